Background: an optimization exercise with open tools, aiming at small area and a short achievable clock period. Do not read the settings as production practice.
The RTL was checked by simulation tests, not by an equivalence proof against the original design.
The runs stand in the order in which they began. Some may have run side by side, so a run need not build on the results above it, and the first need not be the original design.
Not every run is shown, and edits may drop behaviour that the tests do not exercise.
Power figures rest on the tool's default switching activity, not on a simulated workload.

==> flow/config.mk <==
export PLATFORM = sky130hd
export DESIGN_NAME = tetris_top
export DESIGN_NICKNAME = tetris_top
export VERILOG_FILES = /design/flow/design.v
export SDC_FILE = /design/flow/constraint.sdc
export NUM_CORES = 4
export LEC_CHECK = 0
export CAP_MARGIN = 20
export CORE_MARGIN = 2
export CORE_UTILIZATION = 25
export SLEW_MARGIN = 20
==> flow/constraint.sdc <==
create_clock -name core_clock -period 8.0 [get_ports {Clk}]
set_input_delay 1.6000 -clock core_clock [delete_from_list [all_inputs] [get_ports {Clk}]]
set_output_delay 1.6000 -clock core_clock [all_outputs]
set_load 0.01 [all_outputs]
==> flow/design.v <==
package tetris_board_pkg;
    localparam int BOARD_COLS = 10;
    localparam int BOARD_ROWS = 22;
    localparam int ROW_IDX_W  = 5;
    localparam logic [ROW_IDX_W-1:0] TOP_ROW = ROW_IDX_W'(BOARD_ROWS - 1);
    localparam int SPAWN_TOP = 21;
    localparam int SPAWN_LOW = 20;
    typedef logic [BOARD_COLS-1:0] row_t;
    typedef logic [BOARD_ROWS*BOARD_COLS-1:0] board_t;
endpackage
package tetris_game_pkg;
    typedef enum logic [1:0] {
        SPAWN = 2'd0,
        FALL  = 2'd1,
        LOCK  = 2'd2,
        CLEAR = 2'd3
    } state_t;
    localparam logic [7:0] KEY_LEFT  = 8'h04;
    localparam logic [7:0] KEY_RIGHT = 8'h07;
    localparam logic [2:0] LFSR_SEED = 3'b001;
    localparam logic [69:0] PIECE_TOP = {
        10'h020, 10'h008, 10'h018, 10'h030, 10'h038, 10'h030, 10'h078
    };
    localparam logic [69:0] PIECE_LOW = {
        10'h038, 10'h038, 10'h030, 10'h018, 10'h010, 10'h030, 10'h000
    };
    localparam int SCORE_W = 16;
    localparam logic [SCORE_W-1:0] SCORE_PER_ROW  = SCORE_W'(10);
    localparam logic [SCORE_W-1:0] ROWS_PER_CLEAR = SCORE_W'(1);
endpackage
`timescale 1ns/1ps
module piece_source (
    input  logic                   Clk,
    input  logic                   reset,
    input  logic                   step,
    output tetris_board_pkg::row_t spawn_top,
    output tetris_board_pkg::row_t spawn_low
);
    logic [2:0] lfsr;
    logic       feedback;
    logic [2:0] shape_idx;
    assign feedback = lfsr[2] ^ lfsr[1];
    always_ff @(posedge Clk) begin
        if (reset) begin
            lfsr <= tetris_game_pkg::LFSR_SEED;
        end else if (step) begin
            lfsr <= {lfsr[1:0], feedback};
        end
    end
    assign shape_idx = lfsr - 3'd1;
    assign spawn_top = tetris_game_pkg::PIECE_TOP[shape_idx*10 +: 10];
    assign spawn_low = tetris_game_pkg::PIECE_LOW[shape_idx*10 +: 10];
endmodule
`timescale 1ns/1ps
module falling_piece (
    input  logic                     Clk,
    input  logic                     reset,
    input  logic                     step,
    input  tetris_game_pkg::state_t  state,
    input  logic [7:0]               keycode,
    input  tetris_board_pkg::row_t   spawn_top,
    input  tetris_board_pkg::row_t   spawn_low,
    input  tetris_board_pkg::board_t settled_rows,
    output tetris_board_pkg::board_t falling_rows,
    output logic                     landed,
    output logic                     spawn_blocked
);
    localparam int ROWS = tetris_board_pkg::BOARD_ROWS;
    localparam int COLS = tetris_board_pkg::BOARD_COLS;
    tetris_board_pkg::board_t moved;
    tetris_board_pkg::board_t layer_d;
    logic [ROWS-1:0] left_blk;
    logic [ROWS-1:0] right_blk;
    logic [ROWS-1:0] row_used;
    logic [ROWS-1:0] rest_on;
    logic left_ok;
    logic right_ok;
    logic go_left;
    logic go_right;
    logic layer_empty;
    for (genvar r = 0; r < ROWS; r++) begin : g_row
        assign left_blk[r]  = falling_rows[r*COLS] ||
                              ((falling_rows[r*COLS +: COLS] >> 1) & settled_rows[r*COLS +: COLS]) != '0;
        assign right_blk[r] = falling_rows[r*COLS + COLS-1] ||
                              ((falling_rows[r*COLS +: COLS] << 1) & settled_rows[r*COLS +: COLS]) != '0;
        assign row_used[r]  = falling_rows[r*COLS +: COLS] != '0;
        assign moved[r*COLS +: COLS] = go_left  ? (falling_rows[r*COLS +: COLS] >> 1) :
                                   go_right ? (falling_rows[r*COLS +: COLS] << 1) :
                                              falling_rows[r*COLS +: COLS];
    end
    assign left_ok     = left_blk == '0;
    assign right_ok    = right_blk == '0;
    assign layer_empty = row_used == '0;
    assign go_left  = (state == tetris_game_pkg::FALL) &&
                      (keycode == tetris_game_pkg::KEY_LEFT) && left_ok;
    assign go_right = (state == tetris_game_pkg::FALL) &&
                      (keycode == tetris_game_pkg::KEY_RIGHT) && right_ok;
    assign rest_on[0] = moved[0 +: COLS] != '0;
    for (genvar r = 1; r < ROWS; r++) begin : g_rest
        assign rest_on[r] = (moved[r*COLS +: COLS] & settled_rows[(r-1)*COLS +: COLS]) != '0;
    end
    assign landed = rest_on != '0;
    assign spawn_blocked =
        ((spawn_top & settled_rows[tetris_board_pkg::SPAWN_TOP*COLS +: COLS]) != '0) ||
        ((spawn_low & settled_rows[tetris_board_pkg::SPAWN_LOW*COLS +: COLS]) != '0);
    tetris_board_pkg::board_t spawned;
    tetris_board_pkg::board_t dropped;
    always_comb begin
        spawned = '0;
        spawned[tetris_board_pkg::SPAWN_TOP*COLS +: COLS] = spawn_top;
        spawned[tetris_board_pkg::SPAWN_LOW*COLS +: COLS] = spawn_low;
    end
    assign dropped = {{COLS{1'b0}}, moved[ROWS*COLS-1:COLS]};
    always_comb begin
        case (state)
            tetris_game_pkg::SPAWN: begin
                layer_d = layer_empty ? spawned : falling_rows;
            end
            tetris_game_pkg::FALL: begin
                layer_d = landed ? moved : dropped;
            end
            tetris_game_pkg::LOCK: begin
                layer_d = '0;
            end
            default: begin
                layer_d = falling_rows;
            end
        endcase
    end
    always_ff @(posedge Clk) begin
        if (reset) begin
            falling_rows <= '0;
        end else if (step) begin
            falling_rows <= layer_d;
        end
    end
endmodule
`timescale 1ns/1ps
module playfield (
    input  logic                                Clk,
    input  logic                                reset,
    input  logic                                step,
    input  tetris_game_pkg::state_t             state,
    input  tetris_board_pkg::board_t            falling_rows,
    input  logic [tetris_board_pkg::ROW_IDX_W-1:0] view_row,
    output tetris_board_pkg::board_t            settled_rows,
    output logic                                full_found,
    output tetris_board_pkg::row_t              view_data
);
    localparam int ROWS = tetris_board_pkg::BOARD_ROWS;
    localparam int COLS = tetris_board_pkg::BOARD_COLS;
    logic [ROWS-1:0] is_full;
    logic [ROWS-1:0] shift_down;
    tetris_board_pkg::board_t locked;
    tetris_board_pkg::board_t cleared;
    tetris_board_pkg::board_t settled_d;
    for (genvar r = 0; r < ROWS; r++) begin : g_full
        assign is_full[r] = &settled_rows[r*COLS +: COLS];
        if (r == 0) begin : g_first
            assign shift_down[r] = is_full[r];
        end else begin : g_next
            assign shift_down[r] = shift_down[r-1] | is_full[r];
        end
    end
    assign full_found = shift_down[ROWS-1];
    for (genvar r = 0; r < ROWS; r++) begin : g_next_row
        assign locked[r*COLS +: COLS] = settled_rows[r*COLS +: COLS] | falling_rows[r*COLS +: COLS];
        if (r < ROWS - 1) begin : g_below
            assign cleared[r*COLS +: COLS] = shift_down[r] ? settled_rows[(r+1)*COLS +: COLS] : settled_rows[r*COLS +: COLS];
        end else begin : g_top
            assign cleared[r*COLS +: COLS] = shift_down[r] ? '0 : settled_rows[r*COLS +: COLS];
        end
    end
    always_comb begin
        case (state)
            tetris_game_pkg::LOCK:  settled_d = locked;
            tetris_game_pkg::CLEAR: settled_d = cleared;
            default:                settled_d = settled_rows;
        endcase
    end
    always_ff @(posedge Clk) begin
        if (reset) begin
            settled_rows <= '0;
        end else if (step) begin
            settled_rows <= settled_d;
        end
    end
    always_comb begin
        if (view_row <= tetris_board_pkg::TOP_ROW) begin
            view_data = settled_rows[view_row*COLS +: COLS] | falling_rows[view_row*COLS +: COLS];
        end else begin
            view_data = '0;
        end
    end
endmodule
`timescale 1ns/1ps
module game_sequencer (
    input  logic                                Clk,
    input  logic                                reset,
    input  logic                                step,
    input  logic                                landed,
    input  logic                                spawn_blocked,
    input  logic                                full_found,
    output tetris_game_pkg::state_t             state,
    output logic [tetris_game_pkg::SCORE_W-1:0] score,
    output logic [tetris_game_pkg::SCORE_W-1:0] rows_cleared,
    output logic                                game_over
);
    always_ff @(posedge Clk) begin
        if (reset) begin
            state        <= tetris_game_pkg::SPAWN;
            score        <= '0;
            rows_cleared <= '0;
            game_over    <= 1'b0;
        end else if (step && !game_over) begin
            case (state)
                tetris_game_pkg::SPAWN: begin
                    if (spawn_blocked) begin
                        game_over <= 1'b1;
                    end else begin
                        state <= tetris_game_pkg::FALL;
                    end
                end
                tetris_game_pkg::FALL: begin
                    if (landed) begin
                        state <= tetris_game_pkg::LOCK;
                    end
                end
                tetris_game_pkg::LOCK: begin
                    state <= tetris_game_pkg::CLEAR;
                end
                tetris_game_pkg::CLEAR: begin
                    if (full_found) begin
                        rows_cleared <= rows_cleared + tetris_game_pkg::ROWS_PER_CLEAR;
                        score        <= score + tetris_game_pkg::SCORE_PER_ROW;
                    end else begin
                        state <= tetris_game_pkg::SPAWN;
                    end
                end
                default: begin
                    state <= tetris_game_pkg::SPAWN;
                end
            endcase
        end
    end
endmodule
`timescale 1ns/1ps
module tetris_top (
    input  logic                                   Clk,
    input  logic                                   reset,
    input  logic                                   step,
    input  logic [7:0]                             keycode,
    input  logic [tetris_board_pkg::ROW_IDX_W-1:0] view_row,
    output tetris_board_pkg::row_t                 view_data,
    output logic [tetris_game_pkg::SCORE_W-1:0]    score,
    output logic [tetris_game_pkg::SCORE_W-1:0]    rows_cleared,
    output logic                                   game_over
);
    tetris_game_pkg::state_t state;
    tetris_board_pkg::row_t  spawn_top;
    tetris_board_pkg::row_t  spawn_low;
    tetris_board_pkg::board_t  settled_rows;
    tetris_board_pkg::board_t  falling_rows;
    logic landed;
    logic spawn_blocked;
    logic full_found;
    game_sequencer u_sequencer (
        .Clk(Clk), .reset(reset), .step(step),
        .landed(landed), .spawn_blocked(spawn_blocked), .full_found(full_found),
        .state(state), .score(score), .rows_cleared(rows_cleared), .game_over(game_over)
    );
    piece_source u_source (
        .Clk(Clk), .reset(reset), .step(step),
        .spawn_top(spawn_top), .spawn_low(spawn_low)
    );
    falling_piece u_falling (
        .Clk(Clk), .reset(reset), .step(step), .state(state), .keycode(keycode),
        .spawn_top(spawn_top), .spawn_low(spawn_low),
        .settled_rows(settled_rows), .falling_rows(falling_rows),
        .landed(landed), .spawn_blocked(spawn_blocked)
    );
    playfield u_playfield (
        .Clk(Clk), .reset(reset), .step(step), .state(state),
        .falling_rows(falling_rows), .view_row(view_row),
        .settled_rows(settled_rows), .full_found(full_found), .view_data(view_data)
    );
endmodule
==> flow/run.sh <==
#!/bin/bash
# synth_recipe.tcl (not shown) runs the flow's synth.tcl, then flattens the netlist and writes it again
# the make line also repeats each setting of config.mk as NAME=value (left out here)
make -C /OpenROAD-flow-scripts/flow DESIGN_CONFIG=/design/flow/config.mk WORK_HOME=/design/flow/orfs CLKGATE_MAP_FILE= SYNTH_SCRIPT=/design/flow/synth_recipe.tcl finish
==> impl_metrics.csv, run 1 <==
group,metric,value,unit
floorplan,dieArea,0.131,mm^2
logic_synthesis,post_synth_and_or_nand_nor_area_fraction,18.7,%
grt,maximum_number_of_pins_on_one_net_before_global_route_repair,90,
flow_run,timing.max_cap.violations,0,
logic_synthesis,synth_ff_type,"sky130_fd_sc_hd__dfxtp_1",
sta,rsz0062_at_grt,"no",
status,run_status,"finished clean",
detailed_routing,vias_per_cell,6.75,
pwr,power.density_cell_area,173,mW/mm^2
place,post_placement_worst_setup_slack,-0.0366,ns
sta,finalWorstSetupSlack,0.554,ns
place,buffer_ports.inserted,57,
place,hpwlAfterDp,255000,um
floorplan,floorplan.initialDensity,25.2,%
detailed_routing,antenna_left,0,
logic_synthesis,syn_area,0.0321,mm^2
clocking,cts_buffers,67,
clocking,cts_tree,"built",
clocking,cts_root_buffer,"sky130_fd_sc_hd__clkbuf_16",
worst_setup_path,worst-setup-path-type,"flop to flop",
clocking,cts_buffer_depth,3,
grt,grt_pass1_vias,37800,
sta,worst-slew-pin-transition,1.38,ns
grt,grt_first_pass_wirelength,409000,um
logic_synthesis,synth_cells,4289,
logic_synthesis,yosys-mux-area-fraction,12.1,%
worst_setup_path,cp-end-kind,"flop",
grt,antenna_found_initial,77,
worst_setup_path,critical_path_required,8.62,ns
logic_synthesis,fraction_of_registers_with_async_set_or_reset_after_synthesis,0,%
logic_synthesis,number_of_flops_mapped_to_enable_cells_by_yosys,0,
detailed_routing,drt_pre_antenna_iters,9,
worst_setup_path,data_arrival_time_at_the_worst_slack_endpoint,8.07,ns
detailed_routing,drc,0,
sta,setup-violations-final,0,
logic_synthesis,yosysUniqueCellTypes,75,
clocking,postCtsSetupRepairBufs,0,
cells_and_area,ff_latch_area,0.00955,mm^2
logic_synthesis,synth_sequential_area_ratio,29.7,%
logic_synthesis,synth_adder_area_share,0.413,%
worst_setup_path,worstPathMaxFanout,33,
floorplan,die_height,362,um
logic_synthesis,syn-mean-instance-area,7.49,um^2
floorplan,floorplan.io_pins,59,
grt,grt-ovfl-total,0,
sta,post-route-min-period,7.45,ns
logic_synthesis,combinational_family_with_the_most_area_after_synthesis,"compound AO/OA/AOI/OAI gates",
clocking,clkTransAtPathRegs,0.06,ns
detailed_routing,route.detailed.wl_per_inst,50.7,um
sta,max-slew-margin-rel,7.93,%
clocking,cts_hold_buffers,0,
pwr,worst_case_vdd_ir_drop,0.000147,V
cells_and_area,drive_above_1_share,18.3,%
grt,grt_util_overall,47.4,%
sta,max_clock_freq,0.134,GHz
cells_and_area,post_layout_nonfiller_instances,6353,
cells_and_area,syn2layout_area_growth,26.4,%
logic_synthesis,register_bit_total_from_synthesis,477,
cells_and_area,final_net_count,4632,
pwr,static-leakage-power,16.0,nW
sta,final_max_slew_viol_count,0,
logic_synthesis,synth_nets,4314,
place,numPlacedInstances,6198,
clocking,clock_insertion_delay_at_the_later_pin_of_the_skew_report,0.72,ns
sta,hold_violations,0,
logic_synthesis,share_of_the_synthesized_area_in_compound_gates_ao_oa_aoi_oai,30.6,%
place,gpl.final_weighted_congestion,1.13,
floorplan,coreArea,0.128,mm^2
clocking,h-tree-depth,3,
floorplan,floorplan.rows,131,
min_path,hold_path_class,"flop to flop",
sta,fin_skew,0.0254,ns
cells_and_area,final.fill_count,13700,
logic_synthesis,synth_xor_xnor_area_share,0.736,%
clocking,postCtsResizedCells,0,
cells_and_area,multi_input_comb_area,0.0202,mm^2
detailed_routing,drtIter0Drc,8212,
floorplan,dieWidth,362,um
clocking,numClockSinks,477,
sta,final_min_period_over_clock_period,93.1,%
detailed_routing,via_count,42900,
logic_synthesis,synth.yosys.warnings,4,
worst_setup_path,timing.critical_path.from_type,"flop",
detailed_routing,drt_wl_total,322000,um
## state kept, by name (all words and copies together), names as in the netlist
| register | count |
|---|---|
| u_falling.falling_rows | 220 |
| u_playfield.settled_rows | 220 |
| u_sequencer.rows_cleared | 16 |
| u_sequencer.score | 15 |
| u_source.lfsr | 3 |
| u_sequencer.state | 2 |
| u_sequencer.game_over | 1 |
## placed cells by master, fill, tap and decap left out, drive strengths merged, types with 97 or more instances in the layout
master	netlist	final
nor3	135	135
dfxtp	477	477
mux2i	336	336
a22o	109	109
o21ai	268	268
o21a	168	168
inv	98	101
a22oi	116	116
a21oi	272	272
buf	110	666
o22ai	264	264
nand2	299	299
nor2	592	592
nand4	97	97
## cell type report
| type | instances | share of cell area [%] |
|---|---|---|
| antenna | 31 | 0.191 |
| timing repair buffer | 721 | 14.9 |
| multi-input combinational | 3242 | 49.8 |
| clock buffer | 92 | 4.71 |
| inverter | 98 | 0.906 |
| tap | 1662 | 5.12 |
| clock inverter | 30 | 0.906 |
| sequential | 477 | 23.5 |
## report_power, final
part / switching, mW / internal [mW]
logic: 0.951 / 0.318
clock network: 1.36 / 1.88
registers: 0.0966 / 2.40
## metal layers
metal  global-route usage (%)  wire length [um]  up-vias
li1                         -                 -    16500
met1                     60.2            126000    21300
met2                     64.9            124000     3984
met3                     17.7             41600     1085
met4                     34.4             29900       40
met5                    0.592               271        -
## synth_stat cells (26+ instances only)
cell | instances | area share, %
sky130_fd_sc_hd__nor2_1 | 591 | 6.9
sky130_fd_sc_hd__dfxtp_1 | 477 | 30
sky130_fd_sc_hd__clkbuf_1 | 360 | 4.2
sky130_fd_sc_hd__mux2i_1 | 336 | 10
sky130_fd_sc_hd__nand2_1 | 299 | 3.5
sky130_fd_sc_hd__a21oi_1 | 272 | 4.2
sky130_fd_sc_hd__o22ai_1 | 264 | 5.1
sky130_fd_sc_hd__o21a_1 | 168 | 3.9
sky130_fd_sc_hd__o21ai_0 | 145 | 2.3
sky130_fd_sc_hd__nor3_1 | 135 | 2.1
sky130_fd_sc_hd__o21ai_1 | 123 | 1.9
sky130_fd_sc_hd__a22oi_1 | 116 | 2.7
sky130_fd_sc_hd__a22o_1 | 109 | 3.0
sky130_fd_sc_hd__inv_1 | 97 | 1.1
sky130_fd_sc_hd__nand4_1 | 96 | 1.9
sky130_fd_sc_hd__a211oi_1 | 72 | 1.7
sky130_fd_sc_hd__a221oi_1 | 68 | 1.9
sky130_fd_sc_hd__nor4_1 | 60 | 1.2
sky130_fd_sc_hd__a31oi_1 | 56 | 1.1
sky130_fd_sc_hd__buf_2 | 43 | 0.67
sky130_fd_sc_hd__nand2b_1 | 37 | 0.72
sky130_fd_sc_hd__nand3_1 | 35 | 0.55
sky130_fd_sc_hd__mux2_2 | 30 | 1.1
sky130_fd_sc_hd__buf_1 | 26 | 0.30
## logic make-up (layout without fill, tap and decap cells)
kind of cell | Yosys count | after routing
compound gates | 1497 | 1497
simple gates | 1332 | 1332
buf+inv | 570 | 941
flops | 477 | 477
mux | 374 | 374
xor+xnor | 27 | 27
fa+ha+maj | 11 | 11
other cells | 1 | 32
## worst paths after layout
path,startpoint,endpoint,slack [ns],cells past startpoint
max reg2reg,u_falling.falling_rows[190]$_SDFFE_PP0P_,u_falling.falling_rows[121]$_SDFFE_PP0P_,0.55,23
min reg2reg,u_falling.falling_rows[142]$_SDFFE_PP0P_,u_falling.falling_rows[142]$_SDFFE_PP0P_,0.49,1
min,u_falling.falling_rows[142]$_SDFFE_PP0P_,u_falling.falling_rows[142]$_SDFFE_PP0P_,0.49,1
max,u_falling.falling_rows[190]$_SDFFE_PP0P_,u_falling.falling_rows[121]$_SDFFE_PP0P_,0.55,23
## critical path: stages, from the launching register on
cell and delay (ns):
sky130_fd_sc_hd__dfxtp_1 0.57, sky130_fd_sc_hd__or4_1 0.56, sky130_fd_sc_hd__nor4_1 0.53, sky130_fd_sc_hd__buf_4 0.23, sky130_fd_sc_hd__nand4_1 0.10, sky130_fd_sc_hd__buf_4 0.24, sky130_fd_sc_hd__or4_1 0.56, sky130_fd_sc_hd__or4_4 0.55
sky130_fd_sc_hd__buf_12 0.16, sky130_fd_sc_hd__buf_12 0.15, sky130_fd_sc_hd__buf_4 0.28, sky130_fd_sc_hd__o21ai_0 0.22, sky130_fd_sc_hd__a31oi_1 0.06, sky130_fd_sc_hd__buf_4 0.22, sky130_fd_sc_hd__nor4_1 0.65, sky130_fd_sc_hd__nand4_1 0.18
sky130_fd_sc_hd__buf_4 0.19, sky130_fd_sc_hd__nor4_2 0.25, sky130_fd_sc_hd__nand4_2 0.25, sky130_fd_sc_hd__nor2_4 0.20, sky130_fd_sc_hd__buf_12 0.33, sky130_fd_sc_hd__buf_12 0.25, sky130_fd_sc_hd__mux2_2 0.35, sky130_fd_sc_hd__o22ai_1 0.13
## per-stage QoR
stage	total power [mW]	setup TNS [ns]	hold WS [ns]	instance area, um^2	util, %
after floorplan	3.09	0	0.468	32100	-
after global placement	3.73	-205.57	0.462	38200	29.9
after detailed placement	3.74	-0.0466	0.476	38200	30.0
after CTS	6.93	0	0.494	40500	31.8
after global routing	7.07	0	0.518	40500	31.8
final	7.01	0	0.488	40600	31.8
==> inputs of run 2 (changes only) <==
==> flow/design.v (replaced) <==
package tetris_board_pkg;
    localparam int BOARD_COLS = 10;
    localparam int BOARD_ROWS = 22;
    localparam int ROW_IDX_W  = 5;
    localparam logic [ROW_IDX_W-1:0] TOP_ROW = ROW_IDX_W'(BOARD_ROWS - 1);
    localparam int SPAWN_TOP = 21;
    localparam int SPAWN_LOW = 20;
    typedef logic [BOARD_COLS-1:0] row_t;
    typedef logic [BOARD_ROWS*BOARD_COLS-1:0] board_t;
endpackage
package tetris_game_pkg;
    typedef enum logic [1:0] {
        SPAWN = 2'd0,
        FALL  = 2'd1,
        LOCK  = 2'd2,
        CLEAR = 2'd3
    } state_t;
    localparam logic [7:0] KEY_LEFT  = 8'h04;
    localparam logic [7:0] KEY_RIGHT = 8'h07;
    localparam logic [2:0] LFSR_SEED = 3'b001;
    localparam logic [69:0] PIECE_TOP = {
        10'h020, 10'h008, 10'h018, 10'h030, 10'h038, 10'h030, 10'h078
    };
    localparam logic [69:0] PIECE_LOW = {
        10'h038, 10'h038, 10'h030, 10'h018, 10'h010, 10'h030, 10'h000
    };
    localparam int SCORE_W = 16;
    localparam logic [SCORE_W-1:0] SCORE_PER_ROW  = SCORE_W'(10);
    localparam logic [SCORE_W-1:0] ROWS_PER_CLEAR = SCORE_W'(1);
endpackage
`timescale 1ns/1ps
module tetris_top (
    input  logic                                   Clk,
    input  logic                                   reset,
    input  logic                                   step,
    input  logic [7:0]                             keycode,
    input  logic [tetris_board_pkg::ROW_IDX_W-1:0] view_row,
    output tetris_board_pkg::row_t                 view_data,
    output logic [tetris_game_pkg::SCORE_W-1:0]    score,
    output logic [tetris_game_pkg::SCORE_W-1:0]    rows_cleared,
    output logic                                   game_over
);
    localparam int ROWS = tetris_board_pkg::BOARD_ROWS;
    localparam int COLS = tetris_board_pkg::BOARD_COLS;
    tetris_game_pkg::state_t  state;
    tetris_board_pkg::board_t settled;    
    logic [2:0]               lfsr;       
    logic [14:0]              score_hi;   
    logic [4:0]               py;
    tetris_board_pkg::row_t   tp, lp;
    tetris_board_pkg::row_t   w0, w1, w2;
    logic is_spawn, is_fall, is_lock, is_clear;
    assign is_spawn = state == tetris_game_pkg::SPAWN;
    assign is_fall  = state == tetris_game_pkg::FALL;
    assign is_lock  = state == tetris_game_pkg::LOCK;
    assign is_clear = state == tetris_game_pkg::CLEAR;
    logic piece_on;
    assign piece_on = is_fall | is_lock | game_over;
    tetris_board_pkg::row_t spawn_top, spawn_low;
    always_comb begin
        case (lfsr)
            3'd1:    begin spawn_top = 10'h078; spawn_low = 10'h000; end
            3'd2:    begin spawn_top = 10'h030; spawn_low = 10'h030; end
            3'd3:    begin spawn_top = 10'h038; spawn_low = 10'h010; end
            3'd4:    begin spawn_top = 10'h030; spawn_low = 10'h018; end
            3'd5:    begin spawn_top = 10'h018; spawn_low = 10'h030; end
            3'd6:    begin spawn_top = 10'h008; spawn_low = 10'h038; end
            3'd7:    begin spawn_top = 10'h020; spawn_low = 10'h038; end
            default: begin spawn_top = 10'h000; spawn_low = 10'h000; end
        endcase
    end
    logic spawn_blocked;
    assign spawn_blocked = ((spawn_top & settled[21*COLS +: COLS]) != '0) ||
                           ((spawn_low & settled[20*COLS +: COLS]) != '0);
    logic [ROWS-1:0] ysel;
    for (genvar r = 0; r < ROWS; r++) begin : g_ydec
        assign ysel[r] = py == 5'(r);
    end
    tetris_board_pkg::row_t below;
    always_comb begin
        below = (ysel[0] | ysel[1] | ysel[2]) ? '1 : '0;
        for (int r = 3; r < ROWS; r++) begin
            below = below | (ysel[r] ? settled[(r-3)*COLS +: COLS] : '0);
        end
    end
    logic left_ok, right_ok, go_left, go_right, landed;
    tetris_board_pkg::row_t tm, lm;
    assign left_ok  = !tp[0] && !lp[0] &&
                      (((tp >> 1) & w0) == '0) && (((lp >> 1) & w1) == '0);
    assign right_ok = !tp[COLS-1] && !lp[COLS-1] &&
                      (((tp << 1) & w0) == '0) && (((lp << 1) & w1) == '0);
    assign go_left  = is_fall && (keycode == tetris_game_pkg::KEY_LEFT)  && left_ok;
    assign go_right = is_fall && (keycode == tetris_game_pkg::KEY_RIGHT) && right_ok;
    assign tm = go_left ? (tp >> 1) : go_right ? (tp << 1) : tp;
    assign lm = go_left ? (lp >> 1) : go_right ? (lp << 1) : lp;
    assign landed = ((tm & w1) != '0) || ((lm & w2) != '0);
    logic [ROWS-1:0] is_full, shift_down;
    for (genvar r = 0; r < ROWS; r++) begin : g_full
        assign is_full[r] = &settled[r*COLS +: COLS];
        if (r == 0) begin : g_first
            assign shift_down[r] = is_full[r];
        end else begin : g_next
            assign shift_down[r] = shift_down[r-1] | is_full[r];
        end
    end
    logic full_found;
    assign full_found = shift_down[ROWS-1];
    always_ff @(posedge Clk) begin
        if (reset) begin
            state        <= tetris_game_pkg::SPAWN;
            score_hi     <= '0;
            rows_cleared <= '0;
            game_over    <= 1'b0;
        end else if (step && !game_over) begin
            case (state)
                tetris_game_pkg::SPAWN: begin
                    if (spawn_blocked) game_over <= 1'b1;
                    else               state <= tetris_game_pkg::FALL;
                end
                tetris_game_pkg::FALL: begin
                    if (landed) state <= tetris_game_pkg::LOCK;
                end
                tetris_game_pkg::LOCK: begin
                    state <= tetris_game_pkg::CLEAR;
                end
                default: begin
                    if (full_found) begin
                        rows_cleared <= rows_cleared + 16'd1;
                        score_hi     <= score_hi + 15'd5;
                    end else begin
                        state <= tetris_game_pkg::SPAWN;
                    end
                end
            endcase
        end
    end
    assign score = {score_hi, 1'b0};
    always_ff @(posedge Clk) begin
        if (reset) begin
            lfsr <= tetris_game_pkg::LFSR_SEED;
        end else if (step) begin
            lfsr <= {lfsr[1:0], lfsr[2] ^ lfsr[1]};
        end
    end
    always_ff @(posedge Clk) begin
        if (step && is_spawn && !game_over) begin
            py <= 5'd21;
            tp <= spawn_top;
            lp <= spawn_low;
            w0 <= settled[21*COLS +: COLS];
            w1 <= settled[20*COLS +: COLS];
            w2 <= settled[19*COLS +: COLS];
        end else if (step && is_fall) begin
            tp <= tm;
            lp <= lm;
            if (!landed) begin
                py <= py - 5'd1;
                w0 <= w1;
                w1 <= w2;
                w2 <= below;
            end
        end
    end
    tetris_board_pkg::board_t settled_d;
    for (genvar r = 0; r < ROWS; r++) begin : g_next_row
        tetris_board_pkg::row_t piece_r;
        if (r < ROWS - 1) begin : g_below
            assign piece_r = (ysel[r] ? tp : '0) | (ysel[r+1] ? lp : '0);
            assign settled_d[r*COLS +: COLS] =
                is_lock ? (settled[r*COLS +: COLS] | piece_r) :
                (is_clear && shift_down[r]) ? settled[(r+1)*COLS +: COLS] :
                settled[r*COLS +: COLS];
        end else begin : g_top
            assign piece_r = ysel[r] ? tp : '0;
            assign settled_d[r*COLS +: COLS] =
                is_lock ? (settled[r*COLS +: COLS] | piece_r) :
                (is_clear && shift_down[r]) ? '0 :
                settled[r*COLS +: COLS];
        end
    end
    always_ff @(posedge Clk) begin
        if (reset) begin
            settled <= '0;
        end else if (step) begin
            settled <= settled_d;
        end
    end
    tetris_board_pkg::row_t view_settled;
    always_comb begin
        view_settled = '0;
        for (int r = 0; r < ROWS; r++) begin
            view_settled = view_settled | ((view_row == 5'(r)) ? settled[r*COLS +: COLS] : '0);
        end
    end
    logic hit_top, hit_low;
    assign hit_top = piece_on && (view_row == py);
    assign hit_low = piece_on && (view_row == py - 5'd1);
    assign view_data = view_settled | (hit_top ? tp : '0) | (hit_low ? lp : '0);
endmodule
==> run 2 against run 1 <==
Net effect: via count shrank 45%; first-iteration DRC count shrank 54%; worst setup slack gained 0.70 ns; synthesized cell count shrank 39%; highest routed layer unchanged.
==> impl_metrics.csv, run 2 <==
group,metric,value,unit
worst_setup_path,worstPathMaxFanout,7,
worst_setup_path,cp.buffers_inverters,3,
grt,grt_pass1_vias,21100,
worst_setup_path,data_arrival_time_at_the_worst_slack_endpoint,5.14,ns
logic_synthesis,synth_cells,2635,
cells_and_area,mostFrequentLayoutCell,"sky130_fd_sc_hd__nor2_1",
cells_and_area,syn2layout_area_growth,15.4,%
pwr,static-leakage-power,7.37,nW
clocking,clock_insertion_delay_at_the_later_pin_of_the_skew_report,0.59,ns
clocking,h-tree-depth,2,
clocking,cts_buffers,38,
logic_synthesis,synthTopCellsByArea,"sky130_fd_sc_hd__dfxtp_1 (26%), sky130_fd_sc_hd__edfxtp_1 (7.5%), sky130_fd_sc_hd__nor2_1 (7.1%)",
detailed_routing,drt_pre_antenna_iters,8,
logic_synthesis,synth_nets,2664,
sta,max-slew-margin-rel,18.7,%
worst_setup_path,timing.critical_path.from_type,"input pin",
sta,final_max_slew_viol_count,0,
detailed_routing,wl_met2,46700,um
sta,max_clock_freq,0.148,GHz
place,gpl.final_weighted_congestion,1.05,
clocking,cts_tree,"built",
detailed_routing,wl_met3,13200,um
detailed_routing,drc,0,
pwr,power.density_cell_area,231,mW/mm^2
grt,antenna_found_initial,4,
logic_synthesis,syn_area,0.0202,mm^2
clocking,numClockSinks,312,
min_path,hold_path_class,"flop to flop",
clocking,postCtsResizedCells,0,
sta,rsz0062_at_grt,"no",
logic_synthesis,cell_type_with_the_largest_total_area_after_synthesis,"sky130_fd_sc_hd__dfxtp_1",
sta,final_min_period_over_clock_period,84.3,%
clocking,cts_hold_buffers,0,
worst_setup_path,worst-setup-path-type,"input pin to output port",
sta,final.setup.tns,0,ns
clocking,clkTransAtPathRegs,0.06,ns
worst_setup_path,critical_path_required,6.40,ns
logic_synthesis,yosysMostFrequentCell,"sky130_fd_sc_hd__nor2_1",
detailed_routing,route.top_layer_used,"met5",
cells_and_area,largest_reg_flops,220,
detailed_routing,antenna_left,0,
worst_setup_path,cp_cell_sequence,"clkdlybuf4s50_1 > or3b_2 > nor2_1 > buf_4 > a22o_1 > a221o_1 > a221oi_1 > nand4_1 > a211oi_1 > o21ai_0 > clkdlybuf4s50_1",
pwr,power.total,5.37,mW
worst_setup_path,cpMaxStageDelayCell,"sky130_fd_sc_hd__nor2_1",
worst_setup_path,critical_path.most_common_cell,"sky130_fd_sc_hd__clkdlybuf4s50_1",
floorplan,coreArea,0.0802,mm^2
sta,hold_violations,0,
detailed_routing,via_count,23400,
flow_run,timing.max_cap.violations,0,
cells_and_area,final_net_count,2609,
place,buffer_ports.inserted,57,
grt,maximum_number_of_pins_on_one_net_before_global_route_repair,112,
logic_synthesis,syn-mean-instance-area,7.65,um^2
cells_and_area,regMostFlops,"settled",
pwr,worst_case_vdd_ir_drop,0.000151,V
min_path,timing.hold.worst_path_depth,2,
grt,grt-ovfl-total,0,
cells_and_area,post-route-util,29.0,%
detailed_routing,drt-met1-wl,45100,um
sta,setup-violations-final,0,
worst_setup_path,critical-path-max-stage-delay,0.72,ns
grt,grt_util_overall,26.7,%
floorplan,floorplan.io_pins,59,
logic_synthesis,synth.yosys.warnings,1,
logic_synthesis,synth_ff_type,"sky130_fd_sc_hd__dfxtp_1",
sta,post-route-min-period,6.74,ns
floorplan,floorplan.initialDensity,25.1,%
floorplan,dieArea,0.0829,mm^2
logic_synthesis,yosysUniqueCellTypes,67,
logic_synthesis,register_bit_total_from_synthesis,312,
status,run_status,"finished clean",
worst_setup_path,cp.depth,11,
logic_synthesis,fraction_of_registers_with_async_set_or_reset_after_synthesis,0,%
grt,grt_first_pass_wirelength,162000,um
place,post_placement_worst_setup_slack,1.36,ns
clocking,cts_buffer_depth,3,
worst_setup_path,cp-end-kind,"output port",
sta,worst-slew-pin-transition,1.22,ns
cells_and_area,drive_above_1_share,8.09,%
logic_synthesis,netlist_top_cells_count,"sky130_fd_sc_hd__nor2_1 (379), sky130_fd_sc_hd__dfxtp_1 (262), sky130_fd_sc_hd__clkbuf_1 (254)",
logic_synthesis,synth_largest_type_area_fraction,26.0,%
worst_setup_path,worst_r2r_path_depth,10,
cells_and_area,most-common-layout-cells,"sky130_fd_sc_hd__nor2_1 (369), sky130_fd_sc_hd__dfxtp_1 (262), sky130_fd_sc_hd__nand2_1 (232)",
floorplan,dieWidth,288,um
detailed_routing,vias_per_cell,6.39,
cells_and_area,largest_registers,"settled: 220 flops, rows_cleared: 16 flops, score_hi: 15 flops",
sta,finalWorstSetupSlack,1.26,ns
clocking,postCtsSetupRepairBufs,0,
logic_synthesis,number_of_flops_mapped_to_enable_cells_by_yosys,50,
worst_setup_path,critPathTopFamily,"buffers and inverters",
sta,fin_skew,0.0283,ns
clocking,cts_root_buffer,"sky130_fd_sc_hd__clkbuf_16",
place,hpwlAfterDp,77200,um
detailed_routing,drt_wl_total,114000,um
detailed_routing,drtIter0Drc,3815,
logic_synthesis,synth_sequential_area_ratio,33.5,%
detailed_routing,route.detailed.wl_per_inst,31.1,um
floorplan,die_height,288,um
floorplan,floorplan.rows,104,
-- run 2: changes by cell type after synthesis, moves of 62 or more --
cell and change:
sky130_fd_sc_hd__o21a_1 -163, sky130_fd_sc_hd__nand2_1 -66, sky130_fd_sc_hd__mux2i_1 -301, sky130_fd_sc_hd__o22ai_1 -262
sky130_fd_sc_hd__nor3_1 +96, sky130_fd_sc_hd__o21ai_0 -86, sky130_fd_sc_hd__nor2_1 -212, sky130_fd_sc_hd__clkbuf_1 -106
sky130_fd_sc_hd__a211oi_1 -62, sky130_fd_sc_hd__a21oi_1 -141, sky130_fd_sc_hd__a2111oi_0 +87, sky130_fd_sc_hd__o21ai_1 -115
sky130_fd_sc_hd__dfxtp_1 -215
-- run 2: worst paths after layout --
| path | from | to | slack (ns) |
|---|---|---|---|
| max | view_row[4] | view_data[7] | 1.26 |
| min | rows_cleared[15]$_SDFFE_PP0P_ | rows_cleared[15]$_SDFFE_PP0P_ | 0.53 |
| max reg2reg | lp[3]$_DFFE_PP_ | w0[2]$_DFFE_PP_ | 2.90 |
| min reg2reg | rows_cleared[15]$_SDFFE_PP0P_ | rows_cleared[15]$_SDFFE_PP0P_ | 0.53 |
-- run 2: final cells by class --
| cell class | instances | area [um^2] |
|---|---|---|
| diodes | 1 | 2.50 |
| clock buffers | 51 | 1090 |
| fillers | 8646 | 56900 |
| multi-input cells | 2017 | 12300 |
| flip-flops and latches | 312 | 6750 |
| well taps | 1060 | 1330 |
| repair buffers | 173 | 1440 |
| clock inverters | 16 | 208 |
| inverters | 38 | 144 |
-- run 2: kinds of logic (layout without fill, tap and decap cells) --
| group | Yosys count | after routing | synth area share [%] |
|---|---|---|---|
| adder cells (fa/ha/maj) | 13 | 13 | 0.807 |
| AO/OA/AOI/OAI | 808 | 808 | 30.6 |
| multiplexers | 35 | 35 | 1.74 |
| XOR/XNOR | 34 | 34 | 1.48 |
| buffers and inverters | 306 | 278 | 5.83 |
| other | 1 | 2 | 0.0186 |
| flip-flops | 312 | 312 | 33.5 |
| AND/OR/NAND/NOR | 1126 | 1126 | 26.1 |
-- run 2: report_power, final --
group          total [mW]  switching, mW  internal, mW
Sequential           2.05          0.285          1.76
Combinational        1.48           1.12         0.362
Clock                1.85          0.756          1.09
Total                5.37           2.16          3.22
-- run 2: layer usage --
metal | vias to the layer above | global-route usage, %
met1 | 11200 | 35.6
met3 | 425 | 6.14
li1 | 10000 | -
met4 | 4 | 17.3
met5 | - | 0
met2 | 1742 | 38.3
-- run 2: worst min-delay path, stage by stage, from the launching register on --
cell and delay [ns]:
sky130_fd_sc_hd__dfxtp_1 0.35, sky130_fd_sc_hd__xnor2_1 0.08, sky130_fd_sc_hd__nor2_1 0.07
-- run 2: stage by stage --
| step | hold slack, ns | instance area (um^2) | cells |
|---|---|---|---|
| 6_report | 0.535 | 23300 | 3668 |
| 4_1_cts | 0.540 | 23200 | 3666 |
| 3_3_place_gp | 0.505 | 21900 | 3599 |
| 3_5_place_dp | 0.525 | 21900 | 3599 |
| 5_1_grt | 0.574 | 23300 | 3668 |
| 2_1_floorplan | 0.471 | 20200 | 2635 |
==> inputs of run 3 (changes only) <==
--- a/flow/design.v
+++ b/flow/design.v
@@ -45,9 +45,10 @@
     tetris_game_pkg::state_t  state;
     tetris_board_pkg::board_t settled;    
+    logic [ROWS-1:0]          row_ok;     
     logic [2:0]               lfsr;       
-    logic [14:0]              score_hi;   
+    logic [12:0]              score_hi;   
     logic [4:0]               py;
     tetris_board_pkg::row_t   tp, lp;
-    tetris_board_pkg::row_t   w0, w1, w2;
+    tetris_board_pkg::row_t   w0, w1;
     logic is_spawn, is_fall, is_lock, is_clear;
     assign is_spawn = state == tetris_game_pkg::SPAWN;
@@ -70,16 +71,18 @@
         endcase
     end
+    tetris_board_pkg::row_t row21, row20;
+    assign row21 = row_ok[21] ? settled[21*COLS +: COLS] : '0;
+    assign row20 = row_ok[20] ? settled[20*COLS +: COLS] : '0;
     logic spawn_blocked;
-    assign spawn_blocked = ((spawn_top & settled[21*COLS +: COLS]) != '0) ||
-                           ((spawn_low & settled[20*COLS +: COLS]) != '0);
+    assign spawn_blocked = ((spawn_top & row21) != '0) || ((spawn_low & row20) != '0);
     logic [ROWS-1:0] ysel;
     for (genvar r = 0; r < ROWS; r++) begin : g_ydec
         assign ysel[r] = py == 5'(r);
     end
-    tetris_board_pkg::row_t below;
+    tetris_board_pkg::row_t w2;
     always_comb begin
-        below = (ysel[0] | ysel[1] | ysel[2]) ? '1 : '0;
-        for (int r = 3; r < ROWS; r++) begin
-            below = below | (ysel[r] ? settled[(r-3)*COLS +: COLS] : '0);
+        w2 = (ysel[0] | ysel[1]) ? '1 : '0;
+        for (int r = 2; r < ROWS; r++) begin
+            w2 = w2 | ((ysel[r] && row_ok[r-2]) ? settled[(r-2)*COLS +: COLS] : '0);
         end
     end
@@ -97,5 +100,5 @@
     logic [ROWS-1:0] is_full, shift_down;
     for (genvar r = 0; r < ROWS; r++) begin : g_full
-        assign is_full[r] = &settled[r*COLS +: COLS];
+        assign is_full[r] = row_ok[r] && (&settled[r*COLS +: COLS]);
         if (r == 0) begin : g_first
             assign shift_down[r] = is_full[r];
@@ -127,5 +130,5 @@
                     if (full_found) begin
                         rows_cleared <= rows_cleared + 16'd1;
-                        score_hi     <= score_hi + 15'd5;
+                        score_hi     <= score_hi + ((rows_cleared[1:0] == 2'b11) ? 13'd2 : 13'd1);
                     end else begin
                         state <= tetris_game_pkg::SPAWN;
@@ -135,5 +138,5 @@
         end
     end
-    assign score = {score_hi, 1'b0};
+    assign score = {score_hi, rows_cleared[1:0], 1'b0};
     always_ff @(posedge Clk) begin
         if (reset) begin
@@ -148,7 +151,6 @@
             tp <= spawn_top;
             lp <= spawn_low;
-            w0 <= settled[21*COLS +: COLS];
-            w1 <= settled[20*COLS +: COLS];
-            w2 <= settled[19*COLS +: COLS];
+            w0 <= row21;
+            w1 <= row20;
         end else if (step && is_fall) begin
             tp <= tm;
@@ -158,30 +160,37 @@
                 w0 <= w1;
                 w1 <= w2;
-                w2 <= below;
             end
         end
     end
     tetris_board_pkg::board_t settled_d;
+    logic [ROWS-1:0] row_ok_d;
     for (genvar r = 0; r < ROWS; r++) begin : g_next_row
         tetris_board_pkg::row_t piece_r;
+        logic lock_t, lock_l, clr, sh;
+        assign lock_t = step && is_lock && ysel[r];
+        assign clr    = step && is_clear && shift_down[r];
         if (r < ROWS - 1) begin : g_below
-            assign piece_r = (ysel[r] ? tp : '0) | (ysel[r+1] ? lp : '0);
-            assign settled_d[r*COLS +: COLS] =
-                is_lock ? (settled[r*COLS +: COLS] | piece_r) :
-                (is_clear && shift_down[r]) ? settled[(r+1)*COLS +: COLS] :
-                settled[r*COLS +: COLS];
+            assign lock_l  = step && is_lock && ysel[r+1];
+            assign piece_r = (lock_t ? tp : '0) | (lock_l ? lp : '0);
+            assign sh = clr || (!row_ok[r] && !lock_t && !lock_l);
+            assign settled_d[r*COLS +: COLS] = sh ? settled[(r+1)*COLS +: COLS] :
+                                                    (settled[r*COLS +: COLS] | piece_r);
+            assign row_ok_d[r] = clr ? row_ok[r+1] : (row_ok[r] | lock_t | lock_l);
         end else begin : g_top
-            assign piece_r = ysel[r] ? tp : '0;
-            assign settled_d[r*COLS +: COLS] =
-                is_lock ? (settled[r*COLS +: COLS] | piece_r) :
-                (is_clear && shift_down[r]) ? '0 :
-                settled[r*COLS +: COLS];
-        end
+            assign lock_l  = 1'b0;
+            assign piece_r = lock_t ? tp : '0;
+            assign sh = clr || (!row_ok[r] && !lock_t);
+            assign settled_d[r*COLS +: COLS] = sh ? '0 : (settled[r*COLS +: COLS] | piece_r);
+            assign row_ok_d[r] = clr ? 1'b0 : (row_ok[r] | lock_t);
+        end
+    end
+    always_ff @(posedge Clk) begin
+        settled <= settled_d;
     end
     always_ff @(posedge Clk) begin
         if (reset) begin
-            settled <= '0;
-        end else if (step) begin
-            settled <= settled_d;
+            row_ok <= '0;
+        end else begin
+            row_ok <= row_ok_d;
         end
     end
@@ -190,5 +199,6 @@
         view_settled = '0;
         for (int r = 0; r < ROWS; r++) begin
-            view_settled = view_settled | ((view_row == 5'(r)) ? settled[r*COLS +: COLS] : '0);
+            view_settled = view_settled |
+                (((view_row == 5'(r)) && row_ok[r]) ? settled[r*COLS +: COLS] : '0);
         end
     end
--- a/flow/config.mk
+++ b/flow/config.mk
@@ -8,4 +8,6 @@
 export CAP_MARGIN = 20
 export CORE_MARGIN = 2
-export CORE_UTILIZATION = 25
+export CORE_UTILIZATION = 45
+export SETUP_SLACK_MARGIN = 3.5
 export SLEW_MARGIN = 20
+export TNS_END_PERCENT = 5
==> run 3 against run 2 <==
Net effect: die area fell by 49%; critical path type unchanged; largest cell class unchanged; register-to-register slack improved by 0.39 ns; critical path depth fell by 1; first-iteration DRC count rose by 8.1%.
==> impl_metrics.csv, run 3 <==
group,metric,value,unit
logic_synthesis,yosysMostFrequentCell,"sky130_fd_sc_hd__dfxtp_1",
logic_synthesis,number_of_flops_mapped_to_enable_cells_by_yosys,40,
grt,grt-ovfl-total,0,
cells_and_area,largest_reg_flops,220,
status,run_status,"finished clean",
min_path,hold_path_class,"flop to flop",
cells_and_area,most-common-layout-cells,"sky130_fd_sc_hd__dfxtp_1 (282), sky130_fd_sc_hd__nor2_1 (266), sky130_fd_sc_hd__a221oi_1 (206)",
sta,worst-slew-pin-transition,1.15,ns
floorplan,coreArea,0.0397,mm^2
logic_synthesis,yosysUniqueCellTypes,76,
detailed_routing,drc,0,
place,buffer_ports.inserted,57,
sta,final.setup.tns,0,ns
floorplan,dieWidth,205,um
place,gpl.final_weighted_congestion,1.09,
floorplan,dieArea,0.0419,mm^2
clocking,h-tree-depth,2,
grt,grtUsageMet3,25.1,%
place,hpwlAfterDp,77900,um
worst_setup_path,critical_path_required,6.40,ns
logic_synthesis,synthTopCellsByArea,"sky130_fd_sc_hd__dfxtp_1 (31%), sky130_fd_sc_hd__a221oi_1 (11%), sky130_fd_sc_hd__edfxtp_1 (6.6%)",
cells_and_area,multi_input_comb_area,0.0109,mm^2
logic_synthesis,netlist_top_cells_count,"sky130_fd_sc_hd__dfxtp_1 (282), sky130_fd_sc_hd__nor2_1 (272), sky130_fd_sc_hd__a221oi_1 (232)",
logic_synthesis,post_synth_and_or_nand_nor_area_fraction,20.7,%
floorplan,die_height,205,um
pwr,worst_case_vdd_ir_drop,0.000182,V
place,post_placement_worst_setup_slack,1.60,ns
grt,gr-max-usage-layer,"met2",
cells_and_area,drive_above_1_share,13.6,%
detailed_routing,vias_per_cell,7.91,
clocking,cts_hold_buffers,0,
cells_and_area,final.fill_count,3615,
sta,fin_skew,0.0310,ns
clocking,cts_root_buffer,"sky130_fd_sc_hd__clkbuf_16",
grt,grt_util_overall,53.2,%
pwr,power.density_cell_area,187,mW/mm^2
cells_and_area,regMostFlops,"settled",
cells_and_area,ff_latch_area,0.00685,mm^2
grt,met2_grt_util,73.2,%
grt,antenna_found_initial,11,
logic_synthesis,syn-mean-instance-area,8.08,um^2
logic_synthesis,register_bit_total_from_synthesis,322,
sta,rsz0062_at_grt,"yes",
cells_and_area,largest_registers,"settled: 220 flops, row_ok: 22 flops, rows_cleared: 16 flops",
sta,max-slew-margin-rel,23.3,%
sta,hold_violations,0,
logic_synthesis,fraction_of_registers_with_async_set_or_reset_after_synthesis,0,%
logic_synthesis,cell_type_with_the_largest_total_area_after_synthesis,"sky130_fd_sc_hd__dfxtp_1",
cells_and_area,final_net_count,2246,
logic_synthesis,synth_largest_type_area_fraction,31.1,%
clocking,cts_buffer_depth,3,
cells_and_area,syn2layout_area_growth,16.9,%
worst_setup_path,worst-setup-path-type,"input pin to output port",
grt,grt_first_pass_wirelength,155000,um
sta,final_max_slew_viol_count,0,
pwr,comb_power_share,12.8,%
pwr,clockPowerShare,42.8,%
logic_synthesis,synth_nets,2273,
clocking,clkTransAtPathRegs,0.06,ns
pwr,static-leakage-power,7.27,nW
grt,grt_pass1_vias,19800,
pwr,p_int,2.77,mW
logic_synthesis,synth_adder_area_share,1.08,%
detailed_routing,antenna_left,0,
clocking,cts_tree,"built",
floorplan,floorplan.io_pins,59,
cells_and_area,mostFrequentLayoutCell,"sky130_fd_sc_hd__dfxtp_1",
logic_synthesis,synth_sequential_area_ratio,37.8,%
grt,met1_usage_grt,64.7,%
worst_setup_path,cp-end-kind,"output port",
detailed_routing,drt_pre_antenna_iters,10,
grt,maximum_number_of_pins_on_one_net_before_global_route_repair,57,
sta,finalWorstSetupSlack,2.92,ns
clocking,clock_insertion_delay_at_the_later_pin_of_the_skew_report,0.58,ns
logic_synthesis,synth_cells,2242,
sta,hold-worst-slack,0.498,ns
worst_setup_path,data_arrival_time_at_the_worst_slack_endpoint,3.48,ns
logic_synthesis,share_of_the_synthesized_area_in_compound_gates_ao_oa_aoi_oai,31.4,%
logic_synthesis,synth_ff_type,"sky130_fd_sc_hd__dfxtp_1",
worst_setup_path,timing.critical_path.from_type,"input pin",
sta,post-route-min-period,5.08,ns
sta,final_min_period_over_clock_period,63.6,%
logic_synthesis,yosys-mux-area-fraction,1.71,%
logic_synthesis,combinational_family_with_the_most_area_after_synthesis,"compound AO/OA/AOI/OAI gates",
detailed_routing,route.detailed.wl_per_inst,41.4,um
logic_synthesis,synth.yosys.warnings,1,
sta,setup-violations-final,0,
logic_synthesis,synth_xor_xnor_area_share,1.40,%
detailed_routing,drtIter0Drc,4123,
detailed_routing,via_count,21900,
clocking,cts_buffers,35,
detailed_routing,drt_wl_total,115000,um
pwr,pwr-share-seq,44.4,%
worst_setup_path,worstPathMaxFanout,5,
clocking,numClockSinks,322,
flow_run,timing.max_cap.violations,0,
sta,max_clock_freq,0.197,GHz
floorplan,floorplan.rows,73,
floorplan,floorplan.initialDensity,45.6,%
logic_synthesis,syn_area,0.0181,mm^2
pwr,swShare,30.0,%
pwr,p_sw,1.19,mW
run 3: cell types whose count changed after synthesis, moves of 21 or more:
cell,previous run,this run
sky130_fd_sc_hd__a22o_1,83,34
sky130_fd_sc_hd__a31oi_1,28,7
sky130_fd_sc_hd__nor2_1,379,272
sky130_fd_sc_hd__nor4_1,65,5
sky130_fd_sc_hd__a21oi_1,131,205
sky130_fd_sc_hd__a211o_1,51,1
sky130_fd_sc_hd__o21ai_0,59,108
sky130_fd_sc_hd__clkbuf_1,254,209
sky130_fd_sc_hd__nor3_1,231,42
sky130_fd_sc_hd__nand3_1,45,80
sky130_fd_sc_hd__and3_1,29,59
sky130_fd_sc_hd__a221oi_1,113,232
sky130_fd_sc_hd__nand2_1,233,154
sky130_fd_sc_hd__a2111oi_0,99,2
run 3: routing by layer:
| metal | part of all wire [%] | up-vias |
|---|---|---|
| met5 | 0.055 | - |
| met4 | 9.0 | 6 |
| met3 | 16 | 658 |
| met2 | 40 | 2273 |
| met1 | 35 | 10400 |
| li1 | - | 8632 |
run 3: what timing repair did:
item / CTS / global route
setup buffers: 35 / 16
resized for setup: 166 / 40
pin swaps: 32 / 31
setup endpoints to repair: 59 / 75
cloned: 2 / 2
run 3: power groups by stage:
stage | registers, mW | logic [mW] | clock network (mW)
after floorplan | 1.74 | 0.244 | 0
after global placement | 1.79 | 0.426 | 0
after detailed placement | 1.79 | 0.435 | 0
after CTS | 1.75 | 0.445 | 1.68
after global routing | 1.76 | 0.505 | 1.75
final | 1.76 | 0.509 | 1.70
run 3: final cells by class:
cell class	count	area share, %
diodes	8	0.0945
clock buffers	52	4.97
clock inverters	11	0.579
inverters	31	0.549
multi-input cells	1657	51.4
flip-flops and latches	322	32.3
well taps	525	3.10
repair buffers	168	6.97
run 3: critical path, stage by stage:
cell and delay (ns):
sky130_fd_sc_hd__buf_12 0.11, sky130_fd_sc_hd__and2_4 0.19, sky130_fd_sc_hd__and3_4 0.20, sky130_fd_sc_hd__buf_8 0.15
sky130_fd_sc_hd__a22o_1 0.22, sky130_fd_sc_hd__a221oi_2 0.18, sky130_fd_sc_hd__nand4_1 0.24, sky130_fd_sc_hd__a211oi_2 0.27
sky130_fd_sc_hd__o21ai_1 0.15, sky130_fd_sc_hd__buf_2 0.18
run 3: kinds of logic after synthesis:
logic type               after synthesis
AO/OA/AOI/OAI                        805
XOR/XNOR                              29
adder cells (fa/ha/maj)               15
buffers and inverters                266
flip-flops                           322
multiplexers                          29
other                                  1
AND/OR/NAND/NOR                      775
run 3: path summary, 6_finish.rpt:
kind	start	endpoint	slack (ns)	cells after the start
max	view_row[1]	view_data[4]	2.92	10
min	score_hi[12]$_SDFFE_PP0P_	score_hi[12]$_SDFFE_PP0P_	0.50	2
max reg2reg	py[4]$_SDFFE_PP1P_	w0[2]$_DFFE_PP_	3.29	9
min reg2reg	score_hi[12]$_SDFFE_PP0P_	score_hi[12]$_SDFFE_PP0P_	0.50	2
run 3: metrics by stage:
step	instances	instance area [um^2]	util, %	power [mW]
2_1_floorplan	2242	18200	-	1.99
3_3_place_gp	2647	18900	47.6	2.21
3_5_place_dp	2648	18900	47.6	2.22
4_1_cts	2748	20700	52.2	3.88
5_1_grt	2766	21200	53.3	4.01
6_report	2774	21200	53.3	3.97
==> inputs of run 4 (changes only) <==
--- a/flow/config.mk
+++ b/flow/config.mk
@@ -9,4 +9,7 @@
 export CORE_MARGIN = 2
 export CORE_UTILIZATION = 45
+export CTS_BUF_LIST = sky130_fd_sc_hd__clkbuf_16
+export CTS_CLUSTER_DIAMETER = 100
+export CTS_CLUSTER_SIZE = 20
 export SETUP_SLACK_MARGIN = 3.5
 export SLEW_MARGIN = 20
==> run 4 against run 3 <==
Net effect: still clean; first-iteration DRC count shrank 6.8%; global-route usage decreased by 0.66 points; clock-buffer cell count is 32 lower; cell area shrank 3.1%; wire length shrank 1.2%.
==> impl_metrics.csv, run 4 <==
group,metric,value,unit
grt,antenna_found_initial,8,
logic_synthesis,synth_ff_type,"sky130_fd_sc_hd__dfxtp_1",
detailed_routing,drc,0,
grt,grt_first_pass_wirelength,153000,um
pwr,clockPowerShare,31.6,%
floorplan,floorplan.rows,73,
detailed_routing,drt_wl_total,113000,um
detailed_routing,route.top_layer_used,"met5",
sta,hold_violations,0,
sta,setup-violations-final,0,
pwr,p_int,2.25,mW
worst_setup_path,cp-end-kind,"output port",
pwr,power.density_cell_area,162,mW/mm^2
pwr,pwr-share-seq,53.0,%
logic_synthesis,synth_sequential_area_ratio,37.8,%
place,buffer_ports.inserted,57,
status,run_status,"finished clean",
logic_synthesis,synth_nets,2273,
cells_and_area,post_layout_nonfiller_instances,2729,
pwr,comb_power_share,15.4,%
clocking,cts_buffer_depth,3,
logic_synthesis,fraction_of_registers_with_async_set_or_reset_after_synthesis,0,%
worst_setup_path,critical-path-max-stage-delay,0.35,ns
place,placement.cell_area,0.0189,mm^2
sta,max-slew-margin-rel,26.9,%
min_path,hold_path_class,"flop to flop",
sta,finalWorstSetupSlack,2.94,ns
cells_and_area,syn2layout_area_growth,13.3,%
place,post_placement_worst_setup_slack,1.60,ns
grt,maximum_number_of_pins_on_one_net_before_global_route_repair,57,
floorplan,floorplan.io_pins,59,
grt,grt-ovfl-total,0,
pwr,swShare,32.1,%
detailed_routing,vias_per_cell,7.86,
floorplan,dieArea,0.0419,mm^2
detailed_routing,wl_met2,44400,um
logic_synthesis,synth_largest_type_area_fraction,31.1,%
sta,rsz0062_at_grt,"yes",
clocking,h-tree-depth,1,
logic_synthesis,netlist_top_cells_count,"sky130_fd_sc_hd__dfxtp_1 (282), sky130_fd_sc_hd__nor2_1 (272), sky130_fd_sc_hd__a221oi_1 (232)",
place,gpl.final_weighted_congestion,1.09,
sta,final.setup.tns,0,ns
logic_synthesis,number_of_flops_mapped_to_enable_cells_by_yosys,40,
worst_setup_path,worst-setup-path-type,"input pin to output port",
detailed_routing,drt-met1-wl,40300,um
grt,grt_util_overall,52.6,%
cells_and_area,final_net_count,2225,
detailed_routing,drt_pre_antenna_iters,9,
cells_and_area,multi_input_comb_area,0.0109,mm^2
cells_and_area,regMostFlops,"settled",
worst_setup_path,critical_path_required,6.40,ns
clocking,cts_root_buffer,"sky130_fd_sc_hd__clkbuf_16",
clocking,numClockSinks,322,
detailed_routing,route.detailed.wl_per_inst,41.6,um
detailed_routing,antenna_left,0,
place,numPlacedInstances,2648,
cells_and_area,final.fill_count,3712,
worst_setup_path,worstPathMaxFanout,5,
cells_and_area,drive_above_1_share,12.3,%
clocking,cts_tree,"built",
logic_synthesis,yosysMostFrequentCell,"sky130_fd_sc_hd__dfxtp_1",
pwr,worst_case_vdd_ir_drop,0.000206,V
detailed_routing,via_count,21400,
sta,post-route-min-period,5.06,ns
floorplan,die_height,205,um
flow_run,timing.max_cap.violations,0,
worst_setup_path,cpMaxStageDelayCell,"sky130_fd_sc_hd__a22oi_1",
cells_and_area,ff_latch_area,0.00685,mm^2
cells_and_area,most-common-layout-cells,"sky130_fd_sc_hd__dfxtp_1 (281), sky130_fd_sc_hd__nor2_1 (266), sky130_fd_sc_hd__a221oi_1 (210)",
logic_synthesis,register_bit_total_from_synthesis,322,
logic_synthesis,synth_cells,2242,
worst_setup_path,data_arrival_time_at_the_worst_slack_endpoint,3.46,ns
sta,hold-worst-slack,0.501,ns
floorplan,floorplan.initialDensity,45.6,%
logic_synthesis,synthTopCellsByArea,"sky130_fd_sc_hd__dfxtp_1 (31%), sky130_fd_sc_hd__a221oi_1 (11%), sky130_fd_sc_hd__edfxtp_1 (6.6%)",
sta,worst-slew-pin-transition,1.09,ns
logic_synthesis,synth.yosys.warnings,1,
cells_and_area,largest_registers,"settled: 220 flops, row_ok: 22 flops, rows_cleared: 16 flops",
detailed_routing,wl_met3,18100,um
clocking,cts_buffers,20,
detailed_routing,drtIter0Drc,3841,
sta,final_min_period_over_clock_period,63.2,%
pwr,p_sw,1.06,mW
place,hpwlAfterDp,77900,um
pwr,static-leakage-power,6.92,nW
sta,final_max_slew_viol_count,0,
logic_synthesis,syn_area,0.0181,mm^2
grt,grt_pass1_vias,19500,
cells_and_area,mostFrequentLayoutCell,"sky130_fd_sc_hd__dfxtp_1",
clocking,clkTransAtPathRegs,0.08,ns
floorplan,dieWidth,205,um
worst_setup_path,timing.critical_path.from_type,"input pin",
cells_and_area,stdcell_area,0.0205,mm^2
floorplan,coreArea,0.0397,mm^2
pwr,power.total,3.32,mW
logic_synthesis,cell_type_with_the_largest_total_area_after_synthesis,"sky130_fd_sc_hd__dfxtp_1",
worst_setup_path,cp_cell_sequence,"buf_12 > and2_4 > buf_4 > and3_2 > a22oi_1 > nand3_1 > a211oi_2 > o21ai_2 > buf_2",
sta,fin_skew,0.0639,ns
sta,max_clock_freq,0.198,GHz
logic_synthesis,yosysUniqueCellTypes,76,
logic_synthesis,syn-mean-instance-area,8.08,um^2
clocking,clock_insertion_delay_at_the_later_pin_of_the_skew_report,0.59,ns
cells_and_area,post-route-util,51.7,%
cells_and_area,largest_reg_flops,220,
clocking,cts_hold_buffers,0,
==> run 4: cell counts after synthesis <==
Identical to the previous run, type by type.
==> run 4: routing by layer <==
metal  track usage (%)  vias to the layer above
li1                  -                     8554
met3              23.6                      647
met1              64.3                    10100
met4              36.3                       10
met2              73.1                     2172
met5                 0                        -
==> run 4: power by group through the flow <==
stage	registers (mW)	logic, mW	clock network [mW]
after floorplan	1.74	0.244	0
after global placement	1.79	0.426	0
after detailed placement	1.79	0.435	0
after CTS	1.75	0.447	1.05
after global routing	1.76	0.505	1.11
final	1.76	0.510	1.05
==> run 4: repair_timing <==
action | 4_1_cts | 5_1_grt
setup buffers | 34 | 10
pin swaps | 32 | 17
setup endpoints to repair | 59 | 74
gates resized for setup | 176 | 34
gates cloned | 2 | 3
hold endpoints to repair | 0 | 0
==> run 4: worst max-delay path, delay by kind of cell <==
family / cells / cell delay (ns)
AOI/OAI and AO/OA: 3 / 0.83
buffers and inverters: 3 / 0.42
and+or+nand+nor: 3 / 0.59
==> run 4: final timing paths <==
kind                                   from                        end  slack [ns]  depth (start not counted)
setup / recovery                view_row[1]               view_data[3]        2.94                          9
hold / removal    score_hi[12]$_SDFFE_PP0P_  score_hi[12]$_SDFFE_PP0P_        0.50                          2
setup reg to reg         py[1]$_SDFFE_PP0P_            w1[3]$_DFFE_PP_        3.27                         10
hold reg to reg   score_hi[12]$_SDFFE_PP0P_  score_hi[12]$_SDFFE_PP0P_        0.50                          2
==> run 4: kinds of logic after synthesis <==
kind of cell             share of synthesized area [%]
other                                           0.0207
AND/OR/NAND/NOR                                   20.7
buffers and inverters                             5.92
adder cells (fa/ha/maj)                           1.08
multiplexers                                      1.71
AO/OA/AOI/OAI                                     31.4
flip-flops                                        37.8
XOR/XNOR                                          1.40
==> run 4: final cells by class <==
type	count	share of cell area, %
multi-input cells	1657	53.1
flip-flops and latches	322	33.3
repair buffers	162	7.00
well taps	525	3.20
clock buffers	20	2.44
inverters	31	0.567
clock inverters	9	0.305
diodes	3	0.0366
==> inputs of run 5 (changes only) <==
==> flow/flow/run.sh (new file) <==
#!/bin/bash
# The standard layout, with one change: the buffers that the flow puts on
# every input and output port are sky130_fd_sc_hd__buf_1 instead of the delay
# buffer buffer_ports picks by default. Timing repair still resizes any of them
# that a critical path needs.
# The make output goes to flow_make.log here; ORFS keeps each step's log under orfs/logs.
set -euo pipefail
export BUFFER_PORTS_ARGS="-buffer_cell sky130_fd_sc_hd__buf_1"
bash standard.sh > flow_make.log 2>&1
==> flow/standard.sh (new file) <==
#!/bin/bash
# synth_recipe.tcl (not shown) runs the flow's synth.tcl, then flattens the netlist and writes it again
# the make line also repeats each setting of config.mk as NAME=value (left out here)
make -C /OpenROAD-flow-scripts/flow DESIGN_CONFIG=/design/flow/config.mk WORK_HOME=/design/flow/orfs CLKGATE_MAP_FILE= SYNTH_SCRIPT=/design/flow/synth_recipe.tcl "${@:-finish}"
removed: flow/run.sh
==> run 5 against run 4 <==
Net effect: final cell count decreased by 1.2%; cell area decreased by 4.6%; sequential share of layout area increased by 1.6 points; first-iteration DRC count increased by 3.6%; still clean; wire length decreased by 1.2%; register-to-register slack got worse by 0.31 ns; critical path depth increased by 1; via count decreased by 0.26%.
==> impl_metrics.csv, run 5 <==
group,metric,value,unit
status,run_status,"finished clean",
grt,antenna_found_initial,8,
detailed_routing,via_count,21400,
sta,post-route-min-period,5.14,ns
logic_synthesis,yosysUniqueCellTypes,76,
clocking,h-tree-depth,1,
sta,final_min_period_over_clock_period,64.2,%
sta,hold-worst-slack,0.514,ns
worst_setup_path,timing.critical_path.from_type,"input pin",
sta,fin_skew,0.0235,ns
cells_and_area,regMostFlops,"settled",
sta,max_clock_freq,0.195,GHz
floorplan,dieWidth,205,um
place,post_placement_worst_setup_slack,2.23,ns
place,hpwlAfterDp,77500,um
detailed_routing,drc,0,
cells_and_area,largest_registers,"settled: 220 flops, row_ok: 22 flops, rows_cleared: 16 flops",
cells_and_area,final.fill_count,3735,
worst_setup_path,critical-path-max-stage-delay,0.44,ns
grt,grt_util_overall,51.9,%
clocking,cts_buffers,20,
sta,hold_violations,0,
grt,grt-ovfl-total,0,
cells_and_area,most-common-layout-cells,"sky130_fd_sc_hd__dfxtp_1 (282), sky130_fd_sc_hd__nor2_1 (269), sky130_fd_sc_hd__a221oi_1 (225)",
cells_and_area,ff_latch_area,0.00685,mm^2
worst_setup_path,cpMaxStageDelayCell,"sky130_fd_sc_hd__and3_4",
logic_synthesis,synth_ff_type,"sky130_fd_sc_hd__dfxtp_1",
worst_setup_path,worst-setup-path-type,"input pin to output port",
clocking,cts_buffer_depth,3,
flow_run,timing.max_cap.violations,0,
logic_synthesis,syn_area,0.0181,mm^2
logic_synthesis,synth_sequential_area_ratio,37.8,%
cells_and_area,multi_input_comb_area,0.0106,mm^2
logic_synthesis,synth_nets,2273,
floorplan,coreArea,0.0397,mm^2
floorplan,floorplan.io_pins,59,
detailed_routing,route.detailed.wl_per_inst,41.6,um
sta,final.setup.tns,0,ns
logic_synthesis,number_of_flops_mapped_to_enable_cells_by_yosys,40,
grt,grt_pass1_vias,19500,
detailed_routing,drtIter0Drc,3980,
sta,final_max_slew_viol_count,0,
clocking,cts_hold_buffers,0,
grt,grt_first_pass_wirelength,151000,um
clocking,numClockSinks,322,
logic_synthesis,cell_type_with_the_largest_total_area_after_synthesis,"sky130_fd_sc_hd__dfxtp_1",
clocking,clkTransAtPathRegs,0.08,ns
floorplan,die_height,205,um
logic_synthesis,synth_largest_type_area_fraction,31.1,%
place,gpl.final_weighted_congestion,1.08,
clocking,cts_root_buffer,"sky130_fd_sc_hd__clkbuf_16",
worst_setup_path,cp-end-kind,"output port",
logic_synthesis,syn-mean-instance-area,8.08,um^2
cells_and_area,final_net_count,2187,
place,buffer_ports.inserted,57,
worst_setup_path,data_arrival_time_at_the_worst_slack_endpoint,3.54,ns
sta,rsz0062_at_grt,"yes",
detailed_routing,drt_wl_total,112000,um
logic_synthesis,register_bit_total_from_synthesis,322,
pwr,static-leakage-power,6.46,nW
logic_synthesis,yosysMostFrequentCell,"sky130_fd_sc_hd__dfxtp_1",
logic_synthesis,synth.yosys.warnings,1,
worst_setup_path,worstPathMaxFanout,10,
grt,maximum_number_of_pins_on_one_net_before_global_route_repair,57,
clocking,cts_tree,"built",
cells_and_area,drive_above_1_share,8.38,%
cells_and_area,mostFrequentLayoutCell,"sky130_fd_sc_hd__dfxtp_1",
logic_synthesis,synthTopCellsByArea,"sky130_fd_sc_hd__dfxtp_1 (31%), sky130_fd_sc_hd__a221oi_1 (11%), sky130_fd_sc_hd__edfxtp_1 (6.6%)",
floorplan,dieArea,0.0419,mm^2
logic_synthesis,fraction_of_registers_with_async_set_or_reset_after_synthesis,0,%
detailed_routing,vias_per_cell,7.93,
pwr,worst_case_vdd_ir_drop,0.000189,V
floorplan,floorplan.rows,73,
pwr,power.density_cell_area,168,mW/mm^2
clocking,clock_insertion_delay_at_the_later_pin_of_the_skew_report,0.58,ns
logic_synthesis,netlist_top_cells_count,"sky130_fd_sc_hd__dfxtp_1 (282), sky130_fd_sc_hd__nor2_1 (272), sky130_fd_sc_hd__a221oi_1 (232)",
sta,worst-slew-pin-transition,1.27,ns
sta,max-slew-margin-rel,14.5,%
sta,finalWorstSetupSlack,2.86,ns
floorplan,floorplan.initialDensity,45.6,%
worst_setup_path,critical_path_required,6.40,ns
cells_and_area,syn2layout_area_growth,8.04,%
sta,setup-violations-final,0,
worst_setup_path,cp_cell_sequence,"buf_12 > buf_4 > nor3b_2 > and3_4 > a22o_1 > a221oi_2 > nand4_1 > a211oi_2 > o21ai_1 > buf_1",
detailed_routing,antenna_left,0,
logic_synthesis,synth_cells,2242,
min_path,hold_path_class,"flop to flop",
detailed_routing,drt_pre_antenna_iters,11,
cells_and_area,largest_reg_flops,220,
-- run 5: cell counts after synthesis --
No cell type changed its count.
-- run 5: per-stage QoR --
step           utilization, %  power (mW)  cell area, um^2  instances
5_1_grt                  49.2        3.32            19600       2685
4_1_cts                  49.0        3.22            19500       2685
6_report                 49.3        3.28            19600       2696
3_5_place_dp             46.7        2.22            18600       2649
2_1_floorplan               -        1.99            18200       2242
3_3_place_gp             46.7        2.21            18600       2649
-- run 5: kinds of logic after synthesis --
logic type                 count (synthesis)  synth area share (%)
DFF                                      322                  37.8
and+or+nand+nor                          775                  20.7
other                                      1                0.0207
buffers and inverters                    266                  5.92
xor gates and xnor gates                  29                  1.40
AOI/OAI and AO/OA                        805                  31.4
muxes                                     29                  1.71
adders and majority gates                 15                  1.08
-- run 5: report_power, final --
part | switching (mW) | total [mW] | leakage (nW) | internal [mW]
logic | 0.399 | 0.494 | 3.51 | 0.0951
registers | 0.0560 | 1.74 | 2.67 | 1.69
clock network | 0.589 | 1.05 | 0.284 | 0.459
-- run 5: worst paths after layout --
kind	start	end	slack [ns]	cells after the start
max reg2reg	py[4]$_SDFFE_PP1P_	w0[2]$_DFFE_PP_	2.96	10
max	view_row[4]	view_data[5]	2.86	10
min	score_hi[10]$_SDFFE_PP0P_	score_hi[10]$_SDFFE_PP0P_	0.51	2
min reg2reg	score_hi[10]$_SDFFE_PP0P_	score_hi[10]$_SDFFE_PP0P_	0.51	2
-- run 5: area by class of cell --
class                      instances  area share [%]
tap                              525            3.35
inverter                          31           0.594
antenna                           11           0.141
clock buffer                      20            2.56
sequential                       322            35.0
timing repair buffer             126            3.99
multi-input combinational       1655            54.1
clock inverter                     6           0.262
-- run 5: repair_timing --
action                     4_1_cts  5_1_grt
gates cloned                     1        0
pin swaps                       11        2
resized for setup               92        2
setup buffers                    9        0
setup endpoints to repair       33       39
-- run 5: metal layers --
| layer | vias to the layer above | GRT usage (%) | part of all wire, % |
|---|---|---|---|
| li1 | 8461 | - | - |
| met5 | - | 1.43 | 0.097 |
| met4 | 6 | 33.0 | 8.3 |
| met3 | 590 | 20.5 | 15 |
| met1 | 10300 | 64.1 | 36 |
| met2 | 2078 | 74.7 | 40 |
-- run 5: critical path, delay by kind of cell --
family | cells | cell delay (ns)
buf+inv | 3 | 0.45
simple gates | 3 | 0.94
compound gates | 4 | 0.55
==> inputs of run 6 (changes only) <==
--- a/flow/design.v
+++ b/flow/design.v
@@ -49,4 +49,5 @@
     logic [12:0]              score_hi;   
     logic [4:0]               py;
+    logic [4:0]               py_low;     
     tetris_board_pkg::row_t   tp, lp;
     tetris_board_pkg::row_t   w0, w1;
@@ -149,4 +150,5 @@
         if (step && is_spawn && !game_over) begin
             py <= 5'd21;
+            py_low <= 5'd20;
             tp <= spawn_top;
             lp <= spawn_low;
@@ -158,4 +160,5 @@
             if (!landed) begin
                 py <= py - 5'd1;
+                py_low <= py_low - 5'd1;
                 w0 <= w1;
                 w1 <= w2;
@@ -205,5 +208,5 @@
     logic hit_top, hit_low;
     assign hit_top = piece_on && (view_row == py);
-    assign hit_low = piece_on && (view_row == py - 5'd1);
+    assign hit_low = piece_on && (view_row == py_low);
     assign view_data = view_settled | (hit_top ? tp : '0) | (hit_low ? lp : '0);
 endmodule
==> run 6 against run 5 <==
Net effect: utilization grew 0.80 points; flip-flop and latch count grew 5; critical path type unchanged; critical endpoint is now view_data[1]; worst setup slack gained 0.17 ns.
==> impl_metrics.csv, run 6 <==
group,metric,value,unit
status,run_status,"finished clean",
grt,grt_first_pass_wirelength,144000,um
detailed_routing,via_count,21000,
cells_and_area,syn2layout_area_growth,9.42,%
logic_synthesis,synth_ff_type,"sky130_fd_sc_hd__dfxtp_1",
floorplan,dieWidth,205,um
worst_setup_path,timing.critical_path.from_type,"input pin",
clocking,cts_buffers,20,
detailed_routing,vias_per_cell,7.71,
place,placement.cell_area,0.0188,mm^2
detailed_routing,wl_met2,41100,um
cells_and_area,stdcell_area,0.0200,mm^2
worst_setup_path,critical-path-max-stage-delay,0.34,ns
logic_synthesis,syn_area,0.0183,mm^2
detailed_routing,drc,0,
grt,maximum_number_of_pins_on_one_net_before_global_route_repair,60,
cells_and_area,mostFrequentLayoutCell,"sky130_fd_sc_hd__dfxtp_1",
logic_synthesis,share_of_the_synthesized_area_in_compound_gates_ao_oa_aoi_oai,30.9,%
floorplan,dieArea,0.0422,mm^2
logic_synthesis,synthTopCellsByArea,"sky130_fd_sc_hd__dfxtp_1 (31%), sky130_fd_sc_hd__a221oi_1 (12%), sky130_fd_sc_hd__edfxtp_1 (6.6%)",
pwr,static-leakage-power,6.53,nW
cells_and_area,largest_registers,"settled: 220 flops, row_ok: 22 flops, rows_cleared: 16 flops",
place,buffer_ports.inserted,57,
sta,worst-slew-pin-transition,1.13,ns
detailed_routing,drtIter0Drc,3815,
worst_setup_path,cpMaxStageDelayCell,"sky130_fd_sc_hd__and3_2",
worst_setup_path,cp_cell_sequence,"buf_12 > and3b_1 > and3_2 > a22oi_1 > nand3_1 > a221oi_2 > nand4_1 > buf_2",
clocking,cts_buffer_depth,3,
pwr,power.density_cell_area,171,mW/mm^2
pwr,power.total,3.42,mW
logic_synthesis,yosys-mux-area-fraction,1.39,%
cells_and_area,regMostFlops,"settled",
cells_and_area,most-common-layout-cells,"sky130_fd_sc_hd__dfxtp_1 (284), sky130_fd_sc_hd__nor2_1 (245), sky130_fd_sc_hd__a221oi_1 (235)",
clocking,cts_hold_buffers,0,
logic_synthesis,synth_largest_type_area_fraction,31.4,%
cells_and_area,post-route-util,50.1,%
sta,final_min_period_over_clock_period,62.1,%
clocking,clock_insertion_delay_at_the_later_pin_of_the_skew_report,0.56,ns
detailed_routing,route.top_layer_used,"met5",
logic_synthesis,synth_cells,2257,
floorplan,floorplan.rows,73,
cells_and_area,final_net_count,2216,
logic_synthesis,synth_nets,2290,
logic_synthesis,netlist_top_cells_count,"sky130_fd_sc_hd__dfxtp_1 (287), sky130_fd_sc_hd__nor2_1 (248), sky130_fd_sc_hd__a221oi_1 (247)",
pwr,worst_case_vdd_ir_drop,0.000207,V
logic_synthesis,synth.yosys.warnings,1,
clocking,h-tree-depth,1,
clocking,cts_tree,"built",
place,hpwlAfterDp,71800,um
floorplan,floorplan.io_pins,59,
cells_and_area,drive_above_1_share,9.13,%
logic_synthesis,yosysUniqueCellTypes,66,
detailed_routing,drt_pre_antenna_iters,7,
logic_synthesis,yosysMostFrequentCell,"sky130_fd_sc_hd__dfxtp_1",
sta,final_max_slew_viol_count,0,
detailed_routing,drt_wl_total,104000,um
logic_synthesis,post_synth_and_or_nand_nor_area_fraction,21.3,%
logic_synthesis,cell_type_with_the_largest_total_area_after_synthesis,"sky130_fd_sc_hd__dfxtp_1",
min_path,hold_path_class,"flop to flop",
detailed_routing,wl_met3,14400,um
logic_synthesis,syn-mean-instance-area,8.09,um^2
sta,hold_violations,0,
grt,grt_util_overall,47.9,%
detailed_routing,route.detailed.wl_per_inst,38.2,um
cells_and_area,multi_input_comb_area,0.0108,mm^2
cells_and_area,ff_latch_area,0.00695,mm^2
cells_and_area,final.fill_count,3837,
logic_synthesis,register_bit_total_from_synthesis,327,
logic_synthesis,combinational_family_with_the_most_area_after_synthesis,"compound AO/OA/AOI/OAI gates",
sta,fin_skew,0.0246,ns
sta,rsz0062_at_grt,"yes",
logic_synthesis,synth_adder_area_share,1.21,%
logic_synthesis,synth_xor_xnor_area_share,1.63,%
place,gpl.final_weighted_congestion,1.13,
logic_synthesis,synth_sequential_area_ratio,38.0,%
clocking,clkTransAtPathRegs,0.08,ns
flow_run,timing.max_cap.violations,0,
floorplan,die_height,205,um
sta,max-slew-margin-rel,24.5,%
grt,antenna_found_initial,3,
sta,max_clock_freq,0.201,GHz
clocking,numClockSinks,327,
clocking,cts_root_buffer,"sky130_fd_sc_hd__clkbuf_16",
worst_setup_path,worstPathMaxFanout,10,
logic_synthesis,fraction_of_registers_with_async_set_or_reset_after_synthesis,0,%
worst_setup_path,worst-setup-path-type,"input pin to output port",
sta,post-route-min-period,4.97,ns
sta,final.setup.tns,0,ns
floorplan,coreArea,0.0399,mm^2
cells_and_area,largest_reg_flops,220,
worst_setup_path,critical_path_required,6.40,ns
worst_setup_path,cp-end-kind,"output port",
grt,grt_pass1_vias,18800,
floorplan,floorplan.initialDensity,45.8,%
detailed_routing,drt-met1-wl,39600,um
worst_setup_path,data_arrival_time_at_the_worst_slack_endpoint,3.37,ns
sta,setup-violations-final,0,
logic_synthesis,number_of_flops_mapped_to_enable_cells_by_yosys,40,
grt,grt-ovfl-total,0,
detailed_routing,antenna_left,0,
[run 6: area by class of cell]
| class | instances | area share, % |
|---|---|---|
| multi-input combinational | 1672 | 54.0 |
| clock inverter | 8 | 0.188 |
| tap | 525 | 3.29 |
| antenna | 3 | 0.0376 |
| clock buffer | 21 | 2.63 |
| timing repair buffer | 137 | 4.65 |
| inverter | 25 | 0.469 |
| sequential | 327 | 34.8 |
[run 6: timing repair]
| item | in CTS | in global routing |
|---|---|---|
| endpoints found under the setup margin | 42 | 61 |
| cloned | 0 | 2 |
| gates resized for setup | 77 | 23 |
| setup buffers | 12 | 9 |
| pin swaps | 6 | 7 |
[run 6: layer usage]
| layer | GRT usage [%] | vias to the layer above |
|---|---|---|
| met4 | 31.9 | 4 |
| met5 | 0 | - |
| met2 | 66.8 | 1839 |
| met3 | 14.4 | 480 |
| li1 | - | 8558 |
| met1 | 63.5 | 10100 |
[run 6: worst paths after layout]
kind                             from                       end  slack (ns)  cells after the start
max                       view_row[0]              view_data[1]        3.03                      8
min          score_hi[5]$_SDFFE_PP0P_  score_hi[5]$_SDFFE_PP0P_        0.51                      2
min reg2reg  score_hi[5]$_SDFFE_PP0P_  score_hi[5]$_SDFFE_PP0P_        0.51                      2
max reg2reg        py[0]$_SDFFE_PP1P_           w1[8]$_DFFE_PP_        3.15                     11
[run 6: report_power, final]
group,switching (mW),total [mW],internal [mW]
combinational,0.433,0.549,0.117
clock,0.596,1.07,0.476
sequential,0.0754,1.80,1.72
total,1.10,3.42,2.31
[run 6: worst max-delay path: cells and delay by family]
| family | cells | cell delay, ns |
|---|---|---|
| AOI/OAI and AO/OA | 2 | 0.48 |
| buffers and inverters | 2 | 0.35 |
| and+or+nand+nor | 4 | 0.94 |
[run 6: kinds of logic after synthesis]
logic type / count (synthesis)
fa+ha+maj: 17
other cells: 1
buf+inv: 259
mux: 25
xor+xnor: 34
compound gates: 802
flops: 327
simple gates: 792
[run 6: per-stage QoR]
stage               setup slack [ns]  std cells  hold WS [ns]
global route                    3.06       2715         0.558
global placement                2.58       2663         0.487
detailed placement              2.44       2663         0.502
CTS                             3.14       2704         0.515
finish                          3.03       2718         0.509
floorplan                       3.35       2257         0.466
==> inputs of run 7 (changes only) <==
--- a/flow/design.v
+++ b/flow/design.v
@@ -29,4 +29,43 @@
     localparam logic [SCORE_W-1:0] ROWS_PER_CLEAR = SCORE_W'(1);
 endpackage
+`timescale 1ns/1ps
+module view_select (
+    input  logic [4:0]  view_row,
+    input  logic [4:0]  py,
+    input  logic [4:0]  py_low,
+    input  logic        piece_on,
+    input  logic [21:0] row_ok,
+    output logic [21:0] lsel,
+    output logic [5:0]  hi,
+    output logic        hit_top,
+    output logic        hit_low
+);
+    for (genvar r = 0; r < 22; r++) begin : g_lo
+        assign lsel[r] = (view_row[1:0] == 2'(r % 4)) && row_ok[r];
+    end
+    for (genvar b = 0; b < 6; b++) begin : g_hi
+        assign hi[b] = view_row[4:2] == 3'(b);
+    end
+    assign hit_top = piece_on && (view_row == py);
+    assign hit_low = piece_on && (view_row == py_low);
+endmodule
+module view_column (
+    input  logic [21:0] lsel,
+    input  logic [5:0]  hi,
+    input  logic        hit_top,
+    input  logic        hit_low,
+    input  logic [21:0] col,
+    input  logic        tp_c,
+    input  logic        lp_c,
+    output logic        bit_out
+);
+    logic [23:0] c_sel;
+    assign c_sel = {2'b00, col & lsel};
+    logic [5:0] grp;
+    for (genvar b = 0; b < 6; b++) begin : g_grp
+        assign grp[b] = c_sel[4*b +: 4] != '0;
+    end
+    assign bit_out = ((hi & grp) != '0) || (hit_top && tp_c) || (hit_low && lp_c);
+endmodule
 `timescale 1ns/1ps
 module tetris_top (
@@ -198,15 +237,20 @@
         end
     end
-    tetris_board_pkg::row_t view_settled;
-    always_comb begin
-        view_settled = '0;
-        for (int r = 0; r < ROWS; r++) begin
-            view_settled = view_settled |
-                (((view_row == 5'(r)) && row_ok[r]) ? settled[r*COLS +: COLS] : '0);
-        end
-    end
+    logic [ROWS-1:0] vlsel;
+    logic [5:0] vhi;
     logic hit_top, hit_low;
-    assign hit_top = piece_on && (view_row == py);
-    assign hit_low = piece_on && (view_row == py_low);
-    assign view_data = view_settled | (hit_top ? tp : '0) | (hit_low ? lp : '0);
+    view_select u_vsel (
+        .view_row(view_row), .py(py), .py_low(py_low), .piece_on(piece_on), .row_ok(row_ok),
+        .lsel(vlsel), .hi(vhi), .hit_top(hit_top), .hit_low(hit_low)
+    );
+    for (genvar c = 0; c < COLS; c++) begin : g_vcol
+        logic [ROWS-1:0] col;
+        for (genvar r = 0; r < ROWS; r++) begin : g_cell
+            assign col[r] = settled[r*COLS + c];
+        end
+        view_column u_col (
+            .lsel(vlsel), .hi(vhi), .hit_top(hit_top), .hit_low(hit_low),
+            .col(col), .tp_c(tp[c]), .lp_c(lp[c]), .bit_out(view_data[c])
+        );
+    end
 endmodule
--- a/flow/config.mk
+++ b/flow/config.mk
@@ -14,3 +14,4 @@
 export SETUP_SLACK_MARGIN = 3.5
 export SLEW_MARGIN = 20
+export SYNTH_HIERARCHICAL = 1
 export TNS_END_PERCENT = 5
==> run 7 against run 6 <==
Net effect: still clean; register-to-register slack better by 0.24 ns; critical path depth is 1 lower; die area is 0.61% higher; critical path type unchanged; largest power group unchanged.
==> impl_metrics.csv, run 7 <==
group,metric,value,unit
status,run_status,"finished clean",
sta,post-route-min-period,4.86,ns
cells_and_area,most-common-layout-cells,"sky130_fd_sc_hd__dfxtp_1 (287), sky130_fd_sc_hd__nand2_1 (244), sky130_fd_sc_hd__nor2_1 (239)",
sta,hold_violations,0,
floorplan,dieWidth,206,um
worst_setup_path,critical_path_required,6.40,ns
floorplan,floorplan.initialDensity,45.3,%
pwr,power.total,3.91,mW
place,buffer_ports.inserted,57,
cells_and_area,mostFrequentLayoutCell,"sky130_fd_sc_hd__dfxtp_1",
worst_setup_path,ff2ff_setup_slack,3.39,ns
pwr,power.density_cell_area,195,mW/mm^2
detailed_routing,antenna_left,0,
logic_synthesis,yosysUniqueCellTypes,67,
grt,antenna_found_initial,1,
sta,setup-violations-final,0,
logic_synthesis,number_of_flops_mapped_to_enable_cells_by_yosys,40,
cells_and_area,largest_registers,"settled: 220 flops, row_ok: 22 flops, rows_cleared: 16 flops",
clocking,cts_buffers,20,
grt,maximum_number_of_pins_on_one_net_before_global_route_repair,58,
logic_synthesis,synth_sequential_area_ratio,37.8,%
cells_and_area,syn2layout_area_growth,9.22,%
detailed_routing,drt_wl_total,94300,um
worst_setup_path,worst_r2r_startpoint,"py[1]$_SDFFE_PP0P_",
detailed_routing,drt_pre_antenna_iters,7,
detailed_routing,vias_per_cell,7.40,
logic_synthesis,synth_largest_type_area_fraction,31.3,%
clocking,cts_tree,"built",
worst_setup_path,cp.depth,7,
logic_synthesis,yosysMostFrequentCell,"sky130_fd_sc_hd__dfxtp_1",
logic_synthesis,synth_cells,2293,
logic_synthesis,fraction_of_registers_with_async_set_or_reset_after_synthesis,0,%
grt,grt_first_pass_wirelength,135000,um
logic_synthesis,synth.yosys.warnings,7,
detailed_routing,via_count,20600,
clocking,cts_root_buffer,"sky130_fd_sc_hd__clkbuf_16",
worst_setup_path,critPathCapture,"view_data[3]",
worst_setup_path,data_arrival_time_at_the_worst_slack_endpoint,3.26,ns
place,hpwlAfterDp,65100,um
logic_synthesis,syn_area,0.0184,mm^2
worst_setup_path,cp_cell_sequence,"buf_8 > xor2_1 > nor4_2 > and3_4 > a222oi_1 > nand4_1 > buf_2",
detailed_routing,drc,0,
floorplan,dieArea,0.0425,mm^2
place,post_placement_worst_setup_slack,2.26,ns
worst_setup_path,critPathTopFamily,"simple AND/OR/NAND/NOR gates",
clocking,h-tree-depth,1,
clocking,numClockSinks,327,
logic_synthesis,syn-mean-instance-area,8.02,um^2
sta,worst-slew-pin-transition,1.04,ns
logic_synthesis,synthTopCellsByArea,"sky130_fd_sc_hd__dfxtp_1 (31%), sky130_fd_sc_hd__a221oi_1 (10%), sky130_fd_sc_hd__a22oi_1 (7.7%)",
sta,final_min_period_over_clock_period,60.8,%
detailed_routing,drtIter0Drc,3563,
clocking,cts_hold_buffers,0,
cells_and_area,largest_reg_flops,220,
worst_setup_path,timing.critical_path.from_type,"input pin",
worst_setup_path,cp.buffers_inverters,2,
worst_setup_path,cpMaxStageDelayCell,"sky130_fd_sc_hd__a222oi_1",
grt,grt_pass1_vias,18700,
cells_and_area,final_net_count,2277,
clocking,clock_insertion_delay_at_the_later_pin_of_the_skew_report,0.57,ns
cells_and_area,regMostFlops,"settled",
clocking,clkTransAtPathRegs,0.08,ns
worst_setup_path,worst_r2r_path_depth,11,
floorplan,coreArea,0.0406,mm^2
logic_synthesis,netlist_top_cells_count,"sky130_fd_sc_hd__dfxtp_1 (287), sky130_fd_sc_hd__nand2_1 (245), sky130_fd_sc_hd__nor2_1 (244)",
logic_synthesis,synth_nets,2326,
place,gpl.final_weighted_congestion,1.08,
cells_and_area,post-route-util,49.5,%
pwr,worst_case_vdd_ir_drop,0.000202,V
worst_setup_path,worst-setup-path-type,"input pin to output port",
grt,grt_util_overall,43.5,%
sta,max_clock_freq,0.206,GHz
logic_synthesis,register_bit_total_from_synthesis,327,
detailed_routing,route.detailed.wl_per_inst,33.9,um
sta,final.setup.tns,0,ns
worst_setup_path,critical-path-max-stage-delay,0.50,ns
floorplan,floorplan.rows,74,
floorplan,die_height,206,um
sta,finalWorstSetupSlack,3.14,ns
pwr,static-leakage-power,6.77,nW
grt,grt-ovfl-total,0,
sta,rsz0062_at_grt,"yes",
worst_setup_path,cp-end-kind,"output port",
sta,final_max_slew_viol_count,0,
worst_setup_path,worst_r2r_endpoint,"w1[8]$_DFFE_PP_",
worst_setup_path,worstPathMaxFanout,8,
min_path,hold_path_class,"flop to flop",
worst_setup_path,critical_path.startpoint,"view_row[4]",
floorplan,floorplan.io_pins,59,
logic_synthesis,cell_type_with_the_largest_total_area_after_synthesis,"sky130_fd_sc_hd__dfxtp_1",
clocking,cts_buffer_depth,3,
sta,fin_skew,0.0162,ns
logic_synthesis,synth_ff_type,"sky130_fd_sc_hd__dfxtp_1",
cells_and_area,drive_above_1_share,8.99,%
sta,max-slew-margin-rel,30.3,%
flow_run,timing.max_cap.violations,0,
[run 7: changes by cell type after synthesis, sizes merged, moves of 7 or more]
cell    delta
a21o       -8
a221oi    -37
a222oi    +15
a22oi     +41
and2      +22
and3      -25
buf       +12
clkbuf    -35
nand2     +81
nand3      -9
nand4     -24
o21ai     +25
or4        -7
[run 7: per-layer routing]
| layer | vias up | GRT usage, % | share of wire [%] |
|---|---|---|---|
| met5 | - | 0 | 0 |
| met4 | 0 | 17.9 | 4.8 |
| met3 | 311 | 14.9 | 14 |
| met2 | 1623 | 62.2 | 41 |
| met1 | 9954 | 59.6 | 40 |
| li1 | 8679 | - | - |
[run 7: Yosys stat by module (local to each module, per instance)]
module / flip-flops and latches / copies in the design / cell area (um^2)
tetris_top: 327 / 1 / 16600
view_column: 0 / 10 / 138
view_select: 0 / 1 / 362
[run 7: worst min-delay path by stage]
stage	from	endpoint	slack (ns)	cells past startpoint
after floorplan	row_ok[16]$_SDFF_PP0_	row_ok[15]$_SDFF_PP0_	0.47	2
after global placement	rows_cleared[3]$_SDFFE_PP0P_	rows_cleared[3]$_SDFFE_PP0P_	0.48	2
after detailed placement	rows_cleared[15]$_SDFFE_PP0P_	rows_cleared[15]$_SDFFE_PP0P_	0.51	2
after CTS	rows_cleared[14]$_SDFFE_PP0P_	rows_cleared[14]$_SDFFE_PP0P_	0.52	2
after global routing	rows_cleared[3]$_SDFFE_PP0P_	rows_cleared[3]$_SDFFE_PP0P_	0.56	2
final	rows_cleared[14]$_SDFFE_PP0P_	rows_cleared[14]$_SDFFE_PP0P_	0.52	2
[run 7: layout make-up]
| cell class | instances | area, um^2 |
|---|---|---|
| repair buffers | 139 | 957 |
| multi-input cells | 1736 | 10900 |
| fillers | 3987 | 20500 |
| diodes | 1 | 2.50 |
| clock inverters | 5 | 38.8 |
| flip-flops and latches | 327 | 6950 |
| clock buffers | 21 | 526 |
| well taps | 532 | 666 |
| inverters | 20 | 75.1 |
[run 7: power by group]
group	leakage [nW]	total (mW)	switching (mW)	internal (mW)
logic	3.76	0.671	0.475	0.195
clock network	0.288	1.07	0.597	0.476
registers	2.72	2.16	0.343	1.82
[run 7: cell families after synthesis]
family | Yosys count | synth area share, %
other cells | 1 | 0.0204
fa+ha+maj | 17 | 1.20
buf+inv | 231 | 5.10
compound gates | 825 | 31.3
xor+xnor | 35 | 1.67
mux | 21 | 1.14
simple gates | 836 | 21.8
flops | 327 | 37.8
[run 7: tightest hold or removal path, stage by stage, from the launching register on]
cell                      delay [ns]
sky130_fd_sc_hd__dfxtp_1        0.34
sky130_fd_sc_hd__o21ai_0        0.08
sky130_fd_sc_hd__a21oi_1        0.06
[run 7: per-stage QoR]
stage                     hold WS [ns]  instance area, um^2  cells
after floorplan                  0.466                18400   2293
after global placement           0.480                19000   2738
after detailed placement         0.511                19000   2738
after CTS                        0.522                19800   2771
after global routing             0.558                20100   2780
final                            0.520                20100   2781
[run 7: timing repair]
item | in CTS | in global routing
cloned | 2 | 0
pin swaps | 10 | 14
setup buffers | 5 | 8
endpoints found under the setup margin | 39 | 42
endpoints found under the hold margin | 0 | 0
resized for setup | 69 | 38

re-timing with driven ports:
The results above use ideal ports. As a check the final layouts listed here were re-extracted and re-timed, cells and wires unchanged. Step 1 (the two cells are an assumption about what drives the block):
set clk [get_ports {Clk}]
set_driving_cell -lib_cell sky130_fd_sc_hd__clkbuf_16 $clk
set_driving_cell -lib_cell sky130_fd_sc_hd__buf_2 [delete_from_list [all_inputs] $clk]
Step 2, shift: input delay + t, output delay - t, t = (earliest + latest rising clock arrival at the registers) / 2. This alone moves slack from input paths to output paths. Three values: no drivers, after step 1, after step 2; two values: the first two.
| run | t, ns | slack for setup (ns) | worst setup path at the end | latest minus earliest clock arrival (ns) | pins driven straight from the clock port |
|---|---|---|---|---|---|
| run 1 | 0.780 | 0.554 / 0.554 / -0.120 | input to register | 0.025 / 0.025 | 1 |
| run 2 | 0.634 | 1.256 / 1.203 / 1.203 | input to output | 0.029 / 0.028 | 1 |
| run 3 | 0.621 | 2.915 / 2.870 / 2.618 | input to register | 0.031 / 0.031 | 1 |
| run 4 | 0.619 | 2.944 / 2.897 / 2.637 | input to register | 0.064 / 0.064 | 1 |
| run 5 | 0.621 | 2.864 / 2.804 / 2.598 | input to register | 0.024 / 0.024 | 1 |
| run 6 | 0.600 | 3.034 / 2.978 / 2.650 | input to register | 0.024 / 0.024 | 1 |
| run 7 | 0.616 | 3.138 / 3.064 / 2.946 | input to register | 0.017 / 0.016 | 1 |
Met with ideal ports but missed after step 2: setup timing in run 1. The setup slack of run 1, which loses most, moves by 0.000 ns with the drivers and by -0.674 ns with both steps.
